Context: an optimization exercise on an open-source flow, tuned for a short achievable clock period and few clock cycles. The choices shown serve that exercise and are no tape-out recipe.
At most, simulation tests tie the RTL to the original design; equivalence was not proved.
The runs stand in the order in which they began. Some may have run side by side, so a run need not build on the results above it, and the first need not be the original design.
Not every run is shown, and edits may drop behaviour that the tests do not exercise.
Function not checked in run 2: the RTL went through the layout flow alone.
Power figures rest on the tool's default switching activity, not on a simulated workload.

**flow/run.sh**
```bash
#!/bin/bash
# synth_recipe.tcl (not shown) runs the flow's synth.tcl, then flattens the netlist and writes it again
# the make line also repeats each setting of config.mk as NAME=value (left out here)
make -C /OpenROAD-flow-scripts/flow DESIGN_CONFIG=/design/flow/config.mk WORK_HOME=/design/flow/orfs CLKGATE_MAP_FILE= SYNTH_SCRIPT=/design/flow/synth_recipe.tcl finish
```
**flow/config.mk**
```make
export PLATFORM = sky130hd
export DESIGN_NAME = cpu_top
export DESIGN_NICKNAME = cpu_top
export VERILOG_FILES = /design/flow/design.v
export SDC_FILE = /design/flow/constraint.sdc
export NUM_CORES = 4
export LEC_CHECK = 0
export CAP_MARGIN = 20
export CORE_MARGIN = 2
export CORE_UTILIZATION = 40
export SLEW_MARGIN = 20
```
**flow/constraint.sdc**
```tcl
create_clock -name core_clock -period 10.0 [get_ports {clk}]
set_input_delay 2.0000 -clock core_clock [delete_from_list [all_inputs] [get_ports {clk}]]
set_output_delay 2.0000 -clock core_clock [all_outputs]
set_load 0.01 [all_outputs]
```
**flow/design.v**
```verilog
`timescale 1ns/1ps
`default_nettype none
package cpu_isa_pkg;
    localparam int DATA_W = 16;
    localparam int INST_W = 16;
    localparam int REG_AW = 4;
    typedef enum logic [3:0] {
        OP_NOP  = 4'h0,
        OP_ADD  = 4'h1,
        OP_SUB  = 4'h2,
        OP_AND  = 4'h3,
        OP_OR   = 4'h4,
        OP_XOR  = 4'h5,
        OP_SHL  = 4'h6,
        OP_LDI  = 4'h7,
        OP_ADDI = 4'h8,
        OP_LD   = 4'h9,
        OP_ST   = 4'ha,
        OP_BEQ  = 4'hb,
        OP_JMP  = 4'hc
    } opcode_e;
    localparam int OPC_MSB = 15;
    localparam int OPC_LSB = 12;
    localparam int RD_MSB  = 11;
    localparam int RD_LSB  = 8;
    localparam int RS0_MSB = 7;
    localparam int RS0_LSB = 4;
    localparam int RS1_MSB = 3;
    localparam int RS1_LSB = 0;
endpackage
`default_nettype wire
`timescale 1ns/1ps
`default_nettype none
package pipe_pkg;
    typedef enum logic [2:0] {
        ALU_ADD,
        ALU_SUB,
        ALU_AND,
        ALU_OR,
        ALU_XOR,
        ALU_SHL,
        ALU_PASS_B
    } alu_op_e;
    typedef struct packed {
        alu_op_e alu_op;
        logic    use_imm;
        logic    wb_en;
        logic    load;
        logic    store;
        logic    beq;
        logic    jmp;
    } d_info_t;
endpackage
`default_nettype wire
`timescale 1ns/1ps
`default_nettype none
module fetch_unit #(
    parameter int PC_W = 8
) (
    input  logic                           clk,
    input  logic                           rst_n_i,
    input  logic                           stall_i,
    input  logic                           branch_i,
    input  logic [PC_W-1:0]                branch_addr_i,
    input  logic [cpu_isa_pkg::INST_W-1:0] inst_i,
    output logic [PC_W-1:0]                inst_addr_o,
    output logic                           v_o,
    output logic [cpu_isa_pkg::INST_W-1:0] inst_o,
    output logic [PC_W-1:0]                pc_o
);
    logic [PC_W-1:0] pc;
    assign inst_addr_o = pc;
    always_ff @(posedge clk) begin
        if (!rst_n_i) begin
            pc  <= '0;
            v_o <= 1'b0;
        end else if (branch_i) begin
            pc  <= branch_addr_i;
            v_o <= 1'b0;
        end else if (!stall_i) begin
            pc  <= pc + 1'b1;
            v_o <= 1'b1;
        end
    end
    always_ff @(posedge clk) begin
        if (!stall_i) begin
            inst_o <= inst_i;
            pc_o   <= pc;
        end
    end
endmodule
`default_nettype wire
`timescale 1ns/1ps
`default_nettype none
module decode_unit #(
    parameter int PC_W = 8
) (
    input  logic                           clk,
    input  logic                           rst_n_i,
    input  logic                           v_i,
    input  logic [cpu_isa_pkg::INST_W-1:0] inst_i,
    input  logic [PC_W-1:0]                pc_i,
    input  logic                           stall_i,
    input  logic                           branch_i,
    output logic                           stall_o,
    output logic [cpu_isa_pkg::REG_AW-1:0] rf_r0_o,
    output logic [cpu_isa_pkg::REG_AW-1:0] rf_r1_o,
    input  logic [cpu_isa_pkg::DATA_W-1:0] rf_opr0_i,
    input  logic [cpu_isa_pkg::DATA_W-1:0] rf_opr1_i,
    output logic                           rf_reserve_o,
    output logic [cpu_isa_pkg::REG_AW-1:0] rf_reserve_r_o,
    input  logic                           rf_reserved_i,
    output logic                           v_o,
    output logic [PC_W-1:0]                pc_o,
    output logic [cpu_isa_pkg::DATA_W-1:0] opr0_o,
    output logic [cpu_isa_pkg::DATA_W-1:0] opr1_o,
    output logic [cpu_isa_pkg::DATA_W-1:0] imm_o,
    output logic [cpu_isa_pkg::REG_AW-1:0] wb_r_o,
    output pipe_pkg::d_info_t              d_info_o
);
    localparam int DW = cpu_isa_pkg::DATA_W;
    cpu_isa_pkg::opcode_e           opc;
    logic [cpu_isa_pkg::REG_AW-1:0] rd;
    logic [cpu_isa_pkg::REG_AW-1:0] rs0;
    logic [cpu_isa_pkg::REG_AW-1:0] rs1;
    logic [DW-1:0]                  imm_ext;
    logic                           alu_rr;
    logic                           uses_rs0;
    logic                           accept;
    pipe_pkg::d_info_t              info;
    assign opc = cpu_isa_pkg::opcode_e'(inst_i[cpu_isa_pkg::OPC_MSB:cpu_isa_pkg::OPC_LSB]);
    assign rd  = inst_i[cpu_isa_pkg::RD_MSB:cpu_isa_pkg::RD_LSB];
    assign rs0 = inst_i[cpu_isa_pkg::RS0_MSB:cpu_isa_pkg::RS0_LSB];
    assign rs1 = inst_i[cpu_isa_pkg::RS1_MSB:cpu_isa_pkg::RS1_LSB];
    always_comb begin
        info = '0;
        case (opc)
            cpu_isa_pkg::OP_SUB: info.alu_op = pipe_pkg::ALU_SUB;
            cpu_isa_pkg::OP_AND: info.alu_op = pipe_pkg::ALU_AND;
            cpu_isa_pkg::OP_OR:  info.alu_op = pipe_pkg::ALU_OR;
            cpu_isa_pkg::OP_XOR: info.alu_op = pipe_pkg::ALU_XOR;
            cpu_isa_pkg::OP_SHL: info.alu_op = pipe_pkg::ALU_SHL;
            cpu_isa_pkg::OP_LDI: info.alu_op = pipe_pkg::ALU_PASS_B;
            default:             info.alu_op = pipe_pkg::ALU_ADD;
        endcase
        alu_rr = (opc == cpu_isa_pkg::OP_ADD) || (opc == cpu_isa_pkg::OP_SUB) ||
                 (opc == cpu_isa_pkg::OP_AND) || (opc == cpu_isa_pkg::OP_OR) ||
                 (opc == cpu_isa_pkg::OP_XOR) || (opc == cpu_isa_pkg::OP_SHL);
        uses_rs0 = alu_rr || (opc == cpu_isa_pkg::OP_ADDI) || (opc == cpu_isa_pkg::OP_LD) ||
                   (opc == cpu_isa_pkg::OP_ST) || (opc == cpu_isa_pkg::OP_BEQ);
        info.use_imm = (opc == cpu_isa_pkg::OP_LDI) || (opc == cpu_isa_pkg::OP_ADDI) ||
                       (opc == cpu_isa_pkg::OP_LD) || (opc == cpu_isa_pkg::OP_ST);
        info.wb_en = alu_rr || (opc == cpu_isa_pkg::OP_LDI) || (opc == cpu_isa_pkg::OP_ADDI) ||
                     (opc == cpu_isa_pkg::OP_LD);
        info.load  = (opc == cpu_isa_pkg::OP_LD);
        info.store = (opc == cpu_isa_pkg::OP_ST);
        info.beq   = (opc == cpu_isa_pkg::OP_BEQ);
        info.jmp   = (opc == cpu_isa_pkg::OP_JMP);
        if (opc == cpu_isa_pkg::OP_LDI) begin
            imm_ext = {{(DW-8){1'b0}}, inst_i[cpu_isa_pkg::RS0_MSB:cpu_isa_pkg::RS1_LSB]};
        end else if (opc == cpu_isa_pkg::OP_JMP) begin
            imm_ext = {{(DW-12){1'b0}}, inst_i[cpu_isa_pkg::RD_MSB:cpu_isa_pkg::RS1_LSB]};
        end else begin
            imm_ext = {{(DW-4){inst_i[cpu_isa_pkg::RS1_MSB]}}, rs1};
        end
    end
    assign rf_r0_o        = uses_rs0 ? rs0 : rd;
    assign rf_r1_o        = alu_rr ? rs1 : rd;
    assign rf_reserve_r_o = rd;
    assign accept     = v_i && !rf_reserved_i && !stall_i && !branch_i;
    assign rf_reserve_o = accept && info.wb_en;
    assign stall_o    = stall_i || (v_i && rf_reserved_i);
    always_ff @(posedge clk) begin
        if (!rst_n_i) begin
            v_o <= 1'b0;
        end else if (branch_i) begin
            v_o <= 1'b0;
        end else if (!stall_i) begin
            v_o <= v_i && !rf_reserved_i;
        end
    end
    always_ff @(posedge clk) begin
        if (accept) begin
            pc_o     <= pc_i;
            opr0_o   <= rf_opr0_i;
            opr1_o   <= rf_opr1_i;
            imm_o    <= imm_ext;
            wb_r_o   <= rd;
            d_info_o <= info;
        end
    end
endmodule
`default_nettype wire
`timescale 1ns/1ps
`default_nettype none
module reg_file_sb (
    input  logic                           clk,
    input  logic                           rst_n_i,
    input  logic [cpu_isa_pkg::REG_AW-1:0] r0_i,
    input  logic [cpu_isa_pkg::REG_AW-1:0] r1_i,
    output logic [cpu_isa_pkg::DATA_W-1:0] opr0_o,
    output logic [cpu_isa_pkg::DATA_W-1:0] opr1_o,
    input  logic                           reserve_i,
    input  logic [cpu_isa_pkg::REG_AW-1:0] reserve_r_i,
    output logic                           reserved_o,
    input  logic                           wb_i,
    input  logic [cpu_isa_pkg::REG_AW-1:0] wb_r_i,
    input  logic [cpu_isa_pkg::DATA_W-1:0] result_i
);
    localparam int NREG = 1 << cpu_isa_pkg::REG_AW;
    logic [cpu_isa_pkg::DATA_W-1:0] gpr [NREG];
    logic [NREG-1:0]                rsv;
    logic [NREG-1:0]                set_mask;
    logic [NREG-1:0]                clr_mask;
    assign opr0_o = gpr[r0_i];
    assign opr1_o = gpr[r1_i];
    assign reserved_o = rsv[r0_i] | rsv[r1_i] | rsv[reserve_r_i];
    assign set_mask = reserve_i ? (NREG'(1) << reserve_r_i) : '0;
    assign clr_mask = wb_i ? (NREG'(1) << wb_r_i) : '0;
    always_ff @(posedge clk) begin
        if (!rst_n_i) begin
            rsv <= '0;
        end else begin
            rsv <= (rsv & ~clr_mask) | set_mask;
        end
    end
    always_ff @(posedge clk) begin
        if (wb_i) begin
            gpr[wb_r_i] <= result_i;
        end
    end
endmodule
`default_nettype wire
`timescale 1ns/1ps
`default_nettype none
module execute_unit #(
    parameter int PC_W    = 8,
    parameter int DMEM_AW = 8
) (
    input  logic                           clk,
    input  logic                           rst_n_i,
    input  logic                           stall_i,
    input  logic                           v_i,
    input  logic [PC_W-1:0]                pc_i,
    input  logic [cpu_isa_pkg::DATA_W-1:0] opr0_i,
    input  logic [cpu_isa_pkg::DATA_W-1:0] opr1_i,
    input  logic [cpu_isa_pkg::DATA_W-1:0] imm_i,
    input  logic [cpu_isa_pkg::REG_AW-1:0] wb_r_i,
    input  pipe_pkg::d_info_t              d_info_i,
    output logic                           stall_o,
    output logic                           v_o,
    output logic [DMEM_AW-1:0]             dm_addr_o,
    output logic                           dm_we_o,
    output logic [cpu_isa_pkg::DATA_W-1:0] dm_wdata_o,
    input  logic [cpu_isa_pkg::DATA_W-1:0] dm_rdata_i,
    output logic                           wb_o,
    output logic [cpu_isa_pkg::REG_AW-1:0] wb_r_o,
    output logic [cpu_isa_pkg::DATA_W-1:0] result_o,
    output logic                           branch_o,
    output logic [PC_W-1:0]                branch_addr_o
);
    logic [cpu_isa_pkg::DATA_W-1:0] opb;
    logic [cpu_isa_pkg::DATA_W-1:0] alu_out;
    logic [cpu_isa_pkg::DATA_W-1:0] wb_data;
    logic                           ld_phase;
    logic                           go;
    logic                           done;
    assign opb = d_info_i.use_imm ? imm_i : opr1_i;
    always_comb begin
        case (d_info_i.alu_op)
            pipe_pkg::ALU_ADD: alu_out = opr0_i + opb;
            pipe_pkg::ALU_SUB: alu_out = opr0_i - opb;
            pipe_pkg::ALU_AND: alu_out = opr0_i & opb;
            pipe_pkg::ALU_OR:  alu_out = opr0_i | opb;
            pipe_pkg::ALU_XOR: alu_out = opr0_i ^ opb;
            pipe_pkg::ALU_SHL: alu_out = opr0_i << opb[3:0];
            default:           alu_out = opb;
        endcase
    end
    assign go   = v_i && !stall_i;
    assign done = go && (!d_info_i.load || ld_phase);
    assign stall_o = stall_i || (v_i && d_info_i.load && !ld_phase);
    assign dm_addr_o  = alu_out[DMEM_AW-1:0];
    assign dm_we_o    = go && d_info_i.store;
    assign dm_wdata_o = opr1_i;
    assign wb_data = d_info_i.load ? dm_rdata_i : alu_out;
    assign branch_o = go && (d_info_i.jmp || (d_info_i.beq && (opr0_i == opr1_i)));
    assign branch_addr_o = d_info_i.jmp ? imm_i[PC_W-1:0] : pc_i + imm_i[PC_W-1:0];
    always_ff @(posedge clk) begin
        if (!rst_n_i) begin
            ld_phase <= 1'b0;
            v_o      <= 1'b0;
            wb_o     <= 1'b0;
        end else begin
            if (!stall_i) begin
                ld_phase <= v_i && d_info_i.load && !ld_phase;
            end
            v_o  <= done;
            wb_o <= done && d_info_i.wb_en;
        end
    end
    always_ff @(posedge clk) begin
        if (done && d_info_i.wb_en) begin
            wb_r_o   <= wb_r_i;
            result_o <= wb_data;
        end
    end
endmodule
`default_nettype wire
`timescale 1ns/1ps
`default_nettype none
module data_mem #(
    parameter int DMEM_AW = 8
) (
    input  logic                           clk,
    input  logic [DMEM_AW-1:0]             addr_i,
    input  logic                           we_i,
    input  logic [cpu_isa_pkg::DATA_W-1:0] wdata_i,
    output logic [cpu_isa_pkg::DATA_W-1:0] rdata_o
);
    localparam int DEPTH = 1 << DMEM_AW;
    logic [cpu_isa_pkg::DATA_W-1:0] mem [DEPTH];
    always_ff @(posedge clk) begin
        if (we_i) begin
            mem[addr_i] <= wdata_i;
        end
        rdata_o <= mem[addr_i];
    end
endmodule
`default_nettype wire
`timescale 1ns/1ps
`default_nettype none
module cpu_top #(
    parameter int PC_W    = 8,
    parameter int DMEM_AW = 8
) (
    input  logic                           clk,
    input  logic                           rst_n_i,
    input  logic                           stall_i,
    input  logic [cpu_isa_pkg::INST_W-1:0] inst_i,
    output logic [PC_W-1:0]                inst_addr_o,
    output logic                           wb_valid_o,
    output logic [cpu_isa_pkg::REG_AW-1:0] wb_reg_o,
    output logic [cpu_isa_pkg::DATA_W-1:0] wb_data_o
);
    logic                           branch;
    logic [PC_W-1:0]                branch_addr;
    logic                           v_fd;
    logic                           stall_df;
    logic [cpu_isa_pkg::INST_W-1:0] inst_fd;
    logic [PC_W-1:0]                pc_fd;
    logic                           v_de;
    logic                           stall_ed;
    logic [PC_W-1:0]                pc_de;
    logic [cpu_isa_pkg::DATA_W-1:0] opr0_de;
    logic [cpu_isa_pkg::DATA_W-1:0] opr1_de;
    logic [cpu_isa_pkg::DATA_W-1:0] imm_de;
    logic [cpu_isa_pkg::REG_AW-1:0] wb_r_de;
    pipe_pkg::d_info_t              d_info_de;
    logic [cpu_isa_pkg::REG_AW-1:0] rf_r0;
    logic [cpu_isa_pkg::REG_AW-1:0] rf_r1;
    logic [cpu_isa_pkg::DATA_W-1:0] rf_opr0;
    logic [cpu_isa_pkg::DATA_W-1:0] rf_opr1;
    logic                           rf_reserve;
    logic [cpu_isa_pkg::REG_AW-1:0] rf_reserve_r;
    logic                           rf_reserved;
    logic [DMEM_AW-1:0]             dm_addr;
    logic                           dm_we;
    logic [cpu_isa_pkg::DATA_W-1:0] dm_wdata;
    logic [cpu_isa_pkg::DATA_W-1:0] dm_rdata;
    fetch_unit #(.PC_W(PC_W)) fetch (
        .clk(clk), .rst_n_i(rst_n_i),
        .stall_i(stall_df),
        .branch_i(branch), .branch_addr_i(branch_addr),
        .inst_i(inst_i), .inst_addr_o(inst_addr_o),
        .v_o(v_fd), .inst_o(inst_fd), .pc_o(pc_fd)
    );
    decode_unit #(.PC_W(PC_W)) decode (
        .clk(clk), .rst_n_i(rst_n_i),
        .v_i(v_fd), .inst_i(inst_fd), .pc_i(pc_fd),
        .stall_i(stall_ed), .branch_i(branch), .stall_o(stall_df),
        .rf_r0_o(rf_r0), .rf_r1_o(rf_r1),
        .rf_opr0_i(rf_opr0), .rf_opr1_i(rf_opr1),
        .rf_reserve_o(rf_reserve), .rf_reserve_r_o(rf_reserve_r),
        .rf_reserved_i(rf_reserved),
        .v_o(v_de), .pc_o(pc_de),
        .opr0_o(opr0_de), .opr1_o(opr1_de), .imm_o(imm_de),
        .wb_r_o(wb_r_de), .d_info_o(d_info_de)
    );
    reg_file_sb regs (
        .clk(clk), .rst_n_i(rst_n_i),
        .r0_i(rf_r0), .r1_i(rf_r1),
        .opr0_o(rf_opr0), .opr1_o(rf_opr1),
        .reserve_i(rf_reserve), .reserve_r_i(rf_reserve_r),
        .reserved_o(rf_reserved),
        .wb_i(wb_valid_o), .wb_r_i(wb_reg_o), .result_i(wb_data_o)
    );
    execute_unit #(.PC_W(PC_W), .DMEM_AW(DMEM_AW)) exec (
        .clk(clk), .rst_n_i(rst_n_i),
        .stall_i(stall_i), .v_i(v_de), .pc_i(pc_de),
        .opr0_i(opr0_de), .opr1_i(opr1_de), .imm_i(imm_de),
        .wb_r_i(wb_r_de), .d_info_i(d_info_de),
        .stall_o(stall_ed), .v_o(),
        .dm_addr_o(dm_addr), .dm_we_o(dm_we), .dm_wdata_o(dm_wdata), .dm_rdata_i(dm_rdata),
        .wb_o(wb_valid_o), .wb_r_o(wb_reg_o), .result_o(wb_data_o),
        .branch_o(branch), .branch_addr_o(branch_addr)
    );
    data_mem #(.DMEM_AW(DMEM_AW)) dmem (
        .clk(clk),
        .addr_i(dm_addr), .we_i(dm_we), .wdata_i(dm_wdata), .rdata_o(dm_rdata)
    );
endmodule
`default_nettype wire
```
==> results of run 1 <==
cells in the final DEF, fill, tap and decap left out, drive strengths merged, types with 187 or more instances in the layout:
cell / n
edfxtp: 4462
and3: 465
a31oi: 398
a211oi: 187
mux2i: 243
clkbuf: 584
a311oi: 337
nand2: 4093
nand3: 1348
buf: 562
nor2: 342
clkinv: 209
final cells by class:
type,instances,area [um2]
clock buffers,582,12000
inverters,58,218
flip-flops and latches,4506,135000
fillers,40305,250000
repair buffers,611,5430
clock inverters,255,2270
diodes,12,30.0
well taps,6125,7660
multi-input cells,8424,44900
worst paths after layout:
path                      start                to  slack, ns
min reg2reg    decode.wb_r_o[2]    exec.wb_r_o[2]       0.42
max          decode.d_info_o[5]  dmem.rdata_o[15]       1.98
max reg2reg  decode.d_info_o[5]  dmem.rdata_o[15]       1.98
min            decode.wb_r_o[2]    exec.wb_r_o[2]       0.42
power by group through the flow:
stage	Sequential (mW)	Clock [mW]	Combinational [mW]
floorplan	21.7	0	3.79
global placement	21.6	0	6.74
detailed placement	21.6	0	6.77
CTS	21.2	16.7	6.80
global route	21.2	17.4	7.26
finish	21.2	16.5	6.91
cells in the mapped netlist, types with 9 or more instances:
library cell | n | area share (%)
a211oi_1 | 186 | 0.76
a21o_1 | 12 | 0.049
a21oi_1 | 127 | 0.35
a221oi_1 | 92 | 0.44
a221oi_2 | 9 | 0.074
a22oi_1 | 10 | 0.041
a311oi_1 | 337 | 1.6
a31oi_1 | 398 | 1.4
a32o_1 | 81 | 0.44
and3_1 | 464 | 1.6
buf_1 | 164 | 0.33
buf_2 | 386 | 1.1
buf_4 | 12 | 0.049
clkbuf_1 | 414 | 0.85
dfxtp_1 | 44 | 0.48
edfxtp_1 | 4462 | 73
ha_1 | 58 | 0.39
inv_1 | 56 | 0.11
mux2_2 | 25 | 0.15
mux2i_1 | 242 | 1.3
mux4_2 | 79 | 0.97
nand2_1 | 4092 | 8.4
nand2b_1 | 14 | 0.048
nand3_1 | 1348 | 3.7
nand4_1 | 16 | 0.054
nor2_1 | 339 | 0.69
nor2b_1 | 81 | 0.28
nor3_1 | 25 | 0.068
nor4_1 | 16 | 0.054
o211ai_1 | 9 | 0.037
o21ai_0 | 111 | 0.30
o221ai_1 | 13 | 0.062
o22ai_1 | 51 | 0.17
or4_1 | 19 | 0.078
xnor2_1 | 40 | 0.19
xor2_1 | 11 | 0.052
logic make-up (layout without fill, tap and decap cells):
kind of cell             Yosys count  count (layout)  share of synthesized area [%]
multiplexers                     347             347                           2.45
other                              0              12                              0
buffers and inverters           1038            1506                           2.42
adder cells (fa/ha/maj)           60              60                          0.417
AO/OA/AOI/OAI                   1504            1504                           6.03
flip-flops                      4506            4506                           73.4
AND/OR/NAND/NOR                 6462            6462                           15.1
XOR/XNOR                          51              51                          0.243
sequential cells by signal, summed over array words and instances (netlist names):
| name | flops |
|---|---|
| regs.gpr | 256 |
| fetch.pc | 8 |
| decode.opr0_o | 16 |
| exec.ld_phase | 1 |
| decode.wb_r_o | 4 |
| fetch.pc_o | 8 |
| exec.wb_o | 1 |
| dmem.mem | 4096 |
| decode.v_o | 1 |
| decode.d_info_o | 9 |
| regs.rsv | 16 |
| decode.opr1_o | 16 |
| dmem.rdata_o | 16 |
| fetch.inst_o | 16 |
| fetch.v_o | 1 |
| decode.pc_o | 8 |
| exec.wb_r_o | 4 |
| exec.result_o | 16 |
| decode.imm_o | 13 |
layer usage:
| layer | vias up | global-route usage (%) |
|---|---|---|
| li1 | 52029 | - |
| met1 | 60271 | 33.5 |
| met2 | 6195 | 36.3 |
| met3 | 986 | 4.06 |
| met4 | 4 | 8.73 |
| met5 | - | 0 |
through the flow:
stage	cell area [um2]	total power, mW	hold slack, ns
floorplan	184000	25.5	0.400
global placement	193000	28.3	0.402
detailed placement	193000	28.3	0.405
CTS	207000	44.6	0.420
global route	207000	45.8	0.421
finish	207000	44.6	0.418
==> flow_summary_export.csv, run 1 <==
group,metric,value,unit
setup_path,cp.required,10.83,ns
timing,finalSetupViolCount,0,
setup_path,crit_path_max_fanout,23,
timing,slew_violations,0,
timing,worst_slew_margin_rel,6.87,%
route,vias,119485,
pwr,internal_power,32.1,mW
global_routing,grt_antenna_before_repair,27,
floorplanning,ios,48,
logic_synthesis,synth_area,184000,um2
setup_path,cp_cell_sequence,"mux2i_1 > buf_4 > inv_1 > nor2_1 > nand3_1 > o21ai_0 > xnor2_1 > ha_1 > inv_1 > nor4_1 > a31oi_1 > nand3_1 > o32ai_4 > nor2_4 > buf_4 > nand2_1 > a21oi_1 > or4_1 > nor4_1 > nand3_1",
route,wl_met1,229,mm
setup_path,r2r_cells,20,
global_routing,grt_max_degree,198,
pwr,vdd_drop_max,415,uV
cts,cts_hold_buf,0,
setup_path,arrival,8.85,ns
setup_path,critPathMaxStageDelay,1.00,ns
floorplanning,die_y,682,um
logic_synthesis,async_flop_share,0,%
cells_and_area,nets,14139,
pwr,power_density,215,nW/um2
cells_and_area,final_util,45.4,%
floorplanning,start_util,40.2,%
placement,routabilityCongestion,0.891,
setup_path,cpMostUsedCell,"nand3_1",
route,ant_nets,0,
logic_synthesis,yosysWarnings,5,
setup_path,cp.buffers_inverters,4,
floorplanning,chipWidth,682,um
logic_synthesis,yosysSeqAreaShare,73.4,%
pwr,p_seq_share,47.4,%
route,drc,0,
pwr,power.leakage,70.3,nW
timing,hold_violations,0,
route,drtIter0Drc,17421,
timing,clock_skew,0.0952,ns
status,status,"no timing/DRC/antenna violations",
setup_path,cp-end-kind,"flop",
timing,worst_slew_pin_slew,1.40,ns
cts,cts_setup_buffers,0,
worst_hold_path,holdPathStages,0,
cts,cts.clk_slew.worst_paths,0.06,ns
pwr,p_sw_share,28.1,%
logic_synthesis,postSynthAreaPerCell,13.2,um2
cts,cts_buffer_depth,4,
floorplanning,num_rows,248,
cts,clk_latency,1.05,ns
cts,cts_buffers,459,
timing,min_period,8.02,ns
global_routing,gr-total-overflow,0,
setup_path,cp_slowest_cell,"edfxtp_1",
logic_synthesis,synth.distinct_cells,84,
route,dr.pass1.iters,7,
timing,setup_tns,0,ns
floorplanning,core_area,457000,um2
logic_synthesis,synth_edf_count,4462,
cts,h-tree-depth,5,
route,top_layer_used,"met5",
cts,cts_sinks,4506,
timing,grt_setup_unrepaired,"no",
global_routing,grt_pass1_wl,807,mm
logic_synthesis,synth-seq-cells,4506,
timing,finalCritPeriodShare,80.2,%
timing,worst_slack,1.98,ns
route,wl_per_cell,27.4,um
cells_and_area,final_cells,20573,
placement,place_hpwl,321,mm
logic_synthesis,syn_nets,14047,
worst_hold_path,min_path_type,"flop to flop",
logic_synthesis,synthFlopType,"edfxtp_1",
global_routing,grt_usage,23.5,%
cells_and_area,syn_to_final_growth,12.8,%
cts,cts_tree,"done",
setup_path,path_depth,20,
flow_run,drv_cap,0,
placement,placedCellCount,19719,
setup_path,crit_type,"flop to flop",
route,vias_per_cell,5.81,
setup_path,cp_top_family,"simple AND/OR/NAND/NOR gates",
pwr,pwr-share-comb,15.5,%
global_routing,grt_pass1_vias,111377,
route,wl_met2,255,mm
placement,dpl_worst_slack,2.15,ns
route,dr_wl_met3,56.8,mm
pwr,p_switching,12.5,mW
cts,cts-resized-gates,0,
cells_and_area,drive_above_1_share,9.60,%
placement,numPortBuffers,47,
logic_synthesis,syn_inst,13968,
timing,max_freq,0.125,GHz
route,wl,564,mm
floorplanning,dieArea,465000,um2
setup_path,crit_path_start_kind,"flop",
pwr,p_clk_share,37.1,%
cts,cts-root-buf,"clkbuf_16",
Testbench counts, summed over its fixed seeds: cycles 45,271.
==> inputs of run 2 (changes only) <==
==> flow/design.v (replaced) <==
`timescale 1ns/1ps
`default_nettype none
package cpu_isa_pkg;
    localparam int DATA_W = 16;
    localparam int INST_W = 16;
    localparam int REG_AW = 4;
    typedef enum logic [3:0] {
        OP_NOP  = 4'h0,
        OP_ADD  = 4'h1,
        OP_SUB  = 4'h2,
        OP_AND  = 4'h3,
        OP_OR   = 4'h4,
        OP_XOR  = 4'h5,
        OP_SHL  = 4'h6,
        OP_LDI  = 4'h7,
        OP_ADDI = 4'h8,
        OP_LD   = 4'h9,
        OP_ST   = 4'ha,
        OP_BEQ  = 4'hb,
        OP_JMP  = 4'hc
    } opcode_e;
    localparam int OPC_MSB = 15;
    localparam int OPC_LSB = 12;
    localparam int RD_MSB  = 11;
    localparam int RD_LSB  = 8;
    localparam int RS0_MSB = 7;
    localparam int RS0_LSB = 4;
    localparam int RS1_MSB = 3;
    localparam int RS1_LSB = 0;
endpackage
`default_nettype wire
`timescale 1ns/1ps
`default_nettype none
package pipe_pkg;
    typedef enum logic [2:0] {
        ALU_ADD,
        ALU_SUB,
        ALU_AND,
        ALU_OR,
        ALU_XOR,
        ALU_SHL,
        ALU_PASS_B
    } alu_op_e;
    typedef struct packed {
        alu_op_e alu_op;
        logic    use_imm;
        logic    wb_en;
        logic    load;
        logic    store;
        logic    beq;
        logic    jmp;
    } d_info_t;
endpackage
`default_nettype wire
`timescale 1ns/1ps
`default_nettype none
module cpu_top #(
    parameter int PC_W    = 8,
    parameter int DMEM_AW = 8
) (
    input  logic                           clk,
    input  logic                           rst_n_i,
    input  logic                           stall_i,
    input  logic [cpu_isa_pkg::INST_W-1:0] inst_i,
    output logic [PC_W-1:0]                inst_addr_o,
    output logic                           wb_valid_o,
    output logic [cpu_isa_pkg::REG_AW-1:0] wb_reg_o,
    output logic [cpu_isa_pkg::DATA_W-1:0] wb_data_o
);
    localparam int DW    = cpu_isa_pkg::DATA_W;
    localparam int BTB_N = 32;
    localparam int BTB_B = 5;
    logic [PC_W-1:0] pc;
    assign inst_addr_o = pc;
    logic [3:0] f_op;
    logic       f_jmp, f_beqrr, f_nop, f_redir, f_fold;
    logic [PC_W-1:0] f_brt, f_tgt, f_seq, f_next;
    assign f_op    = inst_i[15:12];
    assign f_jmp   = (f_op == 4'hc);
    assign f_beqrr = (f_op == 4'hb) && (inst_i[11:8] == inst_i[7:4]);
    assign f_nop   = (f_op == 4'h0) || (f_op == 4'hd) || (f_op == 4'he) || (f_op == 4'hf);
    assign f_brt   = pc + {{(PC_W-4){inst_i[3]}}, inst_i[3:0]};
    assign f_redir = f_jmp || f_beqrr;
    assign f_tgt   = f_jmp ? inst_i[PC_W-1:0] : f_brt;
    assign f_fold  = f_redir || f_nop;
    logic [BTB_N-1:0]      btb_v;
    logic [PC_W-BTB_B-1:0] btb_tag [BTB_N];
    logic [PC_W-1:0]       btb_tgt [BTB_N];
    logic                  btb_hit;
    logic [BTB_B-1:0]      pc_idx;
    assign pc_idx  = pc[BTB_B-1:0];
    assign btb_hit = btb_v[pc_idx] && (btb_tag[pc_idx] == pc[PC_W-1:BTB_B]);
    assign f_seq   = btb_hit ? btb_tgt[pc_idx] : pc + 1'b1;
    assign f_next  = f_redir ? f_tgt : f_seq;
    logic            ln_v;
    logic [PC_W-1:0] ln_key;
    logic [PC_W-1:0] ln_tgt;
    always_ff @(posedge clk) begin
        if (!rst_n_i) begin
            ln_v <= 1'b0;
        end else begin
            ln_v <= f_fold;
        end
        ln_key <= pc - 1'b1;
        ln_tgt <= f_redir ? f_tgt : pc + 1'b1;
    end
    always_ff @(posedge clk) begin
        if (!rst_n_i) begin
            btb_v <= '0;
        end else if (ln_v) begin
            btb_v[ln_key[BTB_B-1:0]] <= 1'b1;
        end
    end
    always_ff @(posedge clk) begin
        if (ln_v) begin
            btb_tag[ln_key[BTB_B-1:0]] <= ln_key[PC_W-1:BTB_B];
            btb_tgt[ln_key[BTB_B-1:0]] <= ln_tgt;
        end
    end
    logic            x_v;
    logic [15:0]     x_ir;
    logic [PC_W-1:0] x_btgt;
    logic x_wb, x_ld, x_st, x_beq, x_useimm, x_sub, x_add, x_and, x_or, x_xor, x_shl, x_ldi;
    logic [DW-1:0] rf [16];
    logic [DW-1:0] ra, rb, rc, opb, imm4, sum, alu;
    logic          ld_ph;
    logic          go, x_hold, x_redir, wb_fire;
    logic [DW-1:0] wdata;
    logic [DMEM_AW-1:0] m_addr;
    logic [DW-1:0]      dmem [1 << DMEM_AW];
    logic [DW-1:0]      m_rdata;
    logic               st_v;
    logic [DMEM_AW-1:0] st_addr;
    logic [DW-1:0]      st_data;
    assign ra   = rf[x_ir[7:4]];
    assign rb   = rf[x_ir[3:0]];
    assign rc   = rf[x_ir[11:8]];
    assign imm4 = {{(DW-4){x_ir[3]}}, x_ir[3:0]};
    assign opb  = x_useimm ? imm4 : rb;
    assign sum  = x_sub ? (ra - opb) : (ra + opb);
    always_comb begin
        alu = sum;
        if (x_and) alu = ra & rb;
        if (x_or)  alu = ra | rb;
        if (x_xor) alu = ra ^ rb;
        if (x_shl) alu = ra << rb[3:0];
        if (x_ldi) alu = {{(DW-8){1'b0}}, x_ir[7:0]};
    end
    assign m_rdata = dmem[m_addr];
    assign go      = !stall_i;
    assign x_hold  = x_v && x_ld && !ld_ph;
    assign x_redir = x_v && x_beq && (ra == rc);
    assign wb_fire = go && x_v && ((x_wb && !x_ld) || (x_ld && ld_ph));
    assign wdata   = ld_ph ? m_rdata : alu;
    always_ff @(posedge clk) begin
        if (!rst_n_i) begin
            pc  <= '0;
            x_v <= 1'b0;
        end else if (go) begin
            if (x_redir) begin
                pc  <= x_btgt;
                x_v <= 1'b0;
            end else if (!x_hold) begin
                pc  <= f_next;
                x_v <= !f_fold;
            end
        end
    end
    always_ff @(posedge clk) begin
        if (go && !x_hold) begin
            x_ir     <= inst_i;
            x_btgt   <= f_brt;
            x_wb     <= (f_op >= 4'h1) && (f_op <= 4'h9);
            x_ld     <= (f_op == 4'h9);
            x_st     <= (f_op == 4'ha);
            x_beq    <= (f_op == 4'hb);
            x_useimm <= (f_op == 4'h8) || (f_op == 4'h9) || (f_op == 4'ha);
            x_sub    <= (f_op == 4'h2);
            x_add    <= (f_op == 4'h1) || (f_op == 4'h8) || (f_op == 4'h9) || (f_op == 4'ha);
            x_and    <= (f_op == 4'h3);
            x_or     <= (f_op == 4'h4);
            x_xor    <= (f_op == 4'h5);
            x_shl    <= (f_op == 4'h6);
            x_ldi    <= (f_op == 4'h7);
        end
    end
    always_ff @(posedge clk) begin
        if (!rst_n_i) begin
            ld_ph <= 1'b0;
        end else if (go) begin
            ld_ph <= x_hold;
        end
    end
    always_ff @(posedge clk) begin
        if (go && x_hold) begin
            m_addr <= sum[DMEM_AW-1:0];
        end
    end
    always_ff @(posedge clk) begin
        if (!rst_n_i) begin
            st_v <= 1'b0;
        end else begin
            st_v <= go && x_v && x_st;
        end
        st_addr <= sum[DMEM_AW-1:0];
        st_data <= rc;
    end
    always_ff @(posedge clk) begin
        if (st_v) begin
            dmem[st_addr] <= st_data;
        end
    end
    always_ff @(posedge clk) begin
        if (wb_fire) begin
            rf[x_ir[11:8]] <= wdata;
        end
    end
    always_ff @(posedge clk) begin
        if (!rst_n_i) begin
            wb_valid_o <= 1'b0;
        end else begin
            wb_valid_o <= wb_fire;
        end
        if (wb_fire) begin
            wb_reg_o  <= x_ir[11:8];
            wb_data_o <= wdata;
        end
    end
endmodule
`default_nettype wire
==> run 2 against run 1 <==
  * Critical path type unchanged
  * Sequential power up 12%
  * Clock skew up 0.0045 ns
  * Largest cell class unchanged
  * Via count down 23%
  * Die area up 5.0%
==> flow_summary_export.csv, run 2 <==
group,metric,value,unit
global_routing,grt_pass1_wl,703,mm
placement,dpl_worst_slack,2.39,ns
setup_path,cp_slowest_cell,"a2111oi_0",
global_routing,grt_antenna_before_repair,41,
route,drtIter0Drc,12535,
logic_synthesis,ys_top_cells_by_count,"4763 x edfxtp_1, 1647 x mux4_2, 438 x nor2_1, 257 x clkbuf_1, 140 x nand2_1",
cells_and_area,fillCellCount,39590,
status,status,"no timing/DRC/antenna violations",
logic_synthesis,synth_area,193000,um2
cts,h-tree-depth,5,
cells_and_area,layout_common_cells,"4763 x edfxtp_1, 1647 x mux4_2, 473 x clkbuf_16, 361 x buf_4, 237 x nor2_1",
route,drc,0,
logic_synthesis,synth_area_leader_cell,"edfxtp_1",
global_routing,grt_use_met2,31.6,%
setup_path,crit_path_start_kind,"flop",
flow_run,drv_cap,0,
route,vias,92016,
logic_synthesis,syn_nets,8544,
cells_and_area,multi_input_area,46500,um2
floorplanning,die_y,699,um
timing,hold_violations,0,
cells_and_area,syn_to_final_growth,13.6,%
timing,worst_slack,2.59,ns
cells_and_area,largest_reg_flops,4096,
placement,routabilityCongestion,0.856,
logic_synthesis,synthFlopType,"edfxtp_1",
floorplanning,start_util,40.1,%
setup_path,cp.required,10.65,ns
logic_synthesis,synth_edf_count,4763,
worst_hold_path,min_path_type,"flop to flop",
cells_and_area,nets,8978,
timing,worst_slew_margin_rel,21.8,%
pwr,power_density,207,nW/um2
route,ant_nets,0,
cells_and_area,regArea,145000,um2
timing,clock_skew,0.0997,ns
placement,place_hpwl,285,mm
logic_synthesis,synth.area.top_cells,"edfxtp_1 74%, mux4_2 19%, dfxtp_1 1.1%, nor2_1 0.85%, clkbuf_1 0.50%",
setup_path,r2r-end,"rf[9][13]",
cts,cts_buffer_depth,4,
cts,cts_buffers,470,
cts,cts_hold_buf,0,
setup_path,critPathMaxStageDelay,0.73,ns
timing,grt_setup_unrepaired,"no",
global_routing,grt_usage,19.9,%
setup_path,cp_cell_sequence,"buf_4 > mux4_2 > a22oi_1 > nand2_1 > inv_2 > nor2_1 > a21oi_1 > ha_1 > nor3b_1 > o21ai_0 > o21bai_1 > xnor2_1 > o21ai_0 > ha_1 > a21oi_1 > nand2_1 > o41ai_1 > o21ai_0 > xnor2_1 > nor2_1 > a2111oi_0 > o31ai_4",
timing,finalCritPeriodShare,74.1,%
cts,cts_tree,"done",
floorplanning,num_rows,255,
global_routing,grt.busiest_layer,"met2",
timing,slew_violations,0,
logic_synthesis,yosysSeqAreaShare,75.2,%
timing,setup_tns,0,ns
cts,cts_sinks,4873,
logic_synthesis,async_flop_share,0,%
global_routing,grt_use_met3,3.20,%
cells_and_area,layout_commonest_cell,"edfxtp_1",
global_routing,grt_max_degree,257,
cts,cts-resized-gates,0,
floorplanning,core_area,482000,um2
global_routing,gr-total-overflow,0,
logic_synthesis,synth-seq-cells,4873,
floorplanning,ios,48,
cells_and_area,top_register,"dmem",
cts,cts-root-buf,"clkbuf_16",
worst_hold_path,hp-start,"m_addr[1]",
cells_and_area,drive_above_1_share,32.8,%
setup_path,r2r_cells,22,
cts,cts_setup_buffers,0,
global_routing,grt_use_met1,28.8,%
pwr,power.leakage,67.6,nW
global_routing,grt_pass1_vias,93107,
route,vias_per_cell,5.85,
setup_path,crit_path_max_fanout,26,
worst_hold_path,holdPathStages,2,
pwr,vdd_drop_max,154,uV
floorplanning,dieArea,488000,um2
logic_synthesis,syn_inst,8457,
setup_path,crit_type,"flop to flop",
setup_path,arrival,8.05,ns
timing,worst_slew_pin_slew,1.17,ns
timing,min_period,7.41,ns
floorplanning,chipWidth,699,um
cts,cts.clk_slew.worst_paths,0.06,ns
logic_synthesis,yosysWarnings,1,
setup_path,r2r_slack,2.59,ns
route,wl,495,mm
timing,finalSetupViolCount,0,
timing,max_freq,0.135,GHz
route,dr.pass1.iters,5,
setup_path,cp-end-kind,"flop",
logic_synthesis,synth.distinct_cells,65,
cts,clk_latency,1.06,ns
logic_synthesis,postSynthAreaPerCell,22.8,um2
logic_synthesis,yosysTopAreaCellShare,74.0,%
setup_path,cpMostUsedCell,"o21ai_0",
logic_synthesis,yosysMostFrequentCell,"edfxtp_1",
route,wl_per_cell,31.4,um
placement,numPortBuffers,47,
run 2: cell count changes after synthesis, moves of 154 or more:
cell / delta
clkbuf_1: -157
nand2_1: -3952
mux2i_1: -154
a31oi_1: -390
a211oi_1: -163
mux4_2: +1568
edfxtp_1: +301
a311oi_1: -335
buf_2: -251
nand3_1: -1308
and3_1: -460
run 2: cells by family after synthesis:
family	Yosys count	share of synthesized area [%]
fa+ha+maj	68	0.448
flops	4873	75.2
buf+inv	542	1.21
compound gates	356	1.21
mux	1779	19.9
simple gates	767	1.70
xor+xnor	72	0.334
run 2: critical path, delay by kind of cell, from the launching register on:
family | cells | cell delay (ns)
buf+inv | 2 | 0.91
flops | 1 | 0.67
fa+ha+maj | 2 | 0.61
mux | 1 | 0.40
compound gates | 10 | 3.02
simple gates | 5 | 1.03
xor+xnor | 2 | 0.36
run 2: worst max path at each step:
stage	slack [ns]	cells after the start	endpoint	start
after floorplan	4.23	24	rf[0][13]	flop
after global placement	2.53	22	wb_data_o[15]	flop
after global routing	2.15	22	rf[2][13]	flop
after detailed placement	2.39	22	rf[7][15]	flop
after CTS	2.31	22	wb_data_o[15]	flop
final	2.59	22	rf[9][13]	flop
run 2: layout make-up:
type / instances / area share (%)
Sequential cell: 4873 / 66.3
Tap cell: 6425 / 3.66
Clock inverter: 297 / 1.41
Inverter: 60 / 0.103
Antenna cell: 11 / 0.0125
Timing Repair Buffer: 444 / 1.75
Multi-Input combinational cell: 3042 / 21.2
Clock buffer: 583 / 5.60
run 2: layer usage:
metal  share of wire, %  vias up
met2                 48     4096
met1                 41    50149
met4                2.9        8
met3                8.1      758
met5              0.010        -
li1                   -    37005
run 2: stage by stage:
stage	total power [mW]	util [%]	hold WS [ns]	area (um2)	std cells
final	45.5	45.5	0.454	219000	15735
after global routing	46.8	45.5	0.476	219000	15725
after CTS	45.8	45.5	0.450	219000	15718
after detailed placement	28.1	42.3	0.432	204000	14838
after global placement	28.0	42.2	0.427	203000	14831
after floorplan	26.4	-	0.415	193000	8457
run 2: where the power goes:
group,internal (mW),switching (mW)
sequential,23.3,0.469
clock,10.0,7.73
combinational,1.28,2.66
total,34.6,10.9
==> inputs of run 3 (changes only) <==
==> flow/design.v (replaced) <==
`timescale 1ns/1ps
`default_nettype none
package cpu_isa_pkg;
    localparam int DATA_W = 16;
    localparam int INST_W = 16;
    localparam int REG_AW = 4;
    typedef enum logic [3:0] {
        OP_NOP  = 4'h0,
        OP_ADD  = 4'h1,
        OP_SUB  = 4'h2,
        OP_AND  = 4'h3,
        OP_OR   = 4'h4,
        OP_XOR  = 4'h5,
        OP_SHL  = 4'h6,
        OP_LDI  = 4'h7,
        OP_ADDI = 4'h8,
        OP_LD   = 4'h9,
        OP_ST   = 4'ha,
        OP_BEQ  = 4'hb,
        OP_JMP  = 4'hc
    } opcode_e;
    localparam int OPC_MSB = 15;
    localparam int OPC_LSB = 12;
    localparam int RD_MSB  = 11;
    localparam int RD_LSB  = 8;
    localparam int RS0_MSB = 7;
    localparam int RS0_LSB = 4;
    localparam int RS1_MSB = 3;
    localparam int RS1_LSB = 0;
endpackage
`default_nettype wire
`timescale 1ns/1ps
`default_nettype none
package pipe_pkg;
    typedef enum logic [2:0] {
        ALU_ADD,
        ALU_SUB,
        ALU_AND,
        ALU_OR,
        ALU_XOR,
        ALU_SHL,
        ALU_PASS_B
    } alu_op_e;
    typedef struct packed {
        alu_op_e alu_op;
        logic    use_imm;
        logic    wb_en;
        logic    load;
        logic    store;
        logic    beq;
        logic    jmp;
    } d_info_t;
endpackage
`default_nettype wire
`timescale 1ns/1ps
`default_nettype none
module cpu_top #(
    parameter int PC_W    = 8,
    parameter int DMEM_AW = 8
) (
    input  logic                           clk,
    input  logic                           rst_n_i,
    input  logic                           stall_i,
    input  logic [cpu_isa_pkg::INST_W-1:0] inst_i,
    output logic [PC_W-1:0]                inst_addr_o,
    output logic                           wb_valid_o,
    output logic [cpu_isa_pkg::REG_AW-1:0] wb_reg_o,
    output logic [cpu_isa_pkg::DATA_W-1:0] wb_data_o
);
    localparam int DW = cpu_isa_pkg::DATA_W;
    localparam int NB = 1 << (PC_W - 1);
    logic go, x_hold, b_taken, miss;
    logic [PC_W-1:0] x_btgt;
    assign go = !stall_i;
    logic [PC_W-1:0] pc, pf, pfm1;
    assign inst_addr_o = pf;
    assign pfm1        = pf - 1'b1;
    logic [3:0] bop, brd, brs0, brs1;
    logic       bw, bs, bb, br, bj, bn, b_rs0, b_rs1, b_rd, bred, bfold;
    logic [PC_W-1:0] btg;
    assign bop   = inst_i[15:12];
    assign brd   = inst_i[11:8];
    assign brs0  = inst_i[7:4];
    assign brs1  = inst_i[3:0];
    assign bw    = (bop >= 4'h1) && (bop <= 4'h8);
    assign bs    = (bop == 4'ha);
    assign bb    = (bop == 4'hb) && (brd != brs0);
    assign br    = (bop == 4'hb) && (brd == brs0);
    assign bj    = (bop == 4'hc);
    assign bn    = (bop == 4'h0) || (bop >= 4'hd);
    assign b_rs0 = ((bop >= 4'h1) && (bop <= 4'h6)) || (bop == 4'h8) || bs || bb;
    assign b_rs1 = (bop >= 4'h1) && (bop <= 4'h6);
    assign b_rd  = bs || bb;
    assign bred  = br || bj;
    assign bfold = bred || bn;
    assign btg   = bj ? inst_i[PC_W-1:0] :
                   br ? pf + {{(PC_W-4){brs1[3]}}, brs1} : pf + 1'b1;
    logic [15:0] fl_w;
    logic        fl_seq;
    logic [3:0]  fop, frd;
    logic        fw, fs, fb, fn, fdep, fpp;
    assign fop  = fl_w[15:12];
    assign frd  = fl_w[11:8];
    assign fw   = (fop >= 4'h1) && (fop <= 4'h8);
    assign fs   = (fop == 4'ha);
    assign fb   = (fop == 4'hb) && (frd != fl_w[7:4]);
    assign fn   = (fop == 4'h0) || (fop >= 4'hd);
    assign fdep = fw && ((b_rs0 && (brs0 == frd)) || (b_rs1 && (brs1 == frd)) ||
                         (b_rd && (brd == frd)));
    assign fpp  = (fw || fs || fb || fn) && (bw || bs || bb) &&
                  !(fw && bw) && !(fs && bs) && !(fb && bb) && !fdep;
    logic [NB-1:0]   ce_v, co_v, ce_red, co_red, ce_pp, co_pp, ce_sf, co_sf;
    logic [15:0]     ce_w  [NB];
    logic [15:0]     co_w  [NB];
    logic [PC_W-1:0] ce_tg [NB];
    logic [PC_W-1:0] co_tg [NB];
    logic [PC_W-1:0] ce_st [NB];
    logic [PC_W-1:0] co_st [NB];
    always_ff @(posedge clk) begin
        if (!rst_n_i) begin
            ce_v  <= '0;
            co_v  <= '0;
            ce_pp <= '0;
            co_pp <= '0;
            ce_sf <= '0;
            co_sf <= '0;
        end else begin
            if (pf[0]) begin
                co_v[pf[PC_W-1:1]] <= 1'b1;
            end else begin
                ce_v[pf[PC_W-1:1]] <= 1'b1;
            end
            if (fl_seq) begin
                if (pfm1[0]) begin
                    co_pp[pfm1[PC_W-1:1]] <= fpp;
                    co_sf[pfm1[PC_W-1:1]] <= bfold;
                end else begin
                    ce_pp[pfm1[PC_W-1:1]] <= fpp;
                    ce_sf[pfm1[PC_W-1:1]] <= bfold;
                end
            end
        end
    end
    always_ff @(posedge clk) begin
        if (pf[0]) begin
            co_w[pf[PC_W-1:1]]   <= inst_i;
            co_red[pf[PC_W-1:1]] <= bred;
            co_tg[pf[PC_W-1:1]]  <= btg;
        end else begin
            ce_w[pf[PC_W-1:1]]   <= inst_i;
            ce_red[pf[PC_W-1:1]] <= bred;
            ce_tg[pf[PC_W-1:1]]  <= btg;
        end
        if (pfm1[0]) begin
            co_st[pfm1[PC_W-1:1]] <= btg;
        end else begin
            ce_st[pfm1[PC_W-1:1]] <= btg;
        end
        fl_w <= inst_i;
    end
    always_ff @(posedge clk) begin
        if (!rst_n_i) begin
            pf     <= '0;
            fl_seq <= 1'b0;
        end else if (miss && !b_taken) begin
            pf     <= pc;
            fl_seq <= 1'b0;
        end else begin
            pf     <= pf + 1'b1;
            fl_seq <= 1'b1;
        end
    end
    logic [PC_W-1:0]   pc1, pc2;
    logic [PC_W-2:0]   ie, io;
    logic              e0_v, e0_red, e0_pp, e0_sf, e1_sf, bus_mode, pair;
    logic [15:0]       e0_w, e1_w, w0;
    logic [PC_W-1:0]   e0_tg, e0_st, e1_st, f_next;
    assign pc1 = pc + 1'b1;
    assign pc2 = pc + 2'd2;
    assign ie  = pc1[PC_W-1:1];
    assign io  = pc[PC_W-1:1];
    assign e0_v   = pc[0] ? co_v[io]   : ce_v[ie];
    assign e0_w   = pc[0] ? co_w[io]   : ce_w[ie];
    assign e0_red = pc[0] ? co_red[io] : ce_red[ie];
    assign e0_tg  = pc[0] ? co_tg[io]  : ce_tg[ie];
    assign e0_pp  = pc[0] ? co_pp[io]  : ce_pp[ie];
    assign e0_sf  = pc[0] ? co_sf[io]  : ce_sf[ie];
    assign e0_st  = pc[0] ? co_st[io]  : ce_st[ie];
    assign e1_w   = pc[0] ? ce_w[ie]   : co_w[io];
    assign e1_sf  = pc[0] ? ce_sf[ie]  : co_sf[io];
    assign e1_st  = pc[0] ? ce_st[ie]  : co_st[io];
    assign bus_mode = !e0_v && (pc == pf);
    assign miss     = !e0_v && (pc != pf);
    assign pair     = e0_v && !e0_red && e0_pp;
    assign w0       = e0_v ? e0_w : inst_i;
    always_comb begin
        if (e0_v) begin
            if (e0_red) begin
                f_next = e0_tg;
            end else if (e0_pp) begin
                f_next = e1_sf ? e1_st : pc2;
            end else if (e0_sf) begin
                f_next = e0_st;
            end else begin
                f_next = pc1;
            end
        end else begin
            f_next = bfold ? btg : pc1;
        end
    end
    always_ff @(posedge clk) begin
        if (!rst_n_i) begin
            pc <= '0;
        end else if (go) begin
            if (b_taken) begin
                pc <= x_btgt;
            end else if (!x_hold && !miss) begin
                pc <= f_next;
            end
        end
    end
    logic            d_v0, d_v1;
    logic [15:0]     d_w0, d_w1;
    logic [PC_W-1:0] d_pc;
    always_ff @(posedge clk) begin
        if (!rst_n_i) begin
            d_v0 <= 1'b0;
            d_v1 <= 1'b0;
        end else if (go) begin
            if (b_taken) begin
                d_v0 <= 1'b0;
                d_v1 <= 1'b0;
            end else if (!x_hold) begin
                d_v0 <= !miss;
                d_v1 <= pair;
            end
        end
    end
    always_ff @(posedge clk) begin
        if (go && !x_hold) begin
            d_w0 <= w0;
            d_w1 <= e1_w;
            d_pc <= pc;
        end
    end
    logic [DW-1:0] rf [16];
    logic          byp_en;
    logic [3:0]    x_rd;
    logic [DW-1:0] wdata;
    logic [3:0] dop0, dop1;
    logic       c0w, c0l, c0s, c0b, c1w, c1s, c1b;
    logic       nw_v, ns_v, nb_v, nw_ab, ns_ab;
    logic [15:0] nw_ir, ns_ir, nb_ir;
    logic [PC_W-1:0] nb_pc;
    assign dop0 = d_w0[15:12];
    assign dop1 = d_w1[15:12];
    assign c0w  = (dop0 >= 4'h1) && (dop0 <= 4'h8);
    assign c0l  = (dop0 == 4'h9);
    assign c0s  = (dop0 == 4'ha);
    assign c0b  = (dop0 == 4'hb) && (d_w0[11:8] != d_w0[7:4]);
    assign c1w  = (dop1 >= 4'h1) && (dop1 <= 4'h8);
    assign c1s  = (dop1 == 4'ha);
    assign c1b  = (dop1 == 4'hb) && (d_w1[11:8] != d_w1[7:4]);
    assign nw_v  = d_v0 && (c0w || c0l || (d_v1 && c1w));
    assign nw_ir = (c0w || c0l) ? d_w0 : d_w1;
    assign nw_ab = !(c0w || c0l) && c0b;
    assign ns_v  = d_v0 && (c0s || (d_v1 && c1s));
    assign ns_ir = c0s ? d_w0 : d_w1;
    assign ns_ab = !c0s && c0b;
    assign nb_v  = d_v0 && (c0b || (d_v1 && c1b));
    assign nb_ir = c0b ? d_w0 : d_w1;
    assign nb_pc = c0b ? d_pc : d_pc + 1'b1;
    logic [DW-1:0] rd_wa, rd_wb, rd_sa, rd_sd, rd_ba, rd_bc;
    assign rd_wa = (byp_en && (x_rd == nw_ir[7:4]))  ? wdata : rf[nw_ir[7:4]];
    assign rd_wb = (byp_en && (x_rd == nw_ir[3:0]))  ? wdata : rf[nw_ir[3:0]];
    assign rd_sa = (byp_en && (x_rd == ns_ir[7:4]))  ? wdata : rf[ns_ir[7:4]];
    assign rd_sd = (byp_en && (x_rd == ns_ir[11:8])) ? wdata : rf[ns_ir[11:8]];
    assign rd_ba = (byp_en && (x_rd == nb_ir[7:4]))  ? wdata : rf[nb_ir[7:4]];
    assign rd_bc = (byp_en && (x_rd == nb_ir[11:8])) ? wdata : rf[nb_ir[11:8]];
    logic [3:0]    nwop;
    logic [DW-1:0] nw_b;
    assign nwop = nw_ir[15:12];
    always_comb begin
        if (nwop == 4'h7) begin
            nw_b = {{(DW-8){1'b0}}, nw_ir[7:0]};
        end else if ((nwop == 4'h8) || (nwop == 4'h9)) begin
            nw_b = {{(DW-4){nw_ir[3]}}, nw_ir[3:0]};
        end else if (nwop == 4'h2) begin
            nw_b = ~rd_wb;
        end else begin
            nw_b = rd_wb;
        end
    end
    logic            x_wv, x_wab, x_sv, x_sab, x_bv;
    logic [DW-1:0]   x_a, x_b, x_sd, x_ba, x_bc;
    logic [PC_W-1:0] x_sa;
    logic [3:0]      x_simm;
    logic            x_cin, x_ld, x_and, x_or, x_xor, x_shl, x_pass;
    logic            ld_ph, wb_fire;
    logic [DW-1:0]   sum, alu;
    always_ff @(posedge clk) begin
        if (!rst_n_i) begin
            x_wv <= 1'b0;
            x_sv <= 1'b0;
            x_bv <= 1'b0;
        end else if (go) begin
            if (b_taken) begin
                x_wv <= 1'b0;
                x_sv <= 1'b0;
                x_bv <= 1'b0;
            end else if (!x_hold) begin
                x_wv <= nw_v;
                x_sv <= ns_v;
                x_bv <= nb_v;
            end
        end
    end
    always_ff @(posedge clk) begin
        if (go && !x_hold) begin
            x_wab  <= nw_ab;
            x_rd   <= nw_ir[11:8];
            x_a    <= rd_wa;
            x_b    <= nw_b;
            x_cin  <= (nwop == 4'h2);
            x_ld   <= (nwop == 4'h9);
            x_and  <= (nwop == 4'h3);
            x_or   <= (nwop == 4'h4);
            x_xor  <= (nwop == 4'h5);
            x_shl  <= (nwop == 4'h6);
            x_pass <= (nwop == 4'h7);
            x_sab  <= ns_ab;
            x_sa   <= rd_sa[PC_W-1:0];
            x_simm <= ns_ir[3:0];
            x_sd   <= rd_sd;
            x_ba   <= rd_ba;
            x_bc   <= rd_bc;
            x_btgt <= nb_pc + {{(PC_W-4){nb_ir[3]}}, nb_ir[3:0]};
        end
    end
    assign sum = x_a + x_b + {{(DW-1){1'b0}}, x_cin};
    always_comb begin
        alu = sum;
        if (x_and)  alu = x_a & x_b;
        if (x_or)   alu = x_a | x_b;
        if (x_xor)  alu = x_a ^ x_b;
        if (x_shl)  alu = x_a << x_b[3:0];
        if (x_pass) alu = x_b;
    end
    logic [DMEM_AW-1:0] m_addr;
    logic [DW-1:0]      dmem [1 << DMEM_AW];
    logic               st_v;
    logic [DMEM_AW-1:0] st_addr;
    logic [DW-1:0]      st_data;
    assign x_hold  = x_wv && x_ld && !ld_ph;
    assign b_taken = x_bv && (x_ba == x_bc);
    assign byp_en  = x_wv && (!x_ld || ld_ph);
    assign wb_fire = go && byp_en && !(x_wab && b_taken);
    assign wdata   = ld_ph ? dmem[m_addr] : alu;
    always_ff @(posedge clk) begin
        if (!rst_n_i) begin
            ld_ph <= 1'b0;
        end else if (go) begin
            ld_ph <= x_hold;
        end
    end
    always_ff @(posedge clk) begin
        if (go && x_hold) begin
            m_addr <= sum[DMEM_AW-1:0];
        end
    end
    always_ff @(posedge clk) begin
        if (!rst_n_i) begin
            st_v <= 1'b0;
        end else begin
            st_v <= go && x_sv && !(x_sab && b_taken);
        end
        st_addr <= x_sa + {{(DMEM_AW-4){x_simm[3]}}, x_simm};
        st_data <= x_sd;
    end
    always_ff @(posedge clk) begin
        if (st_v) begin
            dmem[st_addr] <= st_data;
        end
    end
    always_ff @(posedge clk) begin
        if (wb_fire) begin
            rf[x_rd] <= wdata;
        end
    end
    always_ff @(posedge clk) begin
        if (!rst_n_i) begin
            wb_valid_o <= 1'b0;
        end else begin
            wb_valid_o <= wb_fire;
        end
        if (wb_fire) begin
            wb_reg_o  <= x_rd;
            wb_data_o <= wdata;
        end
    end
endmodule
`default_nettype wire
--- a/flow/config.mk
+++ b/flow/config.mk
@@ -9,3 +9,4 @@
 export CORE_MARGIN = 2
 export CORE_UTILIZATION = 40
+export SETUP_SLACK_MARGIN = 5
 export SLEW_MARGIN = 20
==> run 3 against run 2 <==
  * Sequential power rose to 3.0 times the previous value
  * Flip-flop and latch count grew 8952
  * Critical path depth down 9
  * Design area grew to 2.9 times the previous value
  * Final cell count grew to 3.1 times the previous value
  * Register-to-register slack gained 2.2 ns
  * Non-clock buffer count is 896 higher
  * Via count increased to 3.2 times the previous value
  * First-iteration DRC count grew to 3.4 times the previous value
  * Synthesized area grew to 2.9 times the previous value
==> flow_summary_export.csv, run 3 <==
group,metric,value,unit
logic_synthesis,synth-seq-cells,13825,
worst_hold_path,min_path_type,"flop to flop",
global_routing,grt_pass1_vias,288506,
logic_synthesis,synth_edf_count,12981,
logic_synthesis,postSynthAreaPerCell,20.2,um2
cells_and_area,syn_to_final_growth,14.8,%
placement,placedCellCount,45219,
floorplanning,die_y,1.18,mm
cts,cts_sinks,13825,
logic_synthesis,synth.area.top_cells,"edfxtp_1 70%, mux4_2 17%, dfxtp_1 3.1%, nor2_1 1.2%, mux2i_1 1.1%",
logic_synthesis,syn_nets,27524,
floorplanning,dieArea,1390000,um2
timing,setup_tns,0,ns
placement,routabilityCongestion,0.879,
setup_path,cp-end-kind,"flop",
logic_synthesis,syn_inst,27436,
timing,grt_setup_unrepaired,"yes",
global_routing,grt_usage,23.1,%
timing,clock_skew,0.214,ns
flow_run,drv_cap,0,
setup_path,r2r_cells,13,
logic_synthesis,yosysWarnings,1,
global_routing,gr-total-overflow,0,
cells_and_area,top_register,"dmem",
route,vias,294835,
cells_and_area,layout_commonest_cell,"edfxtp_1",
route,dr.pass1.iters,10,
logic_synthesis,yosysSeqAreaShare,73.5,%
logic_synthesis,yosysTopAreaCellShare,70.5,%
global_routing,grt_pass1_wl,2290,mm
global_routing,grt_antenna_before_repair,118,
cells_and_area,final_cells,48131,
pwr,power_density,276,nW/um2
route,drc,0,
timing,max_freq,0.193,GHz
placement,place_hpwl,948,mm
timing,finalSetupViolCount,0,
timing,worst_slew_margin_rel,7.31,%
cells_and_area,final_util,46.0,%
setup_path,crit_path_start_kind,"flop",
logic_synthesis,async_flop_share,0,%
timing,worst_slew_pin_slew,1.39,ns
route,wl,1650,mm
floorplanning,chipWidth,1.18,mm
cts,clk_latency,1.35,ns
cts,cts_buffers,1493,
logic_synthesis,synth_area_leader_cell,"edfxtp_1",
setup_path,crit_type,"flop to flop",
floorplanning,ios,48,
cells_and_area,nets,28579,
route,ant_nets,0,
logic_synthesis,ys_top_cells_by_count,"13.0k x edfxtp_1, 4240 x mux4_2, 1786 x nor2_1, 1532 x nand2_1, 973 x clkbuf_1",
cells_and_area,drive_above_1_share,29.3,%
pwr,power.leakage,196,nW
worst_hold_path,holdPathStages,0,
cts,h-tree-depth,7,
timing,slew_violations,0,
route,vias_per_cell,6.13,
cts,cts-root-buf,"clkbuf_16",
setup_path,crit_path_max_fanout,25,
pwr,finalPower,175,mW
floorplanning,num_rows,432,
pwr,vdd_drop_max,507,uV
logic_synthesis,synthFlopType,"edfxtp_1",
cells_and_area,largest_reg_flops,4096,
route,drtIter0Drc,43167,
logic_synthesis,synth_area,553000,um2
placement,numPortBuffers,47,
floorplanning,core_area,1380000,um2
cells_and_area,fillCellCount,114185,
cells_and_area,layout_common_cells,"13.0k x edfxtp_1, 4240 x mux4_2, 1530 x clkbuf_16, 1466 x nand2_1, 1273 x nor2_1",
cts,cts_tree,"done",
route,wl_per_cell,34.3,um
cts,cts_buffer_depth,6,
setup_path,cp.required,11.18,ns
floorplanning,start_util,40.0,%
timing,finalCritPeriodShare,51.8,%
logic_synthesis,yosysMostFrequentCell,"edfxtp_1",
timing,min_period,5.18,ns
cts,cts.clk_slew.worst_paths,0.06,ns
global_routing,grt_max_degree,246,
logic_synthesis,synth.distinct_cells,101,
timing,hold_violations,0,
setup_path,arrival,6.36,ns
status,status,"no timing/DRC/antenna violations",
-- run 3: changes by cell type in the layout (fill, tap and decap cells not counted), moves of 213 or more --
cell       previous run  this run
clkinv_1            101       314
nor2_1              237      1273
mux4_2             1647      4240
a21oi_1              98       673
nor2_4               46       275
a31oi_1               8       227
clkbuf_16           473      1530
buf_4               361       897
nand2_1             136      1466
mux2i_1              86       544
edfxtp_1           4763     12981
dfxtp_1              69       801
nand3_1              33       352
-- run 3: layer usage --
layer  GRT usage (%)  up-vias  wire, um  part of all wire, %
li1                -   115852         -                    -
met3            5.73     3028    186000                   11
met4            8.16       36     67300                  4.1
met2            35.1    17244    750000                   45
met5           0.119        -      1040                0.063
met1            32.7   158675    648000                   39
-- run 3: report_power, final --
part	total, mW	switching (mW)	leakage, nW	internal, mW
Clock	52.9	22.4	22.5	30.5
Sequential	71.6	1.79	124	69.8
Combinational	50.8	33.9	48.6	16.9
Total	175	58.0	196	117
-- run 3: metrics by stage --
stage	instance area (um2)	setup WS [ns]	hold WS, ns
final	635000	4.82	0.335
after detailed placement	582000	3.23	0.328
after global placement	581000	3.16	0.326
after CTS	633000	4.91	0.341
after global routing	635000	4.98	0.351
after floorplan	553000	0.993	0.323
-- run 3: timing repair --
item                       4_1_cts  5_1_grt
hold buffers                     0        0
setup buffers                  111       20
pin swaps                       23       14
cloned                          53       15
setup endpoints to repair     3177     2348
gates resized for setup        492      193
-- run 3: cell families after synthesis --
kind of cell / share of synthesized area [%]
buffers and inverters: 1.50
xor gates and xnor gates: 0.264
adders and majority gates: 0.163
and+or+nand+nor: 3.22
muxes: 18.8
AOI/OAI and AO/OA: 2.52
DFF: 73.5
-- run 3: path summary, 6_finish.rpt --
kind	from	endpoint	slack [ns]
max	pc[0]	flop	4.82
min	x_sd[11]	st_data[11]	0.33
max reg2reg	pc[0]	flop	4.82
min reg2reg	x_sd[11]	st_data[11]	0.33
-- run 3: final cells by class --
class	instances	area [um2]	area share, %
well taps	18445	23100	3.64
flip-flops and latches	13825	407000	64.1
multi-input cells	11728	143000	22.5
repair buffers	1340	15600	2.45
clock inverters	763	6370	1.00
diodes	71	178	0.0280
clock buffers	1856	39500	6.22
inverters	103	463	0.0729
-- run 3: worst max-delay path, cell delays in order, from the launching register on --
cell and delay [ns]:
dfxtp_4 0.59, ha_4 0.28, xor2_4 0.18, buf_12 0.15, nand2_2 0.50, buf_4 0.52
o221ai_1 0.26, a21oi_1 0.17, nor3_1 0.76, nor3_1 0.18, a221oi_1 0.53, a21oi_4 0.17
mux2i_1 0.27, a21o_2 0.37
Testbench counts for the RTL of run 3, summed over its fixed seeds: cycles 15,312.
==> inputs of run 4 (changes only) <==
==> flow/design.v (replaced) <==
`timescale 1ns/1ps
`default_nettype none
package cpu_isa_pkg;
    localparam int DATA_W = 16;
    localparam int INST_W = 16;
    localparam int REG_AW = 4;
    typedef enum logic [3:0] {
        OP_NOP  = 4'h0,
        OP_ADD  = 4'h1,
        OP_SUB  = 4'h2,
        OP_AND  = 4'h3,
        OP_OR   = 4'h4,
        OP_XOR  = 4'h5,
        OP_SHL  = 4'h6,
        OP_LDI  = 4'h7,
        OP_ADDI = 4'h8,
        OP_LD   = 4'h9,
        OP_ST   = 4'ha,
        OP_BEQ  = 4'hb,
        OP_JMP  = 4'hc
    } opcode_e;
    localparam int OPC_MSB = 15;
    localparam int OPC_LSB = 12;
    localparam int RD_MSB  = 11;
    localparam int RD_LSB  = 8;
    localparam int RS0_MSB = 7;
    localparam int RS0_LSB = 4;
    localparam int RS1_MSB = 3;
    localparam int RS1_LSB = 0;
endpackage
`default_nettype wire
`timescale 1ns/1ps
`default_nettype none
package pipe_pkg;
    typedef enum logic [2:0] {
        ALU_ADD,
        ALU_SUB,
        ALU_AND,
        ALU_OR,
        ALU_XOR,
        ALU_SHL,
        ALU_PASS_B
    } alu_op_e;
    typedef struct packed {
        alu_op_e alu_op;
        logic    use_imm;
        logic    wb_en;
        logic    load;
        logic    store;
        logic    beq;
        logic    jmp;
    } d_info_t;
endpackage
`default_nettype wire
`timescale 1ns/1ps
`default_nettype none
module word_class (
    input  logic [15:0] w,
    output logic        wr,
    output logic        ld,
    output logic        st,
    output logic        br,
    output logic        red,
    output logic        nop,
    output logic        u_rs0,
    output logic        u_rs1,
    output logic        u_rd
);
    logic [3:0] op;
    assign op    = w[15:12];
    assign wr    = (op >= 4'h1) && (op <= 4'h8);
    assign ld    = (op == 4'h9);
    assign st    = (op == 4'ha);
    assign br    = (op == 4'hb) && (w[11:8] != w[7:4]);
    assign red   = ((op == 4'hb) && (w[11:8] == w[7:4])) || (op == 4'hc);
    assign nop   = (op == 4'h0) || (op >= 4'hd);
    assign u_rs0 = ((op >= 4'h1) && (op <= 4'h6)) || (op == 4'h8) || st || br;
    assign u_rs1 = (op >= 4'h1) && (op <= 4'h6);
    assign u_rd  = st || br;
endmodule
module word_compat (
    input  logic [15:0] x,
    input  logic [15:0] y,
    output logic        ok
);
    logic xwr, xld, xst, xbr, xred, xnop, xu0, xu1, xud;
    logic ywr, yld, yst, ybr, yred, ynop, yu0, yu1, yud;
    logic dep;
    word_class cx (.w(x), .wr(xwr), .ld(xld), .st(xst), .br(xbr), .red(xred), .nop(xnop),
                   .u_rs0(xu0), .u_rs1(xu1), .u_rd(xud));
    word_class cy (.w(y), .wr(ywr), .ld(yld), .st(yst), .br(ybr), .red(yred), .nop(ynop),
                   .u_rs0(yu0), .u_rs1(yu1), .u_rd(yud));
    assign dep = (xwr || xld) && ((yu0 && (y[7:4] == x[11:8])) || (yu1 && (y[3:0] == x[11:8])) ||
                         (yud && (y[11:8] == x[11:8])));
    assign ok  = (xwr || xld || xst || xbr || xnop) && (ywr || yld || yst || ybr || ynop) &&
                 !((xwr || xld) && (ywr || yld)) && !(xst && yst) && !(xbr && ybr) &&
                 !(xst && yld) && !(dep && !(ybr && xwr));
endmodule
`default_nettype wire
`timescale 1ns/1ps
`default_nettype none
module cpu_top #(
    parameter int PC_W    = 8,
    parameter int DMEM_AW = 8
) (
    input  logic                           clk,
    input  logic                           rst_n_i,
    input  logic                           stall_i,
    input  logic [cpu_isa_pkg::INST_W-1:0] inst_i,
    output logic [PC_W-1:0]                inst_addr_o,
    output logic                           wb_valid_o,
    output logic [cpu_isa_pkg::REG_AW-1:0] wb_reg_o,
    output logic [cpu_isa_pkg::DATA_W-1:0] wb_data_o
);
    localparam int DW = cpu_isa_pkg::DATA_W;
    localparam int NI = 1 << PC_W;
    logic go, d_hold, b_taken, miss;
    logic [PC_W-1:0] x_btgt;
    assign go = !stall_i;
    logic [PC_W-1:0] pc, pf;
    assign inst_addr_o = pf;
    logic            bc_red, bc_nop, bfold;
    logic [PC_W-1:0] btg, bsn;
    word_class cls_b (.w(inst_i), .wr(), .ld(), .st(), .br(), .red(bc_red), .nop(bc_nop),
                      .u_rs0(), .u_rs1(), .u_rd());
    assign bfold = bc_red || bc_nop;
    assign btg   = (inst_i[15:12] == 4'hc) ? inst_i[PC_W-1:0] :
                   bc_red ? pf + {{(PC_W-4){inst_i[3]}}, inst_i[3:0]} : pf + 1'b1;
    assign bsn   = bc_red ? btg : pf + 1'b1;
    logic [15:0] h1, h2;
    logic [1:0]  hq;
    logic        pr1, tr2, c1_red, k1, k2;
    logic        p1, t2;
    word_class cls_h1 (.w(h1), .wr(), .ld(), .st(), .br(), .red(c1_red), .nop(),
                       .u_rs0(), .u_rs1(), .u_rd());
    word_compat cmp_1 (.x(h1), .y(inst_i), .ok(k1));
    word_compat cmp_2 (.x(h2), .y(inst_i), .ok(k2));
    assign p1 = (hq >= 2'd1) && k1;
    assign t2 = (hq >= 2'd2) && pr1 && p1 && k2;
    always_ff @(posedge clk) begin
        h1  <= inst_i;
        h2  <= h1;
        pr1 <= p1;
        tr2 <= t2;
    end
    logic            f_v, f_c1, f_c2, f_c3;
    logic [NI-1:0]   f_oh;
    logic [PC_W-1:0] f_a, f_bsn, f_nx1, f_nx2, f_fnx;
    logic [1:0]      f_g1, f_g2;
    logic [15:0]     f_w;
    logic [PC_W-1:0] fnx_b;
    assign fnx_b = bfold ? btg : pf;
    always_ff @(posedge clk) begin
        if (!rst_n_i) begin
            f_v <= 1'b0;
        end else begin
            f_v <= 1'b1;
        end
        f_a   <= pf;
        f_oh  <= NI'(1) << pf;
        f_w   <= inst_i;
        f_bsn <= bsn;
        f_fnx <= fnx_b;
        f_c1  <= (hq >= 2'd1) && !c1_red;
        f_g1  <= p1 ? 2'd2 : 2'd1;
        f_nx1 <= p1 ? pf + 1'b1 : fnx_b;
        f_c2  <= (hq >= 2'd2) && pr1;
        f_g2  <= t2 ? 2'd3 : 2'd2;
        f_nx2 <= t2 ? pf + 1'b1 : fnx_b;
        f_c3  <= (hq == 2'd3) && tr2;
    end
    logic [NI-1:0]              c_v;
    logic [NI-1:0][15:0]        c_w;
    logic [NI-1:0][1:0]         c_g;
    logic [NI-1:0][PC_W-1:0]    c_nx;
    for (genvar i = 0; i < NI; i++) begin : g_cache
        logic sa, s1, s2, s3;
        assign sa = f_oh[i];
        assign s1 = f_oh[(i + 1) % NI] && f_c1;
        assign s2 = f_oh[(i + 2) % NI] && f_c2;
        assign s3 = f_oh[(i + 3) % NI] && f_c3;
        always_ff @(posedge clk) begin
            if (!rst_n_i) begin
                c_v[i] <= 1'b0;
            end else if (f_v && sa) begin
                c_v[i] <= 1'b1;
            end
        end
        always_ff @(posedge clk) begin
            if (f_v) begin
                if (sa) begin
                    c_w[i]  <= f_w;
                    c_g[i]  <= 2'd1;
                    c_nx[i] <= f_bsn;
                end else if (s1) begin
                    c_g[i]  <= f_g1;
                    c_nx[i] <= f_nx1;
                end else if (s2) begin
                    c_g[i]  <= f_g2;
                    c_nx[i] <= f_nx2;
                end else if (s3) begin
                    c_nx[i] <= f_fnx;
                end
            end
        end
    end
    always_ff @(posedge clk) begin
        if (!rst_n_i) begin
            pf <= '0;
            hq <= '0;
        end else if (miss && !b_taken) begin
            pf <= pc;
            hq <= '0;
        end else begin
            pf <= pf + 1'b1;
            hq <= (hq == 2'd3) ? 2'd3 : hq + 1'b1;
        end
    end
    logic [PC_W-1:0] pc1, pc2, f_next;
    logic            e0_v;
    logic [1:0]      e0_g;
    logic [PC_W-1:0] e0_nx;
    logic [15:0]     w0, w1, w2;
    assign pc1   = pc + 1'b1;
    assign pc2   = pc + 2'd2;
    assign e0_v  = c_v[pc];
    assign e0_g  = c_g[pc];
    assign e0_nx = c_nx[pc];
    logic fhit;
    assign fhit  = f_v && (f_a == pc);
    assign w0    = e0_v ? c_w[pc] : fhit ? f_w : inst_i;
    assign w1    = c_w[pc1];
    assign w2    = c_w[pc2];
    assign miss   = !e0_v && !fhit && (pc != pf);
    assign f_next = e0_v ? e0_nx : fhit ? f_bsn : bsn;
    always_ff @(posedge clk) begin
        if (!rst_n_i) begin
            pc <= '0;
        end else if (go) begin
            if (b_taken) begin
                pc <= x_btgt;
            end else if (!d_hold && !miss) begin
                pc <= f_next;
            end
        end
    end
    logic            d_v;
    logic [1:0]      d_g;
    logic [15:0]     d_w0, d_w1, d_w2;
    logic [PC_W-1:0] d_pc;
    always_ff @(posedge clk) begin
        if (!rst_n_i) begin
            d_v <= 1'b0;
        end else if (go) begin
            if (b_taken) begin
                d_v <= 1'b0;
            end else if (!d_hold) begin
                d_v <= !miss;
            end
        end
    end
    always_ff @(posedge clk) begin
        if (go && !d_hold) begin
            d_g  <= e0_v ? e0_g : 2'd1;
            d_w0 <= w0;
            d_w1 <= w1;
            d_w2 <= w2;
            d_pc <= pc;
        end
    end
    logic [DW-1:0] rf [16];
    logic          byp_en;
    logic [3:0]    x_rd;
    logic [DW-1:0] wdata;
    logic  s1, s2;
    logic  w_0, w_1, w_2, st_0, st_1, st_2, b_0, b_1, b_2;
    logic  dc0_wr, dc0_ld, dc0_st, dc0_br, dc1_wr, dc1_ld, dc1_st, dc1_br;
    logic  dc2_wr, dc2_ld, dc2_st, dc2_br;
    word_class cls_d0 (.w(d_w0), .wr(dc0_wr), .ld(dc0_ld), .st(dc0_st), .br(dc0_br), .red(),
                       .nop(), .u_rs0(), .u_rs1(), .u_rd());
    word_class cls_d1 (.w(d_w1), .wr(dc1_wr), .ld(dc1_ld), .st(dc1_st), .br(dc1_br), .red(),
                       .nop(), .u_rs0(), .u_rs1(), .u_rd());
    word_class cls_d2 (.w(d_w2), .wr(dc2_wr), .ld(dc2_ld), .st(dc2_st), .br(dc2_br), .red(),
                       .nop(), .u_rs0(), .u_rs1(), .u_rd());
    assign s1  = d_g >= 2'd2;
    assign s2  = d_g == 2'd3;
    assign w_0  = dc0_wr || dc0_ld;
    assign w_1  = s1 && (dc1_wr || dc1_ld);
    assign w_2  = s2 && (dc2_wr || dc2_ld);
    assign st_0 = dc0_st;
    assign st_1 = s1 && dc1_st;
    assign st_2 = s2 && dc2_st;
    assign b_0  = dc0_br;
    assign b_1  = s1 && dc1_br;
    assign b_2  = s2 && dc2_br;
    logic        nw_v, ns_v, nb_v, nw_ab, ns_ab, nb_fuse, nb_rdw;
    logic [15:0] nw_ir, ns_ir, nb_ir;
    logic [PC_W-1:0] nb_pc;
    assign nw_v  = d_v && (w_0 || w_1 || w_2);
    assign nw_ir = w_0 ? d_w0 : w_1 ? d_w1 : d_w2;
    assign nw_ab = (w_1 && b_0) || (w_2 && (b_0 || b_1));
    assign ns_v  = d_v && (st_0 || st_1 || st_2);
    assign ns_ir = st_0 ? d_w0 : st_1 ? d_w1 : d_w2;
    assign ns_ab = (st_1 && b_0) || (st_2 && (b_0 || b_1));
    assign nb_v  = d_v && (b_0 || b_1 || b_2);
    assign nb_ir = b_0 ? d_w0 : b_1 ? d_w1 : d_w2;
    assign nb_pc = d_pc + (b_0 ? 2'd0 : b_1 ? 2'd1 : 2'd2);
    assign nb_rdw  = (nb_ir[11:8] == nw_ir[11:8]);
    assign nb_fuse = ((b_1 && w_0) || (b_2 && (w_0 || w_1))) &&
                     (nb_rdw || (nb_ir[7:4] == nw_ir[11:8]));
    logic [2:0][15:0]   dw;
    logic [2:0][DW-1:0] v_rs0, v_rs1, v_rd;
    logic [2:0]         m_rs0, m_rs1, m_rdf, sw, ss, sb;
    assign dw = {d_w2, d_w1, d_w0};
    assign sw = {w_2, w_1, w_0};
    assign ss = {st_2, st_1, st_0};
    assign sb = {b_2, b_1, b_0};
    for (genvar k = 0; k < 3; k++) begin : g_slot
        assign v_rs0[k] = rf[dw[k][7:4]];
        assign v_rs1[k] = rf[dw[k][3:0]];
        assign v_rd[k]  = rf[dw[k][11:8]];
        assign m_rs0[k] = byp_en && (x_rd == dw[k][7:4]);
        assign m_rs1[k] = byp_en && (x_rd == dw[k][3:0]);
        assign m_rdf[k]  = byp_en && (x_rd == dw[k][11:8]);
    end
    logic [DW-1:0] sw_rs0, sw_rs1, ss_rs0, ss_rd, sb_rs0, sb_rd;
    always_comb begin
        sw_rs0 = '0;
        sw_rs1 = '0;
        ss_rs0 = '0;
        ss_rd  = '0;
        sb_rs0 = '0;
        sb_rd  = '0;
        for (int k = 0; k < 3; k++) begin
            sw_rs0 = sw_rs0 | ({DW{sw[k]}} & v_rs0[k]);
            sw_rs1 = sw_rs1 | ({DW{sw[k]}} & v_rs1[k]);
            ss_rs0 = ss_rs0 | ({DW{ss[k]}} & v_rs0[k]);
            ss_rd  = ss_rd  | ({DW{ss[k]}} & v_rd[k]);
            sb_rs0 = sb_rs0 | ({DW{sb[k]}} & v_rs0[k]);
            sb_rd  = sb_rd  | ({DW{sb[k]}} & v_rd[k]);
        end
    end
    logic [3:0]    nb_oth;
    logic [DW-1:0] rd_wa, rd_wb, rd_sa, rd_sd, rd_ba, rd_bc;
    assign nb_oth = nb_ir[11:8];
    assign rd_wa = |(sw & m_rs0) ? wdata : sw_rs0;
    assign rd_wb = |(sw & m_rs1) ? wdata : sw_rs1;
    assign rd_sa = |(ss & m_rs0) ? wdata : ss_rs0;
    assign rd_sd = |(ss & m_rdf)  ? wdata : ss_rd;
    assign rd_ba = |(sb & m_rs0) ? wdata : sb_rs0;
    assign rd_bc = |(sb & m_rdf)  ? wdata : sb_rd;
    logic [DMEM_AW-1:0] nw_maddr;
    assign nw_maddr = sw_rs0[DMEM_AW-1:0] + {{(DMEM_AW-4){nw_ir[3]}}, nw_ir[3:0]};
    assign d_hold   = nw_v && (nw_ir[15:12] == 4'h9) && |(sw & m_rs0);
    logic [3:0]    nwop;
    logic [DW-1:0] nw_b;
    assign nwop = nw_ir[15:12];
    always_comb begin
        if (nwop == 4'h7) begin
            nw_b = {{(DW-8){1'b0}}, nw_ir[7:0]};
        end else if ((nwop == 4'h8) || (nwop == 4'h9)) begin
            nw_b = {{(DW-4){nw_ir[3]}}, nw_ir[3:0]};
        end else if (nwop == 4'h2) begin
            nw_b = ~rd_wb;
        end else begin
            nw_b = rd_wb;
        end
    end
    logic            x_wv, x_wab, x_sv, x_sab, x_bv, x_bfuse;
    logic [DW-1:0]   x_a, x_b, x_sd, x_ba, x_bc;
    logic [DMEM_AW-1:0] x_sa;
    logic [3:0]      x_simm;
    logic            x_cin, x_ld, x_add, x_and, x_or, x_xor, x_shl, x_pass;
    logic            wb_fire;
    logic [DMEM_AW-1:0] x_maddr;
    logic               x_bsel;
    logic [DW-1:0]   sum, lgc, alu;
    always_ff @(posedge clk) begin
        if (!rst_n_i) begin
            x_wv <= 1'b0;
            x_sv <= 1'b0;
            x_bv <= 1'b0;
        end else if (go) begin
            if (b_taken) begin
                x_wv <= 1'b0;
                x_sv <= 1'b0;
                x_bv <= 1'b0;
            end else if (d_hold) begin
                x_wv <= 1'b0;
                x_sv <= 1'b0;
                x_bv <= 1'b0;
            end else begin
                x_wv <= nw_v;
                x_sv <= ns_v;
                x_bv <= nb_v;
            end
        end
    end
    always_ff @(posedge clk) begin
        if (go && !d_hold) begin
            x_maddr <= nw_maddr;
            x_wab   <= nw_ab;
            x_rd    <= nw_ir[11:8];
            x_a     <= rd_wa;
            x_b     <= nw_b;
            x_cin   <= (nwop == 4'h2);
            x_ld    <= (nwop == 4'h9);
            x_add   <= (nwop == 4'h1) || (nwop == 4'h2) || (nwop == 4'h8) || (nwop == 4'h9);
            x_and   <= (nwop == 4'h3);
            x_or    <= (nwop == 4'h4);
            x_xor   <= (nwop == 4'h5);
            x_shl   <= (nwop == 4'h6);
            x_pass  <= (nwop == 4'h7);
            x_sab   <= ns_ab;
            x_sa    <= rd_sa[DMEM_AW-1:0];
            x_simm  <= ns_ir[3:0];
            x_sd    <= rd_sd;
            x_bfuse <= nb_fuse;
            x_ba    <= rd_ba;
            x_bc    <= rd_bc;
            x_bsel  <= nb_rdw;
            x_btgt  <= nb_pc + {{(PC_W-4){nb_ir[3]}}, nb_ir[3:0]};
        end
    end
    assign sum = x_a + x_b + {{(DW-1){1'b0}}, x_cin};
    always_comb begin
        lgc = x_b;
        if (x_and) lgc = x_a & x_b;
        if (x_or)  lgc = x_a | x_b;
        if (x_xor) lgc = x_a ^ x_b;
        if (x_shl) lgc = x_a << x_b[3:0];
    end
    assign alu = x_add ? sum : lgc;
    logic [DW-1:0] x_oth, sq_k, sq_h;
    logic          sum_eq, fuse_eq;
    assign x_oth  = x_bsel ? x_ba : x_bc;
    assign sq_h   = x_a ^ x_b ^ x_oth;
    assign sq_k   = {(x_a[DW-2:0] & x_b[DW-2:0]) | ((x_a[DW-2:0] ^ x_b[DW-2:0]) & ~x_oth[DW-2:0]),
                     x_cin};
    assign sum_eq  = (sq_h == sq_k);
    assign fuse_eq = x_add ? sum_eq : (lgc == x_oth);
    logic [DW-1:0]      dmem [1 << DMEM_AW];
    logic [DMEM_AW-1:0] st_addr;
    assign b_taken = x_bv && (x_bfuse ? fuse_eq : (x_ba == x_bc));
    assign byp_en  = x_wv;
    assign wb_fire = go && x_wv && !(x_wab && b_taken);
    assign wdata   = x_ld ? dmem[x_maddr] : alu;
    assign st_addr = x_sa + {{(DMEM_AW-4){x_simm[3]}}, x_simm};
    always_ff @(posedge clk) begin
        if (go && x_sv && !(x_sab && b_taken)) begin
            dmem[st_addr] <= x_sd;
        end
    end
    always_ff @(posedge clk) begin
        if (wb_fire) begin
            rf[x_rd] <= wdata;
        end
    end
    always_ff @(posedge clk) begin
        if (!rst_n_i) begin
            wb_valid_o <= 1'b0;
        end else begin
            wb_valid_o <= wb_fire;
        end
        if (wb_fire) begin
            wb_reg_o  <= x_rd;
            wb_data_o <= wdata;
        end
    end
endmodule
`default_nettype wire
==> flow/flow/run.sh (new file) <==
#!/bin/bash
# The standard layout (standard.sh), with the timing repair aimed below
# the clock period by SETUP_SLACK_MARGIN, cell sizing free to change a cell's
# footprint, and port buffers strong enough for the port wires.
set -euo pipefail
bash standard.sh \
    SETUP_SLACK_MARGIN=6.2 \
    TNS_END_PERCENT=5 \
    MATCH_CELL_FOOTPRINT=0 \
    "BUFFER_PORTS_ARGS=-buffer_cell sky130_fd_sc_hd__buf_4" \
    finish > standard.log 2>&1
==> flow/standard.sh (new file) <==
#!/bin/bash
# synth_recipe.tcl (not shown) runs the flow's synth.tcl, then flattens the netlist and writes it again
# the make line also repeats each setting of config.mk as NAME=value (left out here)
make -C /OpenROAD-flow-scripts/flow DESIGN_CONFIG=/design/flow/config.mk WORK_HOME=/design/flow/orfs CLKGATE_MAP_FILE= SYNTH_SCRIPT=/design/flow/synth_recipe.tcl "${@:-finish}"
--- a/flow/config.mk
+++ b/flow/config.mk
@@ -9,4 +9,3 @@
 export CORE_MARGIN = 2
 export CORE_UTILIZATION = 40
-export SETUP_SLACK_MARGIN = 5
 export SLEW_MARGIN = 20
removed: flow/run.sh
==> run 4 against run 3 <==
  * Now fails the layout checks on antenna violations
  * Design area is 12% higher
  * Non-clock buffer count is 1308 higher
  * First-iteration DRC count is 82% higher
  * Utilization is 0.27 points higher
  * Wire length is 53% higher
  * Clock power is 6.4% lower
  * Count of clock-buffer cells in the layout is 156 lower
  * Die area is 11% higher
  * Synthesized cell count is 46% higher
  * Synthesized area is 11% higher
  * Via count is 45% higher
==> flow_summary_export.csv, run 4 <==
group,metric,value,unit
status,status,"finished with violations",
status,so_faults,"antenna violations",
cts,cts_sinks,11863,
cts,cts_tree,"done",
timing,worst_slew_pin_slew,1.39,ns
cells_and_area,layout_commonest_cell,"edfxtp_1",
timing,finalSetupViolCount,0,
placement,routabilityCongestion,0.937,
floorplanning,ios,48,
cells_and_area,multi_input_area,253000,um2
setup_path,cp_slowest_cell,"inv_4",
placement,dpl-instance-area,636000,um2
global_routing,gr-total-overflow,0,
cells_and_area,layout_common_cells,"11.2k x edfxtp_1, 6339 x mux4_2, 2799 x nand2_1, 2632 x nor2_1, 2560 x a21oi_1",
placement,place_hpwl,1430,mm
cells_and_area,syn_to_final_growth,15.5,%
global_routing,grt_max_degree,188,
cells_and_area,nets,39784,
pwr,finalPower,201,mW
setup_path,cp-end-kind,"flop",
logic_synthesis,synthFlopType,"edfxtp_1",
cts,cts_buffers,1361,
setup_path,crit_path_max_fanout,32,
logic_synthesis,yosysSeqAreaShare,57.0,%
cts,cts-root-buf,"clkbuf_16",
floorplanning,start_util,40.0,%
timing,setup_tns,0,ns
logic_synthesis,syn_inst,40012,
logic_synthesis,async_flop_share,0,%
timing,min_period,4.76,ns
setup_path,cp_cell_sequence,"buf_12 > inv_4 > buf_4 > o311ai_0 > o32a_4 > a22oi_2 > buf_4 > clkbuf_16 > buf_12 > o211ai_1 > o31a_1",
logic_synthesis,synth_area,613000,um2
route,ant_nets,1,
setup_path,crit_type,"flop to flop",
route,vias,426518,
setup_path,cp_top_family,"buffers and inverters",
logic_synthesis,synth.area.top_cells,"edfxtp_1 55%, mux4_2 23%, mux2i_1 4.2%, dfxtp_1 2.1%, a21oi_1 2.1%",
cts,h-tree-depth,7,
setup_path,critPathMaxStageDelay,0.82,ns
cells_and_area,fin_area,708000,um2
timing,finalCritPeriodShare,47.6,%
cells_and_area,fillCellCount,128755,
setup_path,cp.required,11.09,ns
route,drc,0,
pwr,power_density,284,nW/um2
pwr,vdd_drop_max,242,uV
timing,holdWs,0.458,ns
logic_synthesis,synth.distinct_cells,79,
cells_and_area,regArea,350000,um2
pwr,power.leakage,222,nW
route,wl,2520,mm
logic_synthesis,ys_top_cells_by_count,"11.2k x edfxtp_1, 6339 x mux4_2, 3302 x clkbuf_1, 2866 x nand2_1, 2853 x nor2_1",
timing,worst_slew_margin_rel,7.01,%
logic_synthesis,yosysTopAreaCellShare,54.9,%
timing,max_freq,0.210,GHz
global_routing,grt_antenna_before_repair,258,
timing,slew_violations,0,
timing,hold_violations,0,
flow_run,drv_cap,0,
placement,numPortBuffers,47,
worst_hold_path,holdPathStages,1,
route,dr.pass1.iters,9,
setup_path,cp.buffers_inverters,6,
cts,cts_buffer_depth,6,
cells_and_area,drive_above_1_share,29.6,%
setup_path,r2r_cells,11,
logic_synthesis,postSynthAreaPerCell,15.3,um2
setup_path,arrival,5.85,ns
logic_synthesis,synth_edf_count,11209,
logic_synthesis,yosysWarnings,1,
global_routing,grt_usage,31.5,%
worst_hold_path,min_path_type,"flop to flop",
logic_synthesis,synth-seq-cells,11863,
logic_synthesis,yosysMostFrequentCell,"edfxtp_1",
global_routing,grt_pass1_vias,397282,
cts,cts.clk_slew.worst_paths,0.06,ns
floorplanning,num_rows,455,
global_routing,grt_pass1_wl,3400,mm
setup_path,crit_path_start_kind,"flop",
timing,clock_skew,0.172,ns
route,wl_per_cell,41.0,um
setup_path,path_depth,11,
route,vias_per_cell,6.93,
route,drtIter0Drc,78363,
cts,clk_latency,1.38,ns
timing,grt_setup_unrepaired,"yes",
floorplanning,core_area,1530000,um2
logic_synthesis,syn_nets,40127,
floorplanning,die_y,1.24,mm
floorplanning,chipWidth,1.24,mm
floorplanning,dieArea,1540000,um2
logic_synthesis,synth_area_leader_cell,"edfxtp_1",
## run 4: what timing repair did
item                        CTS  global route
hold buffers                  0             0
gates resized for setup    1872           245
setup endpoints to repair  6761          7017
pin swaps                   177            87
cloned                      384            43
setup buffers               659           191
## run 4: final cells by class
| class | count | share of cell area [%] |
|---|---|---|
| flip-flops and latches | 11863 | 49.4 |
| multi-input cells | 23681 | 35.7 |
| clock buffers | 1700 | 5.12 |
| repair buffers | 2648 | 5.01 |
| well taps | 20336 | 3.59 |
| clock inverters | 670 | 0.910 |
| diodes | 567 | 0.200 |
| inverters | 105 | 0.0806 |
| repair inverters | 9 | 0.0106 |
## run 4: worst paths after layout
path,from,endpoint,slack (ns)
min,c_v[106],c_v[106],0.46
max,pc[6],d_w0[15],5.24
max reg2reg,pc[6],d_w0[15],5.24
min reg2reg,c_v[106],c_v[106],0.46
## run 4: logic make-up after synthesis
| kind of cell | synth area share, % |
|---|---|
| DFF | 57.0 |
| muxes | 27.6 |
| and+or+nand+nor | 5.00 |
| AOI/OAI and AO/OA | 7.00 |
| buffers and inverters | 2.86 |
| xor gates and xnor gates | 0.290 |
| adders and majority gates | 0.224 |
## run 4: power by group
group          internal [mW]  leakage (nW)  switching (mW)  total [mW]
clock network           28.6          20.8            20.9        49.5
logic                   34.6          93.1            56.9        91.5
registers               57.4           108            2.77        60.2
total                    121           222            80.5         201
## run 4: per-stage QoR
stage / instances / utilization, % / worst slack (ns)
floorplan: 40012 / - / 5.75
global placement: 57335 / 41.5 / 2.80
detailed placement: 57358 / 41.5 / 3.15
CTS: 60771 / 45.9 / 5.46
global route: 61317 / 46.2 / 5.48
finish: 61579 / 46.2 / 5.24
## run 4: per-layer routing
metal | GRT usage (%) | up-vias | part of all wire, %
met1 | 40.0 | 218190 | 34
met5 | 0.553 | - | 0.13
met3 | 13.3 | 7926 | 17
met2 | 44.3 | 39606 | 42
li1 | - | 160649 | -
met4 | 19.9 | 147 | 7.7
Testbench counts for the RTL of run 4, summed over its fixed seeds: cycles 12,599.
==> inputs of run 5 (changes only) <==
==> flow/flow/run.sh (replaced) <==
#!/bin/bash
# The standard layout (standard.sh), with the timing repair aimed below
# the clock period by SETUP_SLACK_MARGIN, cell sizing free to change a cell's
# footprint, port buffers strong enough for the port wires, and cell padding
# to leave the router room around the dense multiplexers.
set -euo pipefail
bash standard.sh \
    SETUP_SLACK_MARGIN=6.2 \
    TNS_END_PERCENT=5 \
    MATCH_CELL_FOOTPRINT=0 \
    "BUFFER_PORTS_ARGS=-buffer_cell sky130_fd_sc_hd__buf_4" \
    CELL_PAD_IN_SITES_GLOBAL_PLACEMENT=2 \
    CELL_PAD_IN_SITES_DETAIL_PLACEMENT=1 \
    finish > standard.log 2>&1
==> run 5 against run 4 <==
  * The run now finishes clean
  * Sequential power is essentially flat
  * Non-clock buffer count up 200
  * Critical path depth increased by 4
  * Design area is 0.67% higher
  * Combinational power increased by 3.8%
  * Largest cell class unchanged
  * Highest routed layer unchanged
==> flow_summary_export.csv, run 5 <==
group,metric,value,unit
pwr,power_density,292,nW/um2
setup_path,cp.required,11.18,ns
logic_synthesis,yosysWarnings,1,
timing,grt_setup_unrepaired,"yes",
logic_synthesis,syn_inst,40012,
logic_synthesis,yosysSeqAreaShare,57.0,%
global_routing,grt_usage,35.4,%
logic_synthesis,synth_area_leader_cell,"edfxtp_1",
cts,h-tree-depth,7,
cts,cts-root-buf,"clkbuf_16",
cts,clk_latency,1.40,ns
timing,clock_skew,0.122,ns
logic_synthesis,postSynthAreaPerCell,15.3,um2
logic_synthesis,synth_area,613000,um2
logic_synthesis,synth_edf_count,11209,
floorplanning,start_util,40.0,%
logic_synthesis,synthFlopType,"edfxtp_1",
timing,min_period,4.88,ns
cts,cts_tree,"done",
logic_synthesis,yosysTopAreaCellShare,54.9,%
placement,routabilityCongestion,0.894,
setup_path,cp-end-kind,"flop",
route,drtIter0Drc,61723,
route,drc,0,
cts,cts_hold_buf,0,
timing,hold_violations,0,
global_routing,grt_antenna_before_repair,288,
timing,max_freq,0.205,GHz
global_routing,grt_max_degree,195,
logic_synthesis,yosysMostFrequentCell,"edfxtp_1",
cts,cts.clk_slew.worst_paths,0.06,ns
pwr,vdd_drop_max,227,uV
status,status,"no timing/DRC/antenna violations",
floorplanning,die_y,1.24,mm
floorplanning,core_area,1530000,um2
floorplanning,chipWidth,1.24,mm
cts,cts_buffers,1444,
worst_hold_path,min_path_type,"flop to flop",
placement,place_hpwl,1690,mm
logic_synthesis,synth.distinct_cells,79,
cts,cts_buffer_depth,6,
timing,worst_slew_pin_slew,1.35,ns
route,ant_nets,0,
route,dr.pass1.iters,8,
floorplanning,num_rows,455,
cells_and_area,layout_commonest_cell,"edfxtp_1",
logic_synthesis,ys_top_cells_by_count,"11.2k x edfxtp_1, 6339 x mux4_2, 3302 x clkbuf_1, 2866 x nand2_1, 2853 x nor2_1",
timing,finalSetupViolCount,0,
setup_path,arrival,6.06,ns
pwr,finalPower,208,mW
route,vias,422245,
route,wl_per_cell,46.4,um
cells_and_area,final_util,46.5,%
timing,setup_tns,0,ns
floorplanning,ios,48,
pwr,power.leakage,224,nW
logic_synthesis,async_flop_share,0,%
setup_path,cp-endpoint,"pc[5]",
floorplanning,dieArea,1540000,um2
logic_synthesis,synth.area.top_cells,"edfxtp_1 55%, mux4_2 23%, mux2i_1 4.2%, dfxtp_1 2.1%, a21oi_1 2.1%",
setup_path,crit_path_start_kind,"flop",
global_routing,grt_pass1_vias,410648,
route,vias_per_cell,6.80,
setup_path,startpoint,"pc[2]",
cells_and_area,drive_above_1_share,30.6,%
timing,worst_slew_margin_rel,9.91,%
setup_path,r2r-end,"pc[5]",
setup_path,rr_startpoint,"pc[2]",
setup_path,crit_path_max_fanout,20,
timing,finalCritPeriodShare,48.8,%
placement,numPortBuffers,47,
global_routing,gr-total-overflow,0,
flow_run,drv_cap,0,
global_routing,grt_pass1_wl,3750,mm
cells_and_area,layout_common_cells,"11.2k x edfxtp_1, 6339 x mux4_2, 2798 x nand2_1, 2580 x nor2_1, 2556 x mux2i_1",
setup_path,r2r_cells,15,
logic_synthesis,synth-seq-cells,11863,
route,wl,2880,mm
logic_synthesis,syn_nets,40127,
cts,cts_sinks,11863,
setup_path,crit_type,"flop to flop",
timing,slew_violations,0,
setup_path,r2r_slack,5.12,ns
cells_and_area,nets,40071,
cells_and_area,syn_to_final_growth,16.2,%
run 5: cell counts after synthesis:
No cell type changed its count.
run 5: how the worst min path moves through the flow:
stage                     start  endpoint  slack (ns)  depth (start not counted)
after global routing      pf[4]    f_a[4]        0.41                          0
after global placement    pf[4]    f_a[4]        0.40                          0
after CTS                 pf[4]    f_a[4]        0.40                          0
after floorplan           pc[3]   d_pc[3]        0.41                          0
after detailed placement  pf[4]    f_a[4]        0.39                          0
final                     pf[4]    f_a[4]        0.40                          0
run 5: cell type report:
| class | instances | area [um2] |
|---|---|---|
| timing repair inverter | 9 | 72.6 |
| clock inverter | 721 | 7260 |
| tap | 20336 | 25400 |
| multi-input combinational | 23685 | 253000 |
| sequential | 11863 | 350000 |
| fill | 145295 | 819000 |
| inverter | 105 | 562 |
| clock buffer | 1832 | 38900 |
| antenna | 677 | 1690 |
| timing repair buffer | 2848 | 35900 |
run 5: per-layer routing:
metal  part of all wire, %  vias up  track usage (%)
met3                   9.6     5452             7.43
li1                      -   161427                -
met1                    38   229132             46.6
met2                    46    26158             54.9
met4                   6.9       76             20.0
met5                 0.038        -                0
run 5: through the flow:
step	setup slack, ns	hold slack, ns	area, um2	std cells
floorplan	5.75	0.406	614000	40012
global placement	2.78	0.400	638000	57527
detailed placement	3.01	0.390	638000	57546
CTS	5.24	0.399	697000	60637
global route	5.21	0.413	713000	61963
finish	5.12	0.400	713000	62076
run 5: what timing repair did:
action | 4_1_cts | 5_1_grt
gates cloned | 154 | 227
gates resized for setup | 1176 | 846
pin swaps | 133 | 152
setup buffers | 384 | 530
setup endpoints to repair | 6383 | 6936
endpoints found under the hold margin | 0 | 0
run 5: cell families after synthesis:
logic type / after synthesis / synth area share [%]
flops: 11863 / 57.0
mux: 8998 / 27.6
simple gates: 7213 / 5.00
compound gates: 7163 / 7.00
buf+inv: 4476 / 2.86
xor+xnor: 203 / 0.290
fa+ha+maj: 96 / 0.224
run 5: critical path, stage by stage, from the launching register on:
cell and delay [ns]:
dfxtp_4 0.38, buf_12 0.15, buf_4 0.24, buf_4 0.45
buf_4 0.54, mux4_2 0.44, mux2i_2 0.49, a21oi_1 0.18
a311oi_1 0.58, o2111ai_2 0.20, buf_4 0.24, o311ai_1 0.12
buf_4 0.22, mux2_2 0.22, a211o_1 0.14, a21oi_1 0.05
run 5: where the power goes:
part / internal (mW) / switching [mW]
Clock: 31.0 / 22.0
Sequential: 57.4 / 2.70
Combinational: 35.3 / 59.7

-- static timing again, ports no longer ideal --
Ports are ideal in the flow. The routed layouts listed here were re-timed in OpenROAD. Step 1, drivers: a clkbuf_16 drives clk and a buf_2 each remaining input, both assumed. Step 2 also shifts input and output timing later by t, the mid clock arrival at the registers, as if the neighbouring blocks saw the same clock. Slacks: no drivers / after step 1 / after step 2; pairs: no drivers / after step 1.
| run | shift t [ns] | setup slack, ns | worst hold slack (ns) | worst setup path at the end | slew at the worst register clock pin (ns) |
|---|---|---|---|---|---|
| run 1 | 1.113 | 1.977 / 1.977 / 1.977 | 0.418 / 0.418 / 0.418 | register to register | 0.07 / 0.07 |
| run 2 | 1.123 | 2.595 / 2.595 / 2.595 | 0.454 / 0.454 / 0.454 | register to register | 0.07 / 0.07 |
| run 3 | 1.406 | 4.821 / 4.821 / 3.577 | 0.335 / 0.335 / 0.335 | input to register | 0.07 / 0.07 |
| run 4 | 1.494 | 5.241 / 5.241 / 4.546 | 0.458 / 0.458 / 0.458 | input to register | 0.07 / 0.07 |
| run 5 | 1.538 | 5.119 / 5.119 / 4.244 | 0.400 / 0.400 / 0.400 | input to register | 0.07 / 0.07 |
For run 3, which loses most, drivers alone change the setup slack by 0.000 ns; drivers and shift together by -1.244 ns.
